Source: an optimization exercise on an open RTL-to-GDS flow (aim: small area). Production flows keep margins and buffers that such runs may drop.
In this exercise RTL edits were held to simulation tests only and were not proved equivalent to the original.
Runs are listed by start time; runs that overlapped did not see each other's results, and the first one shown may already differ from the original design.
Some runs may be left out. An edit can pass the tests and still lose a function that they never use.
Power and IR drop assume default switching activity.

## flow/config.mk

```make
export PLATFORM = sky130hd
export DESIGN_NAME = bssl_top
export DESIGN_NICKNAME = bssl_top
export VERILOG_FILES = /design/flow/design.v
export SDC_FILE = /design/flow/constraint.sdc
export NUM_CORES = 4
export LEC_CHECK = 0
export CAP_MARGIN = 20
export CORE_MARGIN = 2
export CORE_UTILIZATION = 40
export SLEW_MARGIN = 20
```

## flow/constraint.sdc

```tcl
create_clock -name core_clock -period 10.0 [get_ports {clk}]
set_input_delay 2.0000 -clock core_clock [delete_from_list [all_inputs] [get_ports {clk}]]
set_output_delay 2.0000 -clock core_clock [all_outputs]
set_load 0.01 [all_outputs]
```

## flow/design.v

```verilog
package bssl_pkg;
  localparam int DEPTH       = 16;
  localparam int MAX_RESULTS = 16;
  localparam int NRES        = (DEPTH < MAX_RESULTS) ? DEPTH : MAX_RESULTS;
  localparam int IDX_W       = $clog2(DEPTH);
  localparam int CNT_W       = $clog2(DEPTH + 1);
  localparam int RANK_W      = 4;
  localparam int TAG_W       = 64;
  localparam int SCORE_W     = 32;
  localparam int STAMP_W     = 32;
  localparam logic CMD_INSERT = 1'b0;
  localparam logic CMD_READ   = 1'b1;
  localparam logic ST_OK   = 1'b0;
  localparam logic ST_FULL = 1'b1;
  typedef struct packed {
    logic                      cmd;
    logic [TAG_W-1:0]          entry_tag;
    logic signed [SCORE_W-1:0] new_score;
    logic [STAMP_W-1:0]        stamp;
  } in_req_t;
  typedef struct packed {
    logic                      status;
    logic                      valid_res;
    logic [RANK_W-1:0]         rank;
    logic [TAG_W-1:0]          tag_out;
    logic signed [SCORE_W-1:0] score_out;
    logic [STAMP_W-1:0]        stamp_out;
    logic                      last;
  } out_res_t;
  typedef struct packed {
    logic do_insert;
    logic rd_start;
    logic rd_next;
  } dp_cmd_t;
  typedef struct packed {
    logic out_free;
    logic multi;
    logic rd_last;
  } dp_status_t;
endpackage
module bssl_ctrl (
  input  logic                    clk,
  input  logic                    rst_n,
  input  logic                    in_valid,
  input  logic                    in_cmd,
  output logic                    in_stall,
  input  bssl_pkg::dp_status_t    st,
  output bssl_pkg::dp_cmd_t       cmd
);
  typedef enum logic {IDLE, READ} state_t;
  state_t state_r, state_nxt;
  logic   accept;
  assign accept = (state_r == IDLE) && in_valid && st.out_free;
  always_comb begin
    state_nxt    = state_r;
    cmd          = '0;
    in_stall     = 1'b1;
    unique case (state_r)
      IDLE: begin
        in_stall = !st.out_free;
        if (accept) begin
          if (in_cmd == bssl_pkg::CMD_READ) begin
            cmd.rd_start = 1'b1;
            if (st.multi) state_nxt = READ;
          end else begin
            cmd.do_insert = 1'b1;
          end
        end
      end
      READ: begin
        if (st.out_free) begin
          cmd.rd_next = 1'b1;
          if (st.rd_last) state_nxt = IDLE;
        end
      end
      default: state_nxt = IDLE;
    endcase
  end
  always_ff @(posedge clk) begin
    if (!rst_n) begin
      state_r <= IDLE;
    end else begin
      state_r <= state_nxt;
    end
  end
endmodule
module bssl_dp (
  input  logic                    clk,
  input  logic                    rst_n,
  input  bssl_pkg::in_req_t       req,
  input  bssl_pkg::dp_cmd_t       cmd,
  output bssl_pkg::dp_status_t    st,
  output logic                    out_valid,
  input  logic                    out_stall,
  output bssl_pkg::out_res_t      out_res
);
  localparam int D = bssl_pkg::DEPTH;
  localparam int IW = bssl_pkg::IDX_W;
  localparam int CW = bssl_pkg::CNT_W;
  logic [bssl_pkg::TAG_W-1:0]          tags_r   [D];
  logic signed [bssl_pkg::SCORE_W-1:0] scores_r [D];
  logic [bssl_pkg::STAMP_W-1:0]        stamps_r [D];
  logic [CW-1:0]      fill_r, fill_nxt;
  logic [IW-1:0]      rd_idx_r, rd_idx_nxt;
  logic               out_valid_r, out_valid_nxt;
  bssl_pkg::out_res_t out_r, out_nxt;
  logic [D-1:0]  gt, gt_prev, hit;
  logic [IW-1:0] pos, rd_sel;
  logic          full;
  logic [CW-1:0] n_res;
  logic          load;
  assign full  = (fill_r == CW'(D));
  assign n_res = (fill_r > CW'(bssl_pkg::NRES)) ? CW'(bssl_pkg::NRES) : fill_r;
  always_comb begin
    pos = '0;
    for (int i = 0; i < D; i++) begin
      gt[i] = (CW'(i) < fill_r) && (scores_r[i] > req.new_score);
    end
    gt_prev = {gt[D-2:0], 1'b1};
    for (int i = 0; i < D; i++) begin
      hit[i] = !gt[i] && gt_prev[i];
      if (hit[i]) pos = pos | IW'(i);
    end
  end
  assign rd_sel = cmd.rd_start ? '0 : rd_idx_r;
  assign st.out_free = !out_valid_r || !out_stall;
  assign st.multi    = (n_res > CW'(1));
  assign st.rd_last  = ((CW'(rd_idx_r) + CW'(1)) == n_res);
  assign load = cmd.do_insert || cmd.rd_start || cmd.rd_next;
  always_comb begin
    out_nxt       = out_r;
    fill_nxt      = fill_r;
    rd_idx_nxt    = rd_idx_r;
    out_valid_nxt = out_valid_r && out_stall;
    if (load) out_valid_nxt = 1'b1;
    if (cmd.do_insert) begin
      out_nxt = '0;
      out_nxt.last = 1'b1;
      if (full) begin
        out_nxt.status = bssl_pkg::ST_FULL;
      end else begin
        out_nxt.status    = bssl_pkg::ST_OK;
        out_nxt.valid_res = 1'b1;
        out_nxt.rank      = bssl_pkg::RANK_W'(pos);
        out_nxt.tag_out   = req.entry_tag;
        out_nxt.score_out = req.new_score;
        out_nxt.stamp_out = req.stamp;
        fill_nxt          = fill_r + CW'(1);
      end
    end else if (cmd.rd_start || cmd.rd_next) begin
      out_nxt.status    = bssl_pkg::ST_OK;
      out_nxt.valid_res = (fill_r != '0);
      out_nxt.rank      = bssl_pkg::RANK_W'(rd_sel);
      out_nxt.tag_out   = tags_r[rd_sel];
      out_nxt.score_out = scores_r[rd_sel];
      out_nxt.stamp_out = stamps_r[rd_sel];
      if (cmd.rd_start) begin
        out_nxt.last = !st.multi;
        rd_idx_nxt   = IW'(1);
      end else begin
        out_nxt.last = st.rd_last;
        rd_idx_nxt   = rd_idx_r + IW'(1);
      end
      if (fill_r == '0) begin
        out_nxt.tag_out   = '0;
        out_nxt.score_out = '0;
        out_nxt.stamp_out = '0;
      end
    end
  end
  always_ff @(posedge clk) begin
    if (cmd.do_insert && !full) begin
      for (int i = 0; i < D; i++) begin
        if (hit[i]) begin
          tags_r[i]   <= req.entry_tag;
          scores_r[i] <= req.new_score;
          stamps_r[i] <= req.stamp;
        end
      end
      for (int i = 1; i < D; i++) begin
        if (!gt[i] && !hit[i]) begin
          tags_r[i]   <= tags_r[i-1];
          scores_r[i] <= scores_r[i-1];
          stamps_r[i] <= stamps_r[i-1];
        end
      end
    end
  end
  always_ff @(posedge clk) begin
    out_r    <= out_nxt;
    rd_idx_r <= rd_idx_nxt;
    if (!rst_n) begin
      fill_r      <= '0;
      out_valid_r <= 1'b0;
    end else begin
      fill_r      <= fill_nxt;
      out_valid_r <= out_valid_nxt;
    end
  end
  assign out_valid = out_valid_r;
  assign out_res   = out_r;
endmodule
module bounded_sorted_score_list (
  input  logic                  clk,
  input  logic                  rst_n,
  input  logic                  in_valid,
  output logic                  in_stall,
  input  bssl_pkg::in_req_t     in_req,
  output logic                  out_valid,
  input  logic                  out_stall,
  output bssl_pkg::out_res_t    out_res
);
  bssl_pkg::dp_cmd_t    cmd;
  bssl_pkg::dp_status_t st;
  bssl_ctrl u_ctrl (
    .clk      (clk),
    .rst_n    (rst_n),
    .in_valid (in_valid),
    .in_cmd   (in_req.cmd),
    .in_stall (in_stall),
    .st       (st),
    .cmd      (cmd)
  );
  bssl_dp u_dp (
    .clk       (clk),
    .rst_n     (rst_n),
    .req       (in_req),
    .cmd       (cmd),
    .st        (st),
    .out_valid (out_valid),
    .out_stall (out_stall),
    .out_res   (out_res)
  );
endmodule
module bssl_top (
  input  logic        clk,
  input  logic        rst_n,
  input  logic        in_valid,
  output logic        in_stall,
  input  logic        in_cmd,
  input  logic [63:0] in_tag,
  input  logic [31:0] in_score,
  input  logic [31:0] in_stamp,
  output logic        out_valid,
  input  logic        out_stall,
  output logic        out_status,
  output logic        out_valid_res,
  output logic [3:0]  out_rank,
  output logic [63:0] out_tag,
  output logic [31:0] out_score,
  output logic [31:0] out_stamp,
  output logic        out_last
);
  bssl_pkg::in_req_t  req;
  bssl_pkg::out_res_t res;
  assign req.cmd       = in_cmd;
  assign req.entry_tag = in_tag;
  assign req.new_score = in_score;
  assign req.stamp     = in_stamp;
  bounded_sorted_score_list u_list (
    .clk       (clk),
    .rst_n     (rst_n),
    .in_valid  (in_valid),
    .in_stall  (in_stall),
    .in_req    (req),
    .out_valid (out_valid),
    .out_stall (out_stall),
    .out_res   (res)
  );
  assign out_status    = res.status;
  assign out_valid_res = res.valid_res;
  assign out_rank      = res.rank;
  assign out_tag       = res.tag_out;
  assign out_score     = res.score_out;
  assign out_stamp     = res.stamp_out;
  assign out_last      = res.last;
endmodule
```

## flow/run.sh

```bash
#!/bin/bash
# synth_recipe.tcl (not shown) runs the flow's synth.tcl, then flattens the netlist and writes it again
# the make line also repeats each setting of config.mk as NAME=value (left out here)
make -C /OpenROAD-flow-scripts/flow DESIGN_CONFIG=/design/flow/config.mk WORK_HOME=/design/flow/orfs CLKGATE_MAP_FILE= SYNTH_SCRIPT=/design/flow/synth_recipe.tcl finish
```

==> flow_summary.ini, run 1 <==
[place]
hpwl_um = 248000
gp_congestion = 0.963
io_buffers = 269

[grt]
antenna_found_initial = 46
grt_start_max_net_pins = 103
grt_pass1_wl_um = 627000
grt_pass1_vias = 80100
grt_overflow = 0
globalRouteMet1Util_pct = 41.4
use_met2_pct = 47.0
grt_usage_pct = 30.5
met3_usage_pct = 6.09
grt_busiest_layer = met2

[logic_synthesis]
synthTopCellsByCount = edfxtp_1, mux2_2, nand2_1
yosys_warnings = 5
avgSynthCellArea_um2 = 13.9
ys.flop_type = edfxtp_1
async_flop_share_pct = 0
synth_top_cell_area_share_pct = 58.1
synth_seq_area_share_pct = 58.2
synth_most_common_cell = edfxtp_1
syn_inst = 8135
yosysTopAreaCell = edfxtp_1
synth_nets = 8783
synthDistinctLibCells = 73
synth_seq_cells = 2194
synth_area_leaders = edfxtp_1, mux2_2, ha_1
synth-edff-count = 2186
netlist_area_um2 = 113000

[detailed_routing]
num_vias = 82300
first_pass_iters = 10
post_drt_wl_per_cell_um = 37.2
wl_um = 452000
vias_per_cell = 6.78
ant_nets = 0
drt_iter0_drc = 13200
drc = 0

[timing]
timing.fmax_mhz = 140
rsz0062_at_grt = no
drv_slew = 0
worst_slew_pin_slew_ns = 1.33
slew_headroom_pct = 11.1
fin_skew_ns = 0.0838
period_needed_ns = 7.13
final-setup-viol-count = 0
fin_crit_sh_pct = 71.3
timing_hold_violations_final = 0
setup-tns-final_ns = 0

[critical_path]
ff2ff_path_depth = 10
setup.worst_path.end_class = register
crit_type = input pin to register
r2r_end = u_list.u_dp.tags_r[8][37]$_DFFE_PP_
r2r_setup_slack_ns = 4.68
crit_arrival_ns = 7.76
crit_path_max_fanout = 35
critPathRequiredTime_ns = 10.64
r2r_start = u_list.u_dp.scores_r[8][15]$_DFFE_PP_
critPathLaunchType = input pin

[cts]
cts_resized = 0
clk_latency_ns = 0.95
cts_tree = done
clkTransAtPathRegs_ns = 0.06
root_buffer = clkbuf_16
cts_max_level = 4
cts_inserted_buffers = 240
holdBufCountCts = 0
clockBufferDepth = 4
cts.sinks = 2194
cts_setup_buffers = 0

[floorplan]
start_util_pct = 40.1
die_h_um = 535
core-area_um2 = 282000
die_area_um2 = 287000
pin_count = 270
num_rows = 195
die_w_um = 535

[finish]
area_delta_synth_final_pct = 13.4
n_fill_cell = 24900
regArea_um2 = 65800
final_layout_size_suffix_gt1_share_pct = 24.8
nNetsFinal = 8832
multiInputGateArea_um2 = 44300

[hold_path]
hp-start = u_list.u_dp.out_r[0]$_SDFFE_PP1P_
whs_endpoint = u_list.u_dp.out_r[0]$_SDFFE_PP1P_
hold_class = register to register
hold_path_depth = 2

[job]
cap_viol_max_count = 0

[status]
status = timing/DRC/antenna clean

[pwr]
finalPower_uw = 22300
vdd_drop_max_mv = 0.150
p_per_area_nw_per_um2 = 174
leakage_uw = 0.0450
==> layout make-up <==
cell class | count | area share (%)
sequential | 2194 | 51.4
multi-input combinational | 5216 | 34.6
clock buffer | 288 | 4.85
timing repair buffer | 456 | 3.91
tap | 3743 | 3.66
clock inverter | 156 | 1.36
inverter | 76 | 0.223
antenna | 19 | 0.0371
==> placed cells by master (no fill, tap or decap), types with 16 or more instances in the layout <==
cell | synthesis | layout
buf_4 | 26 | 113
edfxtp_1 | 2186 | 2186
a22oi_1 | 338 | 338
a221oi_1 | 215 | 215
diode_2 | 0 | 19
nand3_1 | 42 | 41
nor4_1 | 23 | 17
mux2_1 | 109 | 109
bufinv_16 | 0 | 31
o221ai_1 | 130 | 130
clkbuf_1 | 417 | 45
nand4_1 | 232 | 232
buf_12 | 5 | 67
a222oi_1 | 122 | 122
a22o_1 | 135 | 135
mux2_4 | 66 | 66
a21o_1 | 55 | 55
nor2_4 | 2 | 33
ha_1 | 515 | 515
nor2b_1 | 22 | 22
clkdlybuf4s50_1 | 0 | 269
nand2_1 | 738 | 735
and4_1 | 17 | 17
inv_1 | 76 | 76
clkinv_2 | 0 | 48
mux2_2 | 1405 | 1405
clkinv_1 | 0 | 47
a221o_1 | 101 | 101
nand2b_1 | 17 | 16
a21oi_1 | 218 | 217
nor2_1 | 74 | 43
clkbuf_16 | 0 | 240
o21ai_0 | 454 | 453
o211ai_1 | 22 | 22
==> per-stage QoR <==
step | setup slack, ns | hold slack [ns] | utilization (%) | area, um2 | instances
floorplan | 0.0615 | 0.498 | - | 113000 | 8135
global placement | 1.35 | 0.513 | 42.6 | 120000 | 11700
detailed placement | 2.07 | 0.509 | 42.6 | 120000 | 11700
CTS | 3.03 | 0.529 | 45.5 | 128000 | 12100
global route | 2.78 | 0.554 | 45.5 | 128000 | 12100
finish | 2.87 | 0.527 | 45.5 | 128000 | 12100
==> worst max-delay path by stage <==
stage                       from                                    end  slack (ns)
CTS                  in_score[5]   u_list.u_dp.scores_r[5][7]$_DFFE_PP_        3.03
global route        in_score[27]    u_list.u_dp.tags_r[3][27]$_DFFE_PP_        2.78
global placement    in_score[31]    u_list.u_dp.tags_r[4][58]$_DFFE_PP_        1.35
detailed placement   in_score[5]  u_list.u_dp.stamps_r[5][29]$_DFFE_PP_        2.07
floorplan            in_score[9]   u_list.u_dp.scores_r[4][0]$_DFFE_PP_        0.06
finish               in_score[5]   u_list.u_dp.scores_r[5][7]$_DFFE_PP_        2.87
==> critical path, cell delays in order <==
cell and delay (ns):
clkdlybuf4s50_1 0.48, inv_1 0.75, ha_1 0.39, a21oi_1 0.15
o21ai_0 0.21, a221o_1 0.41, a221oi_1 0.92, o211ai_1 0.18
mux2_2 0.43, nand3_4 0.84, buf_4 0.61, mux2_2 0.32
==> cell families after synthesis <==
group                      after synthesis  synth area share [%]
xor gates and xnor gates                 5                0.0388
buffers and inverters                  725                  2.85
AOI/OAI and AO/OA                     1871                  12.0
DFF                                   2194                  58.2
adders and majority gates              515                  5.70
and+or+nand+nor                       1231                  5.06
muxes                                 1594                  16.1
==> sequential cells by signal, summed over array words and instances (netlist names) <==
signal / count
u_list.u_dp.scores_r: 512
u_list.u_dp.out_r: 135
u_list.u_ctrl.state_r: 1
u_list.u_dp.rd_idx_r: 4
u_list.u_dp.stamps_r: 512
u_list.u_dp.out_valid_r: 1
u_list.u_dp.fill_r: 5
u_list.u_dp.tags_r: 1024
==> power breakdown <==
part | internal, uW | switching, uW | total, uW
sequential | 10600 | 285 | 10900
clock | 5240 | 3990 | 9230
combinational | 734 | 1430 | 2160
==> metal layers <==
metal | share of wire, % | up-vias
li1 | - | 33000
met1 | 39 | 41900
met2 | 44 | 6242
met3 | 12 | 1154
met4 | 5.1 | 42
met5 | 0.059 | -
==> run 2, diff against run 1 <==
--- a/flow/design.v
+++ b/flow/design.v
@@ -96,3 +96,3 @@
 );
-  localparam int D = bssl_pkg::DEPTH;
+  localparam int D  = bssl_pkg::DEPTH;
   localparam int IW = bssl_pkg::IDX_W;
@@ -102,13 +102,16 @@
   logic [bssl_pkg::STAMP_W-1:0]        stamps_r [D];
-  logic [CW-1:0]      fill_r, fill_nxt;
-  logic [IW-1:0]      rd_idx_r, rd_idx_nxt;
-  logic               out_valid_r, out_valid_nxt;
-  bssl_pkg::out_res_t out_r, out_nxt;
-  logic [D-1:0]  gt, gt_prev, hit;
+  logic [IW-1:0]                       place_r  [D];
+  logic [CW-1:0] fill_r;
+  logic [IW-1:0] rd_idx_r;
+  logic          out_valid_r;
+  logic          status_r, valid_res_r, last_r;
+  logic [IW-1:0] rank_r;
+  logic [D-1:0]  sel_r;
+  logic [D-1:0]  used, gt, wr, rd_hit;
   logic [IW-1:0] pos, rd_sel;
-  logic          full;
-  logic [CW-1:0] n_res;
-  logic          load;
-  assign full  = (fill_r == CW'(D));
-  assign n_res = (fill_r > CW'(bssl_pkg::NRES)) ? CW'(bssl_pkg::NRES) : fill_r;
+  logic          full, ins, load;
+  assign full = fill_r[CW-1];
+  assign ins  = cmd.do_insert && !full;
+  assign load = cmd.do_insert || cmd.rd_start || cmd.rd_next;
+  assign rd_sel = cmd.rd_start ? '0 : rd_idx_r;
   always_comb begin
@@ -116,77 +119,39 @@
     for (int i = 0; i < D; i++) begin
-      gt[i] = (CW'(i) < fill_r) && (scores_r[i] > req.new_score);
-    end
-    gt_prev = {gt[D-2:0], 1'b1};
+      used[i]   = (CW'(i) < fill_r);
+      gt[i]     = used[i] && (scores_r[i] > req.new_score);
+      wr[i]     = ins && (fill_r[IW-1:0] == IW'(i));
+      rd_hit[i] = used[i] && (place_r[i] == rd_sel);
+      pos       = pos + IW'(gt[i]);
+    end
+  end
+  assign st.out_free = !out_valid_r || !out_stall;
+  assign st.multi    = (fill_r > CW'(1));
+  assign st.rd_last  = ((CW'(rd_idx_r) + CW'(1)) == fill_r);
+  always_ff @(posedge clk) begin
     for (int i = 0; i < D; i++) begin
-      hit[i] = !gt[i] && gt_prev[i];
-      if (hit[i]) pos = pos | IW'(i);
-    end
-  end
-  assign rd_sel = cmd.rd_start ? '0 : rd_idx_r;
-  assign st.out_free = !out_valid_r || !out_stall;
-  assign st.multi    = (n_res > CW'(1));
-  assign st.rd_last  = ((CW'(rd_idx_r) + CW'(1)) == n_res);
-  assign load = cmd.do_insert || cmd.rd_start || cmd.rd_next;
-  always_comb begin
-    out_nxt       = out_r;
-    fill_nxt      = fill_r;
-    rd_idx_nxt    = rd_idx_r;
-    out_valid_nxt = out_valid_r && out_stall;
-    if (load) out_valid_nxt = 1'b1;
+      if (wr[i]) begin
+        tags_r[i]   <= req.entry_tag;
+        scores_r[i] <= req.new_score;
+        stamps_r[i] <= req.stamp;
+        place_r[i]  <= pos;
+      end else if (ins && !gt[i]) begin
+        place_r[i]  <= place_r[i] + IW'(1);
+      end
+    end
+  end
+  always_ff @(posedge clk) begin
     if (cmd.do_insert) begin
-      out_nxt = '0;
-      out_nxt.last = 1'b1;
-      if (full) begin
-        out_nxt.status = bssl_pkg::ST_FULL;
-      end else begin
-        out_nxt.status    = bssl_pkg::ST_OK;
-        out_nxt.valid_res = 1'b1;
-        out_nxt.rank      = bssl_pkg::RANK_W'(pos);
-        out_nxt.tag_out   = req.entry_tag;
-        out_nxt.score_out = req.new_score;
-        out_nxt.stamp_out = req.stamp;
-        fill_nxt          = fill_r + CW'(1);
-      end
+      status_r    <= full;
+      valid_res_r <= !full;
+      rank_r      <= full ? '0 : pos;
+      last_r      <= 1'b1;
+      sel_r       <= wr;
     end else if (cmd.rd_start || cmd.rd_next) begin
-      out_nxt.status    = bssl_pkg::ST_OK;
-      out_nxt.valid_res = (fill_r != '0);
-      out_nxt.rank      = bssl_pkg::RANK_W'(rd_sel);
-      out_nxt.tag_out   = tags_r[rd_sel];
-      out_nxt.score_out = scores_r[rd_sel];
-      out_nxt.stamp_out = stamps_r[rd_sel];
-      if (cmd.rd_start) begin
-        out_nxt.last = !st.multi;
-        rd_idx_nxt   = IW'(1);
-      end else begin
-        out_nxt.last = st.rd_last;
-        rd_idx_nxt   = rd_idx_r + IW'(1);
-      end
-      if (fill_r == '0) begin
-        out_nxt.tag_out   = '0;
-        out_nxt.score_out = '0;
-        out_nxt.stamp_out = '0;
-      end
-    end
-  end
-  always_ff @(posedge clk) begin
-    if (cmd.do_insert && !full) begin
-      for (int i = 0; i < D; i++) begin
-        if (hit[i]) begin
-          tags_r[i]   <= req.entry_tag;
-          scores_r[i] <= req.new_score;
-          stamps_r[i] <= req.stamp;
-        end
-      end
-      for (int i = 1; i < D; i++) begin
-        if (!gt[i] && !hit[i]) begin
-          tags_r[i]   <= tags_r[i-1];
-          scores_r[i] <= scores_r[i-1];
-          stamps_r[i] <= stamps_r[i-1];
-        end
-      end
-    end
-  end
-  always_ff @(posedge clk) begin
-    out_r    <= out_nxt;
-    rd_idx_r <= rd_idx_nxt;
+      status_r    <= bssl_pkg::ST_OK;
+      valid_res_r <= (fill_r != '0);
+      rank_r      <= rd_sel;
+      last_r      <= cmd.rd_start ? !st.multi : st.rd_last;
+      sel_r       <= rd_hit;
+    end
+    if (cmd.rd_start || cmd.rd_next) rd_idx_r <= rd_sel + IW'(1);
     if (!rst_n) begin
@@ -195,4 +160,16 @@
     end else begin
-      fill_r      <= fill_nxt;
-      out_valid_r <= out_valid_nxt;
+      if (ins) fill_r <= fill_r + CW'(1);
+      out_valid_r <= load || (out_valid_r && out_stall);
+    end
+  end
+  always_comb begin
+    out_res           = '0;
+    out_res.status    = status_r;
+    out_res.valid_res = valid_res_r;
+    out_res.rank      = rank_r;
+    out_res.last      = last_r;
+    for (int i = 0; i < D; i++) begin
+      out_res.tag_out   |= {bssl_pkg::TAG_W{sel_r[i]}}   & tags_r[i];
+      out_res.score_out |= {bssl_pkg::SCORE_W{sel_r[i]}} & scores_r[i];
+      out_res.stamp_out |= {bssl_pkg::STAMP_W{sel_r[i]}} & stamps_r[i];
     end
@@ -200,3 +177,2 @@
   assign out_valid = out_valid_r;
-  assign out_res   = out_r;
 endmodule
==> run 2 against run 1 <==
Still clean. Die area shrank 20%. Core utilization grew 1.4 points. Clock power shrank 7.4%. Total power shrank 11%. Register-to-register slack lost 1.3 ns. Critical path depth grew 9. Non-clock buffer count shrank 39. Hold slack lost 0.024 ns. Combinational power shrank 36%. Synthesized cell count shrank 33%. Critical path type unchanged. Largest cell class unchanged.
==> flow_summary.ini, run 2 <==
[timing]
whs_ns = 0.504
setup-tns-final_ns = 0
timing.fmax_mhz = 114
worst_slew_pin_slew_ns = 1.24
slew_headroom_pct = 17.0
fin_crit_sh_pct = 87.5
drv_slew = 0
rsz0062_at_grt = no
fin_skew_ns = 0.0808
final-setup-viol-count = 0
timing_hold_violations_final = 0
period_needed_ns = 8.75

[critical_path]
crit_type = input pin to register
cp_slowest_cell = clkdlybuf4s50_1
cp_common_cell = fa_1
crit_chain = clkdlybuf4s50_1 > inv_1 > ha_1 > nand4_1 > a21oi_1 > a2111oi_0 > o21ai_0 > nor2b_1 > mux2i_1 > fa_1 > inv_1 > fa_1 > fa_1 > fa_1 > inv_1 > ha_1 > a21o_1 > a21oi_1 > xnor2_2 > nor2_1 > a21oi_1
setup.worst_path.end_class = register
critPathLaunchType = input pin
cpPeakStageDelay_ns = 0.89
critPathRequiredTime_ns = 10.68
crit_path_max_fanout = 17
crit_family = adder cells
path_buf_inv = 4
crit_arrival_ns = 9.43

[place]
io_buffers = 269
gp_congestion = 0.967
hpwl_um = 173000
placedCellCount = 8565

[pwr]
intPower_uw = 15300
comb_power_share_pct = 7.0
p_per_area_nw_per_um2 = 191
p_switching_uw = 4610
p_sw_share_pct = 23.1
sequentialPowerShare_pct = 50.2
vdd_drop_max_mv = 0.176
p_clk_share_pct = 42.8
leakage_uw = 0.0355

[cts]
clk_latency_ns = 0.87
cts_inserted_buffers = 219
clkTransAtPathRegs_ns = 0.06
cts_resized = 0
cts_tree = done
cts_max_level = 4
cts.sinks = 2146
cts_setup_buffers = 0
clockBufferDepth = 3
root_buffer = clkbuf_16
holdBufCountCts = 0

[finish]
nNetsFinal = 6494
largest-register = u_list.u_dp.tags_r
top_regs = u_list.u_dp.tags_r (1024), u_list.u_dp.scores_r (512), u_list.u_dp.stamps_r (512)
area_delta_synth_final_pct = 16.2
final_cell_mix = edfxtp_1, ha_1, a221oi_1
layout.cells.non_filler = 8987
final_common_cell = edfxtp_1
final_layout_size_suffix_gt1_share_pct = 8.45
largest_reg_flops = 1024

[hold_path]
hold_class = register to register

[logic_synthesis]
yosys_warnings = 6
synth_top_cell_area_share_pct = 71.5
synth_most_common_cell = edfxtp_1
async_flop_share_pct = 0
avgSynthCellArea_um2 = 16.5
synth-edff-count = 2138
synth_seq_cells = 2146
syn_inst = 5435
synthTopCellsByCount = edfxtp_1, ha_1, a221oi_1
synth_nets = 6117
synth_area_leaders = edfxtp_1, ha_1, a221oi_1
ys.flop_type = edfxtp_1
synth_seq_area_share_pct = 71.7
synthDistinctLibCells = 69
netlist_area_um2 = 89800
yosysTopAreaCell = edfxtp_1

[detailed_routing]
ant_nets = 0
vias_per_cell = 6.39
drt_iter0_drc = 7644
num_vias = 57400
drc = 0
post_drt_wl_per_cell_um = 34.8
wl_um = 313000
first_pass_iters = 6

[floorplan]
die_h_um = 478
pin_count = 270
start_util_pct = 40.3
num_rows = 173
core-area_um2 = 223000
die_w_um = 478
die_area_um2 = 228000

[grt]
grt_pass1_wl_um = 431000
grt_start_max_net_pins = 117
antenna_found_initial = 38
grt_usage_pct = 26.6
grt_pass1_vias = 54500
grt_overflow = 0

[status]
status = timing/DRC/antenna clean

[job]
cap_viol_max_count = 0
run 2: through the flow:
step	util, %	total power, uW	instance area, um2	worst slack, ns
floorplan	-	10900	89800	2.66
global placement	43.4	11600	96700	0.485
detailed placement	43.4	11600	96700	0.604
CTS	46.8	20000	104000	1.49
global route	46.9	20500	104000	0.957
finish	46.9	20000	104000	1.25
run 2: routing by layer:
layer | vias up | GRT usage (%) | wire, um
met2 | 3153 | 40.4 | 139000
met3 | 557 | 5.72 | 31200
met5 | - | 0 | 285
li1 | 23800 | - | -
met1 | 29900 | 37.9 | 131000
met4 | 46 | 8.82 | 10700
run 2: layout make-up:
| cell class | count | area [um2] |
|---|---|---|
| flip-flops and latches | 2146 | 64400 |
| inverters | 94 | 473 |
| repair buffers | 417 | 4120 |
| diodes | 12 | 30.0 |
| multi-input cells | 2934 | 24100 |
| clock buffers | 247 | 5590 |
| clock inverters | 162 | 1990 |
| fillers | 18800 | 118000 |
| well taps | 2975 | 3720 |
run 2: path summary, 6_finish.rpt:
path                                         startpoint                              endpoint  slack (ns)  cells after the start
setup / recovery                           in_score[25]  u_list.u_dp.place_r[13][3]$_DFFE_PP_        1.25                     21
hold / removal          u_list.u_dp.last_r$_SDFFE_PP1P_       u_list.u_dp.last_r$_SDFFE_PP1P_        0.50                      1
setup reg to reg  u_list.u_dp.scores_r[0][21]$_DFFE_PP_  u_list.u_dp.place_r[13][3]$_DFFE_PP_        3.40                     20
hold reg to reg         u_list.u_dp.last_r$_SDFFE_PP1P_       u_list.u_dp.last_r$_SDFFE_PP1P_        0.50                      1
run 2: power by group through the flow:
| stage | Clock, uW | Combinational, uW | Sequential (uW) |
|---|---|---|---|
| 2_1_floorplan | 0 | 697 | 10200 |
| 3_3_place_gp | 0 | 1350 | 10200 |
| 3_5_place_dp | 0 | 1360 | 10200 |
| 4_1_cts | 8640 | 1370 | 10000 |
| 5_1_grt | 8980 | 1470 | 10000 |
| 6_report | 8550 | 1390 | 10000 |
run 2: cell families (layout without fill, tap and decap cells):
kind of cell / after synthesis / after routing / synth area share [%]
AO/OA/AOI/OAI: 1585 / 1585 / 13.9
AND/OR/NAND/NOR: 694 / 694 / 4.13
XOR/XNOR: 103 / 103 / 1.00
other: 0 / 12 / 0
adder cells (fa/ha/maj): 549 / 549 / 7.73
multiplexers: 3 / 3 / 0.0348
buffers and inverters: 355 / 920 / 1.55
flip-flops: 2146 / 2146 / 71.7
==> run 3, diff against run 2 <==
--- a/flow/design.v
+++ b/flow/design.v
@@ -99,6 +99,7 @@
   localparam int CW = bssl_pkg::CNT_W;
-  logic [bssl_pkg::TAG_W-1:0]          tags_r   [D];
-  logic signed [bssl_pkg::SCORE_W-1:0] scores_r [D];
-  logic [bssl_pkg::STAMP_W-1:0]        stamps_r [D];
-  logic [IW-1:0]                       place_r  [D];
+  localparam int SW = bssl_pkg::SCORE_W;
+  logic [bssl_pkg::TAG_W-1:0]   tags_r   [D];
+  logic [SW-1:0]                scores_r [D];
+  logic [bssl_pkg::STAMP_W-1:0] stamps_r [D];
+  logic [IW-1:0]                place_r  [D];
   logic [CW-1:0] fill_r;
@@ -108,6 +109,19 @@
   logic [IW-1:0] rank_r;
-  logic [D-1:0]  sel_r;
-  logic [D-1:0]  used, gt, wr, rd_hit;
+  logic [D-1:0]  used, gt, tail, sel;
   logic [IW-1:0] pos, rd_sel;
   logic          full, ins, load;
+  logic [bssl_pkg::TAG_W-1:0]   fb_tag;
+  logic [SW-1:0]                fb_score;
+  logic [bssl_pkg::STAMP_W-1:0] fb_stamp;
+  logic [IW-1:0]                fb_place;
+  function automatic logic score_gt(input logic [SW-1:0] a, input logic [SW-1:0] b);
+    logic c, ai, bi;
+    c = 1'b0;
+    for (int k = 0; k < SW; k++) begin
+      ai = (k == SW-1) ? !a[k] : a[k];
+      bi = (k == SW-1) ? !b[k] : b[k];
+      c  = (ai & !bi) | ((ai | !bi) & c);
+    end
+    score_gt = c;
+  endfunction
   assign full = fill_r[CW-1];
@@ -119,7 +133,19 @@
     for (int i = 0; i < D; i++) begin
-      used[i]   = (CW'(i) < fill_r);
-      gt[i]     = used[i] && (scores_r[i] > req.new_score);
-      wr[i]     = ins && (fill_r[IW-1:0] == IW'(i));
-      rd_hit[i] = used[i] && (place_r[i] == rd_sel);
-      pos       = pos + IW'(gt[i]);
+      used[i] = (CW'(i) < fill_r);
+      tail[i] = (CW'(i + 1) == fill_r);
+      gt[i]   = used[i] && score_gt(scores_r[i], req.new_score);
+      sel[i]  = valid_res_r && used[i] && (place_r[i] == rank_r);
+      pos     = pos + IW'(gt[i]);
+    end
+  end
+  always_comb begin
+    fb_tag   = '0;
+    fb_score = '0;
+    fb_stamp = '0;
+    fb_place = '0;
+    for (int i = 0; i < D; i++) begin
+      fb_tag   |= {bssl_pkg::TAG_W{tail[i]}}   & tags_r[i];
+      fb_score |= {SW{tail[i]}}                & scores_r[i];
+      fb_stamp |= {bssl_pkg::STAMP_W{tail[i]}} & stamps_r[i];
+      fb_place |= {IW{tail[i]}}                & place_r[i];
     end
@@ -130,11 +156,18 @@
   always_ff @(posedge clk) begin
-    for (int i = 0; i < D; i++) begin
-      if (wr[i]) begin
-        tags_r[i]   <= req.entry_tag;
-        scores_r[i] <= req.new_score;
-        stamps_r[i] <= req.stamp;
-        place_r[i]  <= pos;
-      end else if (ins && !gt[i]) begin
-        place_r[i]  <= place_r[i] + IW'(1);
-      end
+    if (ins) begin
+      tags_r[0]   <= req.entry_tag;
+      scores_r[0] <= req.new_score;
+      stamps_r[0] <= req.stamp;
+      place_r[0]  <= pos;
+    end else begin
+      tags_r[0]   <= fb_tag;
+      scores_r[0] <= fb_score;
+      stamps_r[0] <= fb_stamp;
+      place_r[0]  <= fb_place;
+    end
+    for (int i = 1; i < D; i++) begin
+      tags_r[i]   <= tags_r[i-1];
+      scores_r[i] <= scores_r[i-1];
+      stamps_r[i] <= stamps_r[i-1];
+      place_r[i]  <= place_r[i-1] + IW'(ins && !gt[i-1]);
     end
@@ -147,3 +180,2 @@
       last_r      <= 1'b1;
-      sel_r       <= wr;
     end else if (cmd.rd_start || cmd.rd_next) begin
@@ -153,3 +185,2 @@
       last_r      <= cmd.rd_start ? !st.multi : st.rd_last;
-      sel_r       <= rd_hit;
     end
@@ -171,5 +202,5 @@
     for (int i = 0; i < D; i++) begin
-      out_res.tag_out   |= {bssl_pkg::TAG_W{sel_r[i]}}   & tags_r[i];
-      out_res.score_out |= {bssl_pkg::SCORE_W{sel_r[i]}} & scores_r[i];
-      out_res.stamp_out |= {bssl_pkg::STAMP_W{sel_r[i]}} & stamps_r[i];
+      out_res.tag_out   |= {bssl_pkg::TAG_W{sel[i]}}   & tags_r[i];
+      out_res.score_out |= {SW{sel[i]}}                & scores_r[i];
+      out_res.stamp_out |= {bssl_pkg::STAMP_W{sel[i]}} & stamps_r[i];
     end
--- a/flow/config.mk
+++ b/flow/config.mk
@@ -9,3 +9,4 @@
 export CORE_MARGIN = 2
-export CORE_UTILIZATION = 40
+export CORE_UTILIZATION = 60
+export CTS_CLUSTER_SIZE = 30
 export SLEW_MARGIN = 20
==> run 3 against run 2 <==
Critical path depth increased by 1. Non-clock buffer count decreased by 40. Sequential power increased by 4%. Clock skew decreased by 0.035 ns. Count of clock-buffer cells in the layout increased by 48. Hold slack got worse by 0.16 ns.
==> flow_summary.ini, run 3 <==
[critical_path]
crit_type = input pin to register
cp_common_cell = fa_1
setup.worst_path.end_class = register
critPathLaunchType = input pin
cp_slowest_cell = clkdlybuf4s50_1
crit_chain = clkdlybuf4s50_1 > inv_2 > a21oi_1 > a211oi_1 > a2111oi_0 > o211ai_1 > a222oi_1 > o311ai_1 > maj3_1 > a221oi_1 > o21ai_1 > maj3_1 > a221oi_1 > fa_1 > fa_1 > fa_1 > fa_1 > inv_1 > ha_1 > fa_1 > xor2_1 > a22o_1
crit_family = adder cells
crit_path_max_fanout = 10
crit_arrival_ns = 9.72
cpPeakStageDelay_ns = 0.73
critPathRequiredTime_ns = 10.58
path_buf_inv = 3

[finish]
final_common_cell = dfxtp_1
top_regs = u_list.u_dp.tags_r (1024), u_list.u_dp.scores_r (512), u_list.u_dp.stamps_r (512)
largest-register = u_list.u_dp.tags_r
largest_reg_flops = 1024
final_cell_mix = dfxtp_1, a22o_1, a221oi_1
area_delta_synth_final_pct = 14.3
nNetsFinal = 7070
final_layout_size_suffix_gt1_share_pct = 7.06
n_fill_cell = 9375

[cts]
clk_latency_ns = 0.86
cts_inserted_buffers = 200
cts_setup_buffers = 0
cts.sinks = 2130
clockBufferDepth = 3
clkTransAtPathRegs_ns = 0.06
cts_max_level = 4
cts_tree = done
cts_resized = 0
root_buffer = clkbuf_16
holdBufCountCts = 0

[logic_synthesis]
synth_top_cell_area_share_pct = 56.0
synthDistinctLibCells = 82
yosysTopAreaCell = dfxtp_1
synth_nets = 7089
async_flop_share_pct = 0
synth_most_common_cell = dfxtp_1
synth_seq_area_share_pct = 56.4
synth-edff-count = 10
synth_area_leaders = dfxtp_1, a22o_1, a221oi_1
synthTopCellsByCount = dfxtp_1, a22o_1, a221oi_1
syn_inst = 6906
ys.flop_type = dfxtp_1
netlist_area_um2 = 75800
avgSynthCellArea_um2 = 11.0
synth_seq_cells = 2130
yosys_warnings = 6

[pwr]
intPower_uw = 14400
sequentialPowerShare_pct = 53.8
leakage_uw = 0.0317
p_switching_uw = 4920
vdd_drop_max_mv = 0.215
p_sw_share_pct = 25.5
p_per_area_nw_per_um2 = 223
p_clk_share_pct = 41.2
comb_power_share_pct = 5.0

[timing]
timing_hold_violations_final = 0
timing.fmax_mhz = 109
fin_crit_sh_pct = 91.4
rsz0062_at_grt = no
finalWorstSetupSlack_ns = 0.861
setup-tns-final_ns = 0
slew_headroom_pct = 11.9
final-setup-viol-count = 0
drv_slew = 0
worst_slew_pin_slew_ns = 1.32
period_needed_ns = 9.14
fin_skew_ns = 0.0455

[detailed_routing]
ant_nets = 0
drt_iter0_drc = 15900
drc = 0
wl_um = 304000
num_vias = 68000
first_pass_iters = 22
vias_per_cell = 7.81
post_drt_wl_per_cell_um = 34.9

[job]
cap_viol_max_count = 0

[floorplan]
die_w_um = 360
die_h_um = 360
pin_count = 270
die_area_um2 = 129000
num_rows = 130
core-area_um2 = 126000
start_util_pct = 60.4

[place]
post-place-ws_ns = 0.202
gp_congestion = 1.02
io_buffers = 269
hpwl_um = 165000

[grt]
grt_pass1_wl_um = 439000
grt_overflow = 0
grt_pass1_vias = 65300
antenna_found_initial = 12
grt_usage_pct = 44.8
grt_start_max_net_pins = 127

[hold_path]
hold_class = register to register

[status]
status = timing/DRC/antenna clean
==> run 3: cell count changes in the layout (fill, tap and decap cells not counted), moves of 84 or more <==
cell      previous run  this run
ha_1               539        40
nor2_1              85       204
dfxtp_1              8      2120
maj3_1               0       119
edfxtp_1          2138        10
nand4_1            231       147
nand3_1             75       159
a22oi_1              1       335
a222oi_1             0       410
==> run 3: path summary, 6_finish.rpt <==
check	depth (start not counted)	slack (ns)	endpoint	startpoint
worst max register to register	20	2.58	u_list.u_dp.rank_r[2]$_DFFE_PP_	u_list.u_dp.scores_r[11][10]$_DFF_P_
worst min-delay path	0	0.34	u_list.u_dp.tags_r[1][20]$_DFF_P_	u_list.u_dp.tags_r[0][20]$_DFF_P_
worst min register to register	0	0.34	u_list.u_dp.tags_r[1][20]$_DFF_P_	u_list.u_dp.tags_r[0][20]$_DFF_P_
worst max-delay path	22	0.86	u_list.u_dp.rank_r[2]$_DFFE_PP_	in_score[0]
==> run 3: metrics by stage <==
step | cell area, um2 | utilization (%) | hold slack [ns] | std cells | total power [uW]
6_report | 86700 | 69.0 | 0.344 | 8710 | 19300
3_3_place_gp | 79700 | 63.4 | 0.351 | 8335 | 11400
4_1_cts | 86600 | 69.0 | 0.348 | 8704 | 19200
2_1_floorplan | 75800 | - | 0.349 | 6906 | 10700
3_5_place_dp | 79700 | 63.4 | 0.357 | 8335 | 11400
5_1_grt | 86700 | 69.0 | 0.358 | 8707 | 19800
==> run 3: layout make-up <==
type | instances | area [um2] | area share [%]
Tap cell | 1650 | 2060 | 2.38
Multi-Input combinational cell | 4040 | 30500 | 35.2
Clock buffer | 295 | 5910 | 6.81
Timing Repair Buffer | 377 | 3820 | 4.40
Clock inverter | 74 | 1070 | 1.23
Sequential cell | 2130 | 42700 | 49.3
Antenna cell | 6 | 15.0 | 0.0173
Inverter | 138 | 518 | 0.598
==> run 3: layer usage <==
layer	up-vias	part of all wire (%)	track usage, %
li1	27700	-	-
met1	32600	37	60.4
met2	6399	42	64.5
met3	1284	16	14.0
met4	10	5.5	23.3
met5	-	0.021	0.0740
==> run 3: worst register-to-register path, cell delays in order (launching register included) <==
cell	delay, ns
dfxtp_1	0.38
a222oi_1	0.56
nand2_1	0.21
a311oi_1	0.43
o21ai_1	0.21
maj3_2	0.36
a221o_1	0.33
a221o_1	0.39
maj3_2	0.34
maj3_2	0.31
a221o_1	0.35
a31oi_1	0.21
fa_1	0.46
fa_1	0.56
fa_1	0.46
fa_1	0.55
inv_1	0.04
ha_1	0.22
fa_1	0.40
xor2_1	0.20
a22o_1	0.20
==> run 3: power by group through the flow <==
stage	clock network (uW)	logic, uW	registers, uW
6_report	7960	968	10400
3_5_place_dp	0	937	10500
3_3_place_gp	0	924	10500
2_1_floorplan	0	630	10100
5_1_grt	8300	1040	10400
4_1_cts	7950	944	10300
==> run 3: cells by family (layout without fill, tap and decap cells) <==
| group | count (synthesis) | after routing | share of synthesized area [%] |
|---|---|---|---|
| buf+inv | 736 | 884 | 3.65 |
| fa+ha+maj | 172 | 172 | 2.54 |
| xor+xnor | 105 | 105 | 1.21 |
| flops | 2130 | 2130 | 56.4 |
| other cells | 0 | 6 | 0 |
| compound gates | 2683 | 2683 | 28.7 |
| simple gates | 1080 | 1080 | 7.54 |
==> run 4, diff against run 3 <==
==> flow/flow/run.sh (new file) <==
#!/bin/bash
export BUFFER_PORTS_ARGS="-buffer_cell sky130_fd_sc_hd__buf_1"
export CTS_ARGS="-sink_clustering_enable -repair_clock_nets -dont_use_dummy_load -sink_clustering_size 24 -sink_clustering_max_diameter 150"
bash standard.sh > standard.log 2>&1
==> flow/standard.sh (new file) <==
#!/bin/bash
# synth_recipe.tcl (not shown) runs the flow's synth.tcl, then flattens the netlist and writes it again
# the make line also repeats each setting of config.mk as NAME=value (left out here)
make -C /OpenROAD-flow-scripts/flow DESIGN_CONFIG=/design/flow/config.mk WORK_HOME=/design/flow/orfs CLKGATE_MAP_FILE= SYNTH_SCRIPT=/design/flow/synth_recipe.tcl "${@:-finish}"
--- a/flow/config.mk
+++ b/flow/config.mk
@@ -10,3 +10,2 @@
 export CORE_UTILIZATION = 60
-export CTS_CLUSTER_SIZE = 30
 export SLEW_MARGIN = 20
removed: flow/run.sh
==> run 4 against run 3 <==
Critical path depth is 1 higher. Hold slack worse by 0.012 ns. Fmax is 5.5% higher. Worst setup slack better by 0.48 ns. Largest power group unchanged. Sequential power hardly changed.
==> flow_summary.ini, run 4 <==
[critical_path]
setup.worst_path.end_class = register
r2r_end = u_list.u_dp.rank_r[2]$_DFFE_PP_
crit_path_max_fanout = 10
crit_arrival_ns = 9.16
cp_slowest_cell = a2111oi_0
crit_family = adder cells
crit_type = input pin to register
crit_chain = buf_1 > buf_4 > inv_2 > a21oi_1 > a211oi_1 > a2111oi_0 > o211ai_1 > a222oi_1 > o311ai_1 > maj3_1 > a221oi_1 > o21ai_1 > maj3_1 > a221oi_1 > fa_1 > fa_1 > fa_1 > fa_1 > inv_1 > ha_1 > fa_1 > xor2_1 > a22o_1
ff2ff_path_depth = 20
critPathLaunchType = input pin
critPathRequiredTime_ns = 10.50
r2r_start = u_list.u_dp.scores_r[15][0]$_DFF_P_
cp_common_cell = fa_1
cpPeakStageDelay_ns = 0.58
r2r_setup_slack_ns = 2.65
path_buf_inv = 4

[timing]
timing_hold_violations_final = 0
rsz0062_at_grt = no
timing.fmax_mhz = 115
final-setup-viol-count = 0
period_needed_ns = 8.66
fin_skew_ns = 0.0587
finalWorstSetupSlack_ns = 1.34
slew_headroom_pct = 11.1
fin_crit_sh_pct = 86.6
setup-tns-final_ns = 0
whs_ns = 0.332
drv_slew = 0
worst_slew_pin_slew_ns = 1.33

[cts]
cts_inserted_buffers = 98
holdBufCountCts = 0
cts_resized = 0
cts_tree = done
root_buffer = clkbuf_16
cts.sinks = 2130
cts_max_level = 3
clk_latency_ns = 0.76
clkTransAtPathRegs_ns = 0.10
cts_setup_buffers = 0
clockBufferDepth = 3

[floorplan]
die_area_um2 = 129000
pin_count = 270
core-area_um2 = 126000
num_rows = 130
die_h_um = 360
die_w_um = 360
start_util_pct = 60.4

[finish]
top_regs = u_list.u_dp.tags_r (1024), u_list.u_dp.scores_r (512), u_list.u_dp.stamps_r (512)
n_fill_cell = 10200
area_delta_synth_final_pct = 6.05
final_layout_size_suffix_gt1_share_pct = 4.00
final_cell_mix = dfxtp_1, a22o_1, a221oi_1
largest-register = u_list.u_dp.tags_r
final_common_cell = dfxtp_1
nNetsFinal = 6968
largest_reg_flops = 1024

[pwr]
p_clk_share_pct = 27.9
p_switching_uw = 4140
p_per_area_nw_per_um2 = 195
p_sw_share_pct = 26.4
vdd_drop_max_mv = 0.179
sequentialPowerShare_pct = 66.2
intPower_uw = 11500
leakage_uw = 0.0289
comb_power_share_pct = 5.9

[grt]
grt_pass1_wl_um = 433000
grt_overflow = 0
grt_usage_pct = 44.2
antenna_found_initial = 13
grt_start_max_net_pins = 137
grt_pass1_vias = 63700

[logic_synthesis]
synth_seq_cells = 2130
yosys_warnings = 6
netlist_area_um2 = 75800
synth-edff-count = 10
synthTopCellsByCount = dfxtp_1, a22o_1, a221oi_1
synthDistinctLibCells = 82
yosysTopAreaCell = dfxtp_1
synth_top_cell_area_share_pct = 56.0
synth_nets = 7089
avgSynthCellArea_um2 = 11.0
syn_inst = 6906
synth_seq_area_share_pct = 56.4
synth_most_common_cell = dfxtp_1
ys.flop_type = dfxtp_1
async_flop_share_pct = 0
synth_area_leaders = dfxtp_1, a22o_1, a221oi_1

[place]
post-place-ws_ns = 0.713
io_buffers = 269
hpwl_um = 167000
gp_congestion = 1.03

[detailed_routing]
post_drt_wl_per_cell_um = 35.6
vias_per_cell = 7.98
first_pass_iters = 11
ant_nets = 0
drc = 0
drt_iter0_drc = 15600
wl_um = 301000
num_vias = 67400

[hold_path]
whs_endpoint = u_list.u_dp.stamps_r[5][15]$_DFF_P_
hp-start = u_list.u_dp.stamps_r[4][15]$_DFF_P_
hold_path_depth = 0
hold_class = register to register

[job]
cap_viol_max_count = 0

[status]
status = timing/DRC/antenna clean
==> run 4: per-layer routing <==
layer / global-route usage [%] / part of all wire, %
met4: 21.2 / 5.3
met1: 60.6 / 38
met5: 0 / 0.027
met2: 64.2 / 42
met3: 12.8 / 15
==> run 4: through the flow <==
step                      cells  power, uW  util [%]  area, um2
final                      8443      15700      64.1      80400
after global routing       8439      16100      64.0      80400
after CTS                  8433      15600      64.0      80400
after detailed placement   8335      11400      62.1      78000
after global placement     8335      11400      62.1      77900
after floorplan            6906      10700         -      75800
==> run 4: area by class of cell <==
| cell class | count | area, um2 | area share (%) |
|---|---|---|---|
| tap | 1650 | 2060 | 2.57 |
| multi-input combinational | 4040 | 30500 | 38.0 |
| inverter | 138 | 518 | 0.644 |
| antenna | 10 | 25.0 | 0.0311 |
| clock buffer | 98 | 2450 | 3.05 |
| timing repair buffer | 377 | 2100 | 2.61 |
| sequential | 2130 | 42700 | 53.1 |
==> run 4: power groups by stage <==
stage                     combinational, uW  sequential [uW]  clock [uW]
after floorplan                         630            10100           0
after global placement                  886            10500           0
after detailed placement                899            10500           0
after CTS                               904            10300        4360
after global routing                    994            10400        4650
final                                   928            10400        4360
==> run 4: worst reg2reg max path, cell delays in order, from the launching register on <==
cell and delay, ns:
dfxtp_1 0.36, a21oi_1 0.19, a211oi_1 0.10, a2111oi_0 0.58
o211ai_1 0.23, a222oi_1 0.51, o311ai_1 0.19, maj3_1 0.42
a221oi_1 0.42, o21ai_1 0.15, maj3_1 0.40, a221oi_1 0.43
fa_1 0.51, fa_1 0.56, fa_1 0.46, fa_1 0.55
inv_1 0.04, ha_1 0.22, fa_1 0.39, xor2_1 0.19
a22o_1 0.20
==> run 4: cells by family (layout without fill, tap and decap cells) <==
logic type / after synthesis / in the layout / synth area share (%)
AOI/OAI and AO/OA: 2683 / 2683 / 28.7
DFF: 2130 / 2130 / 56.4
and+or+nand+nor: 1080 / 1080 / 7.54
buffers and inverters: 736 / 613 / 3.65
adders and majority gates: 172 / 172 / 2.54
xor gates and xnor gates: 105 / 105 / 1.21
other: 0 / 10 / 0
==> run 4: worst max-delay path by stage <==
| stage | from | end | slack (ns) | depth (start not counted) |
|---|---|---|---|---|
| CTS | in_score[2] | u_list.u_dp.rank_r[2]$_DFFE_PP_ | 1.46 | 23 |
| global route | in_score[9] | u_list.u_dp.rank_r[2]$_DFFE_PP_ | 1.24 | 24 |
| global placement | in_score[9] | u_list.u_dp.rank_r[2]$_DFFE_PP_ | 0.73 | 24 |
| detailed placement | in_score[2] | u_list.u_dp.rank_r[2]$_DFFE_PP_ | 0.71 | 23 |
| floorplan | in_score[10] | u_list.u_dp.rank_r[2]$_DFFE_PP_ | 1.77 | 22 |
| finish | in_score[0] | u_list.u_dp.rank_r[2]$_DFFE_PP_ | 1.34 | 23 |
==> run 5, diff against run 4 <==
--- a/flow/design.v
+++ b/flow/design.v
@@ -141,11 +141,11 @@
   always_comb begin
-    fb_tag   = '0;
-    fb_score = '0;
-    fb_stamp = '0;
-    fb_place = '0;
+    fb_tag   = ins ? req.entry_tag : '0;
+    fb_score = ins ? req.new_score : '0;
+    fb_stamp = ins ? req.stamp     : '0;
+    fb_place = ins ? pos           : '0;
     for (int i = 0; i < D; i++) begin
-      fb_tag   |= {bssl_pkg::TAG_W{tail[i]}}   & tags_r[i];
-      fb_score |= {SW{tail[i]}}                & scores_r[i];
-      fb_stamp |= {bssl_pkg::STAMP_W{tail[i]}} & stamps_r[i];
-      fb_place |= {IW{tail[i]}}                & place_r[i];
+      fb_tag   |= {bssl_pkg::TAG_W{tail[i] && !ins}}   & tags_r[i];
+      fb_score |= {SW{tail[i] && !ins}}                & scores_r[i];
+      fb_stamp |= {bssl_pkg::STAMP_W{tail[i] && !ins}} & stamps_r[i];
+      fb_place |= {IW{tail[i] && !ins}}                & place_r[i];
     end
@@ -156,13 +156,6 @@
   always_ff @(posedge clk) begin
-    if (ins) begin
-      tags_r[0]   <= req.entry_tag;
-      scores_r[0] <= req.new_score;
-      stamps_r[0] <= req.stamp;
-      place_r[0]  <= pos;
-    end else begin
-      tags_r[0]   <= fb_tag;
-      scores_r[0] <= fb_score;
-      stamps_r[0] <= fb_stamp;
-      place_r[0]  <= fb_place;
-    end
+    tags_r[0]   <= fb_tag;
+    scores_r[0] <= fb_score;
+    stamps_r[0] <= fb_stamp;
+    place_r[0]  <= fb_place;
     for (int i = 1; i < D; i++) begin
==> flow/flow/run.sh (replaced) <==
#!/bin/bash
export BUFFER_PORTS_ARGS="-buffer_cell sky130_fd_sc_hd__buf_1"
export CTS_ARGS="-sink_clustering_enable -repair_clock_nets -dont_use_dummy_load -sink_clustering_size 24 -sink_clustering_max_diameter 120"
bash standard.sh > standard.log 2>&1
--- a/flow/config.mk
+++ b/flow/config.mk
@@ -9,3 +9,3 @@
 export CORE_MARGIN = 2
-export CORE_UTILIZATION = 60
+export CORE_UTILIZATION = 50
 export SLEW_MARGIN = 20
==> run 5 against run 4 <==
Critical path type unchanged. Critical endpoint is now u_list.u_dp.place_r[0][2]$_DFF_P_. Largest power group unchanged. Clock skew grew 0.0029 ns. First-iteration DRC count shrank 10%. Largest cell class unchanged. Highest routed layer unchanged. Total power decreased by 4.5%.
==> flow_summary.ini, run 5 <==
[detailed_routing]
ant_nets = 0
drc = 0
first_pass_iters = 17
post_drt_wl_per_cell_um = 36.1
vias_per_cell = 7.63
wl_um = 315000
num_vias = 66500
drt_iter0_drc = 14000

[timing]
timing_hold_violations_final = 0
timing.fmax_mhz = 112
fin_skew_ns = 0.0616
setup-tns-final_ns = 0
final-setup-viol-count = 0
period_needed_ns = 8.94
fin_crit_sh_pct = 89.4
slew_headroom_pct = 16.8
drv_slew = 0
worst_slew_pin_slew_ns = 1.24
rsz0062_at_grt = no

[logic_synthesis]
avgSynthCellArea_um2 = 11.1
synthTopCellsByCount = dfxtp_1, a22oi_1, a222oi_1
synth_nets = 6967
synth_seq_cells = 2130
synthDistinctLibCells = 85
yosysTopAreaCell = dfxtp_1
netlist_area_um2 = 75300
yosys_warnings = 6
synth_most_common_cell = dfxtp_1
synth-edff-count = 10
synth_top_cell_area_share_pct = 56.4
syn_inst = 6783
async_flop_share_pct = 0
ys.flop_type = dfxtp_1
synth_area_leaders = dfxtp_1, a222oi_1, a22oi_1
synth_seq_area_share_pct = 56.8

[grt]
met3_usage_pct = 12.1
grt_start_max_net_pins = 129
grt_busiest_layer = met2
grt_overflow = 0
globalRouteMet1Util_pct = 53.4
grt_usage_pct = 39.2
use_met2_pct = 56.9
antenna_found_initial = 25
grt_pass1_vias = 64000
grt_pass1_wl_um = 449000

[floorplan]
start_util_pct = 50.3
core-area_um2 = 150000
die_w_um = 392
die_area_um2 = 154000
pin_count = 270
die_h_um = 392
num_rows = 142

[critical_path]
critPathLaunchType = input pin
ff2ff_path_depth = 24
r2r_setup_slack_ns = 2.31
crit_path_max_fanout = 12
r2r_end = u_list.u_dp.place_r[0][2]$_DFF_P_
crit_type = input pin to register
crit_arrival_ns = 9.54
r2r_start = u_list.u_dp.scores_r[3][10]$_DFF_P_
setup.worst_path.end_class = register
critPathLaunch = in_score[1]
critPathRequiredTime_ns = 10.61
crit_end = u_list.u_dp.place_r[0][2]$_DFF_P_

[place]
placedCellCount = 8613
gp_congestion = 0.995
dpl_cell_area_um2 = 78100
hpwl_um = 172000
io_buffers = 269

[finish]
top_regs = u_list.u_dp.tags_r (1024), u_list.u_dp.scores_r (512), u_list.u_dp.stamps_r (512)
fin_area_um2 = 80500
layout.cells.non_filler = 8715
n_fill_cell = 13100
final_cell_mix = dfxtp_1, a22oi_1, a222oi_1
multiInputGateArea_um2 = 30000
regArea_um2 = 42700
nNetsFinal = 6881
largest_reg_flops = 1024
final_layout_size_suffix_gt1_share_pct = 4.35
largest-register = u_list.u_dp.tags_r
final_common_cell = dfxtp_1
area_delta_synth_final_pct = 6.97

[cts]
cts_resized = 0
clockBufferDepth = 3
cts_max_level = 3
cts_setup_buffers = 0
clkTransAtPathRegs_ns = 0.10
holdBufCountCts = 0
cts.sinks = 2130
cts_tree = done
cts_inserted_buffers = 98
root_buffer = clkbuf_16
clk_latency_ns = 0.74

[hold_path]
hold_class = register to register
hold_path_depth = 0

[pwr]
finalPower_uw = 15000
leakage_uw = 0.0277
vdd_drop_max_mv = 0.141
p_per_area_nw_per_um2 = 186

[status]
status = timing/DRC/antenna clean

[job]
cap_viol_max_count = 0
==> run 5: changes by cell type in the layout (fill, tap and decap cells not counted), moves of 67 or more <==
cell	change
a222oi_1	+143
nor2_1	-77
a22o_1	-206
a22oi_1	+281
nand2_1	+96
nand4b_1	+67
a21oi_1	-170
a221oi_1	-200
==> run 5: cell families (layout without fill, tap and decap cells) <==
family	Yosys count	count (layout)	synth area share, %
xor+xnor	105	105	1.22
simple gates	1188	1188	8.82
compound gates	2448	2448	26.9
buf+inv	738	650	3.72
flops	2130	2130	56.8
fa+ha+maj	174	174	2.59
other cells	0	4	0
==> run 5: how the worst min path moves through the flow <==
stage,start,end
after floorplan,u_list.u_dp.stamps_r[1][31]$_DFF_P_,u_list.u_dp.stamps_r[2][31]$_DFF_P_
after global placement,u_list.u_dp.stamps_r[1][20]$_DFF_P_,u_list.u_dp.stamps_r[2][20]$_DFF_P_
after detailed placement,u_list.u_dp.tags_r[2][49]$_DFF_P_,u_list.u_dp.tags_r[3][49]$_DFF_P_
after CTS,u_list.u_dp.tags_r[2][56]$_DFF_P_,u_list.u_dp.tags_r[3][56]$_DFF_P_
after global routing,u_list.u_dp.tags_r[14][63]$_DFF_P_,u_list.u_dp.tags_r[15][63]$_DFF_P_
final,u_list.u_dp.tags_r[2][56]$_DFF_P_,u_list.u_dp.tags_r[3][56]$_DFF_P_
==> run 5: metrics by stage <==
step	hold WS, ns	utilization, %	setup WS [ns]
2_1_floorplan	0.349	-	1.66
3_3_place_gp	0.351	52.2	0.365
3_5_place_dp	0.356	52.2	0.377
4_1_cts	0.344	53.8	1.12
5_1_grt	0.351	53.8	0.717
6_report	0.353	53.8	1.06
==> run 5: where the power goes <==
part | internal, uW | switching, uW | total, uW
Sequential | 9090 | 665 | 9750
Clock | 1750 | 2650 | 4400
Combinational | 323 | 476 | 799
==> run 5: routing by layer <==
metal  vias up  routed length, um
met2      5841             132000
met5         -                202
met4        34              14800
met3      1147              45700
met1     32400             122000
li1      27100                  -
==> run 5: final cells by class <==
type	instances	share of cell area [%]
Tap cell	2016	3.13
Clock buffer	98	3.05
Sequential cell	2130	53.1
Inverter	156	0.730
Timing Repair Buffer	396	2.81
Multi-Input combinational cell	3915	37.2
Antenna cell	4	0.0124
==> run 5: worst max-delay path, stage by stage <==
cell,delay [ns]
buf_1,0.22
inv_1,0.10
buf_4,0.18
a21o_1,0.12
a311oi_1,0.09
o32ai_1,0.49
maj3_1,0.30
o21ai_1,0.13
a2111oi_1,0.71
o211ai_1,0.25
maj3_1,0.41
maj3_1,0.35
a2111oi_1,0.41
nor2_1,0.12
fa_1,0.47
fa_1,0.54
fa_1,0.53
fa_1,0.54
inv_1,0.04
ha_1,0.21
fa_1,0.38
xnor2_1,0.21
nor2_1,0.09
a221o_1,0.30
a21oi_1,0.10
and3_1,0.16
nand4_1,0.07
==> run 6, diff against run 5 <==
--- a/flow/design.v
+++ b/flow/design.v
@@ -105,3 +105,2 @@
   logic [CW-1:0] fill_r;
-  logic [IW-1:0] rd_idx_r;
   logic          out_valid_r;
@@ -129,3 +128,3 @@
   assign load = cmd.do_insert || cmd.rd_start || cmd.rd_next;
-  assign rd_sel = cmd.rd_start ? '0 : rd_idx_r;
+  assign rd_sel = cmd.rd_start ? '0 : (rank_r + IW'(1));
   always_comb begin
@@ -154,3 +153,3 @@
   assign st.multi    = (fill_r > CW'(1));
-  assign st.rd_last  = ((CW'(rd_idx_r) + CW'(1)) == fill_r);
+  assign st.rd_last  = ((CW'(rank_r) + CW'(2)) == fill_r);
   always_ff @(posedge clk) begin
@@ -179,3 +178,2 @@
     end
-    if (cmd.rd_start || cmd.rd_next) rd_idx_r <= rd_sel + IW'(1);
     if (!rst_n) begin
==> run 6 against run 5 <==
Critical path depth decreased by 1. Sequential share of layout area increased by 0.29 points. Total power increased by 0.15%. Flip-flop and latch count decreased by 4. Worst setup slack improved by 0.016 ns. Critical endpoint is now u_list.u_dp.place_r[0][1]$_DFF_P_. Fmax increased by 0.19%. Hold slack got worse by 0.010 ns. First-iteration DRC count increased by 7.0%. Wire length increased by 0.54%. Core utilization increased by 0.068 points. Still clean. Critical path type unchanged. Via count about the same. Clock power about the same.
==> flow_summary.ini, run 6 <==
[timing]
rsz0062_at_grt = no
drv_slew = 0
slew_headroom_pct = 21.3
fin_skew_ns = 0.0585
setup-tns-final_ns = 0
final-setup-viol-count = 0
timing_hold_violations_final = 0
fin_crit_sh_pct = 89.2
timing.fmax_mhz = 112
worst_slew_pin_slew_ns = 1.18
period_needed_ns = 8.92

[pwr]
p_switching_uw = 3820
leakage_uw = 0.0285
p_sw_share_pct = 25.5
p_per_area_nw_per_um2 = 187
intPower_uw = 11200
comb_power_share_pct = 5.6
p_clk_share_pct = 29.3
vdd_drop_max_mv = 0.147
sequentialPowerShare_pct = 65.1

[finish]
n_fill_cell = 13000
nNetsFinal = 6857
top_regs = u_list.u_dp.tags_r (1024), u_list.u_dp.scores_r (512), u_list.u_dp.stamps_r (512)
layout.cells.non_filler = 8606
final_layout_size_suffix_gt1_share_pct = 4.32
fin_area_um2 = 79900
multiInputGateArea_um2 = 29600
area_delta_synth_final_pct = 6.80
final_cell_mix = dfxtp_1, a222oi_1, a221oi_1
regArea_um2 = 42600
largest_reg_flops = 1024
largest-register = u_list.u_dp.tags_r
final_common_cell = dfxtp_1
fin_util_pct = 53.9

[detailed_routing]
ant_nets = 0
first_pass_iters = 14
drc = 0
vias_per_cell = 7.73
drt_iter0_drc = 15000
wl_um = 316000
post_drt_wl_per_cell_um = 36.8
num_vias = 66500

[logic_synthesis]
async_flop_share_pct = 0
synth_top_cell_area_share_pct = 56.7
yosys_warnings = 6
syn_inst = 6759
synth_seq_area_share_pct = 57.0
avgSynthCellArea_um2 = 11.1
netlist_area_um2 = 74800
yosysTopAreaCell = dfxtp_1
synth_seq_cells = 2126
synth_nets = 6943
synth_most_common_cell = dfxtp_1
synth-edff-count = 6
synthTopCellsByCount = dfxtp_1, a222oi_1, clkbuf_1
synth_area_leaders = dfxtp_1, a222oi_1, a221oi_1
ys.flop_type = dfxtp_1
synthDistinctLibCells = 82

[critical_path]
crit_path_max_fanout = 12
cpPeakStageDelay_ns = 0.59
cp_slowest_cell = a211oi_1
r2r_setup_slack_ns = 2.31
crit_type = input pin to register
setup.worst_path.end_class = register
cp_common_cell = fa_1
critPathLaunchType = input pin
critPathRequiredTime_ns = 10.60
crit_arrival_ns = 9.52

[grt]
antenna_found_initial = 19
grt_pass1_wl_um = 451000
grt_start_max_net_pins = 111
grt_usage_pct = 39.7
grt_overflow = 0
grt_pass1_vias = 63100

[status]
status = timing/DRC/antenna clean

[floorplan]
die_area_um2 = 153000
core-area_um2 = 148000
start_util_pct = 50.5
die_w_um = 391
num_rows = 141
die_h_um = 391
pin_count = 270

[cts]
root_buffer = clkbuf_16
clkTransAtPathRegs_ns = 0.11
cts.sinks = 2126
clockBufferDepth = 3
cts_max_level = 3
cts_inserted_buffers = 98
clk_latency_ns = 0.78
cts_tree = done
holdBufCountCts = 0
cts_resized = 0
cts_setup_buffers = 0

[job]
cap_viol_max_count = 0

[place]
dpl_cell_area_um2 = 77400
io_buffers = 269
placedCellCount = 8503
gp_congestion = 1.00
hpwl_um = 178000

[hold_path]
hold_class = register to register
run 6: changes by cell type in the layout (fill, tap and decap cells not counted), moves of 67 or more:
cell      before  now
nand3_1      161  258
a221oi_1     363  478
nand4b_1      79    0
nand2_1      263  330
nand4_1      147   50
and3_1       104    1
a22oi_1      616  350
a222oi_1     553  673
run 6: worst paths after layout:
check        depth (start not counted)                           startpoint                                 to
min                                  0    u_list.u_dp.tags_r[6][31]$_DFF_P_  u_list.u_dp.tags_r[7][31]$_DFF_P_
max                                 26                          in_score[0]  u_list.u_dp.place_r[0][1]$_DFF_P_
max reg2reg                         23  u_list.u_dp.scores_r[3][20]$_DFF_P_  u_list.u_dp.place_r[0][1]$_DFF_P_
min reg2reg                          0    u_list.u_dp.tags_r[6][31]$_DFF_P_  u_list.u_dp.tags_r[7][31]$_DFF_P_
run 6: per-stage QoR:
stage | worst slack, ns | hold slack [ns] | total power, uW
after floorplan | 1.95 | 0.349 | 10200
after global placement | 0.846 | 0.354 | 10700
after detailed placement | 0.569 | 0.356 | 10700
after CTS | 1.34 | 0.339 | 14900
after global routing | 0.809 | 0.347 | 15400
final | 1.08 | 0.343 | 15000
run 6: cell type report:
type	instances	area share, %
diodes	5	0.0157
clock buffers	98	3.07
inverters	147	0.691
multi-input cells	3902	37.1
flip-flops and latches	2126	53.4
well taps	1930	3.02
repair buffers	398	2.77
run 6: cells by family after synthesis:
kind of cell             count (synthesis)  synth area share (%)
AO/OA/AOI/OAI                         2466                  27.5
flip-flops                            2126                  57.0
AND/OR/NAND/NOR                       1147                  7.88
buffers and inverters                  731                  3.70
adder cells (fa/ha/maj)                158                  2.39
XOR/XNOR                               107                  1.25
multiplexers                            24                 0.321
run 6: worst max-delay path, delay by kind of cell:
| family | cells | cell delay (ns) |
|---|---|---|
| and+or+nand+nor | 1 | 0.13 |
| adders and majority gates | 7 | 3.06 |
| AOI/OAI and AO/OA | 13 | 3.72 |
| buffers and inverters | 5 | 0.63 |
run 6: layer usage:
layer / part of all wire (%) / track usage [%] / up-vias
met2: 42 / 58.3 / 5892
met3: 14 / 11.2 / 1135
met1: 38 / 53.6 / 32400
li1: - / - / 27000
met5: 0.072 / 0.0319 / -
met4: 5.3 / 19.0 / 30
run 6: power by group through the flow:
stage          logic (uW)  registers (uW)  clock network, uW
5_1_grt               901            9800               4700
2_1_floorplan         543            9640                  0
6_report              839            9750               4380
4_1_cts               812            9700               4400
3_3_place_gp          798            9900                  0
3_5_place_dp          806            9900                  0
==> run 7, diff against run 6 <==
--- a/flow/config.mk
+++ b/flow/config.mk
@@ -7,5 +7,5 @@
 export LEC_CHECK = 0
-export CAP_MARGIN = 20
+export CAP_MARGIN = 10
 export CORE_MARGIN = 2
 export CORE_UTILIZATION = 50
-export SLEW_MARGIN = 20
+export SLEW_MARGIN = 10
==> run 7 against run 6 <==
Synthesized area unchanged. Clock skew unchanged. Count of clock-buffer cells in the layout unchanged. Largest cell class unchanged. Largest power group unchanged. Highest routed layer unchanged.
==> flow_summary.ini, run 7 <==
[job]
cap_viol_max_count = 0

[cts]
clockBufferDepth = 3
cts_tree = done
clkTransAtPathRegs_ns = 0.11
cts_resized = 0
cts.sinks = 2126
root_buffer = clkbuf_16
cts_inserted_buffers = 98
holdBufCountCts = 0
cts_setup_buffers = 0
cts_max_level = 3
clk_latency_ns = 0.78

[logic_synthesis]
syn_inst = 6759
synth_seq_cells = 2126
async_flop_share_pct = 0
synth_top_cell_area_share_pct = 56.7
synth_seq_area_share_pct = 57.0
avgSynthCellArea_um2 = 11.1
yosys_warnings = 6
synth_nets = 6943
synthDistinctLibCells = 82
synth_most_common_cell = dfxtp_1
synthTopCellsByCount = dfxtp_1, a222oi_1, clkbuf_1
netlist_area_um2 = 74800
yosysTopAreaCell = dfxtp_1
synth_area_leaders = dfxtp_1, a222oi_1, a221oi_1
synth-edff-count = 6
ys.flop_type = dfxtp_1

[timing]
timing.fmax_mhz = 112
final-setup-viol-count = 0
period_needed_ns = 8.92
slew_headroom_pct = 21.3
fin_skew_ns = 0.0585
rsz0062_at_grt = no
fin_crit_sh_pct = 89.2
worst_slew_pin_slew_ns = 1.18
setup-tns-final_ns = 0
timing_hold_violations_final = 0
finalWorstSetupSlack_ns = 1.08
drv_slew = 0

[critical_path]
setup.worst_path.end_class = register
critPathLaunchType = input pin
crit_arrival_ns = 9.52
crit_type = input pin to register
critPathRequiredTime_ns = 10.60
ff2ff_path_depth = 23
crit_path_max_fanout = 12

[grt]
grt_overflow = 0
grt_pass1_vias = 63100
antenna_found_initial = 19
grt_start_max_net_pins = 111
grt_pass1_wl_um = 451000
grt_usage_pct = 39.7

[pwr]
finalPower_uw = 15000
vdd_drop_max_mv = 0.147
leakage_uw = 0.0285
p_per_area_nw_per_um2 = 187

[place]
hpwl_um = 178000
post-place-ws_ns = 0.569
io_buffers = 269
gp_congestion = 1.00

[hold_path]
hold_class = register to register
hold_path_depth = 0

[finish]
final_layout_size_suffix_gt1_share_pct = 4.32
final_common_cell = dfxtp_1
largest_reg_flops = 1024
top_regs = u_list.u_dp.tags_r (1024), u_list.u_dp.scores_r (512), u_list.u_dp.stamps_r (512)
final_cell_mix = dfxtp_1, a222oi_1, a221oi_1
area_delta_synth_final_pct = 6.80
n_fill_cell = 13000
largest-register = u_list.u_dp.tags_r
nNetsFinal = 6857

[detailed_routing]
wl_um = 316000
num_vias = 66500
post_drt_wl_per_cell_um = 36.8
ant_nets = 0
vias_per_cell = 7.73
first_pass_iters = 14
drc = 0
drt_iter0_drc = 15000

[floorplan]
pin_count = 270
num_rows = 141
die_w_um = 391
start_util_pct = 50.5
core-area_um2 = 148000
die_h_um = 391
die_area_um2 = 153000

[status]
status = timing/DRC/antenna clean
run 7: cell counts after synthesis:
No cell type changed its count.
run 7: metal layers:
metal / up-vias / global-route usage [%] / routed length, um
met3: 1135 / 11.2 / 44600
met1: 32400 / 53.6 / 121000
met5: - / 0.0319 / 229
met2: 5892 / 58.3 / 134000
met4: 30 / 19.0 / 16900
li1: 27000 / - / -
run 7: critical path, cell delays in order:
cell and delay (ns):
buf_1 0.24, inv_2 0.22, a21o_1 0.17, a311oi_1 0.09, o32ai_1 0.36, maj3_1 0.27, o221ai_1 0.13, a211oi_1 0.59
o31ai_1 0.23, o31ai_1 0.43, o221ai_1 0.23, a211oi_1 0.51, o41ai_1 0.20, fa_1 0.56, inv_1 0.06, fa_1 0.52
inv_1 0.06, fa_1 0.47, fa_1 0.55, inv_1 0.05, ha_1 0.22, fa_1 0.47, a222oi_1 0.35, o21ai_0 0.17
a221oi_1 0.26, nand3_1 0.13
run 7: cells by family (layout without fill, tap and decap cells):
group / count (synthesis) / in the layout / share of synthesized area, %
AOI/OAI and AO/OA: 2466 / 2466 / 27.5
xor gates and xnor gates: 107 / 107 / 1.25
adders and majority gates: 158 / 158 / 2.39
muxes: 24 / 24 / 0.321
other: 0 / 5 / 0
DFF: 2126 / 2126 / 57.0
buffers and inverters: 731 / 643 / 3.70
and+or+nand+nor: 1147 / 1147 / 7.88
run 7: path summary, 6_finish.rpt:
path | start | end | slack, ns
worst min register to register | u_list.u_dp.tags_r[6][31]$_DFF_P_ | u_list.u_dp.tags_r[7][31]$_DFF_P_ | 0.34
worst max register to register | u_list.u_dp.scores_r[3][20]$_DFF_P_ | u_list.u_dp.place_r[0][1]$_DFF_P_ | 2.31
worst min-delay path | u_list.u_dp.tags_r[6][31]$_DFF_P_ | u_list.u_dp.tags_r[7][31]$_DFF_P_ | 0.34
worst max-delay path | in_score[0] | u_list.u_dp.place_r[0][1]$_DFF_P_ | 1.08
run 7: report_power, final:
group	switching [uW]	total [uW]	internal, uW
Combinational	509	839	330
Sequential	676	9750	9080
Clock	2630	4380	1750
Total	3820	15000	11200
run 7: per-stage QoR:
stage / utilization, % / hold WS [ns] / area [um2] / std cells
5_1_grt: 53.9 / 0.347 / 79900 / 8604
4_1_cts: 53.9 / 0.339 / 79900 / 8601
2_1_floorplan: - / 0.349 / 74800 / 6759
3_3_place_gp: 52.2 / 0.354 / 77400 / 8503
3_5_place_dp: 52.2 / 0.356 / 77400 / 8503
6_report: 53.9 / 0.343 / 79900 / 8606
run 7: final cells by class:
type	instances	area (um2)	share of cell area, %
Tap cell	1930	2410	3.02
Clock buffer	98	2450	3.07
Sequential cell	2126	42600	53.4
Inverter	147	552	0.691
Multi-Input combinational cell	3902	29600	37.1
Antenna cell	5	12.5	0.0157
Timing Repair Buffer	398	2220	2.77
==> run 8, diff against run 7 <==
--- a/flow/design.v
+++ b/flow/design.v
@@ -134,6 +134,9 @@
       tail[i] = (CW'(i + 1) == fill_r);
+      sel[i]  = valid_res_r && used[i] && (place_r[i] == rank_r);
+    end
+    for (int i = 0; i < D - 1; i++) begin
       gt[i]   = used[i] && score_gt(scores_r[i], req.new_score);
-      sel[i]  = valid_res_r && used[i] && (place_r[i] == rank_r);
       pos     = pos + IW'(gt[i]);
     end
+    gt[D-1] = 1'b0;
   end
--- a/flow/config.mk
+++ b/flow/config.mk
@@ -7,5 +7,5 @@
 export LEC_CHECK = 0
-export CAP_MARGIN = 10
+export CAP_MARGIN = 20
 export CORE_MARGIN = 2
 export CORE_UTILIZATION = 50
-export SLEW_MARGIN = 10
+export SLEW_MARGIN = 20
==> run 8 against run 7 <==
Sequential power about the same. Final cell count fell by 0.16%. Wire length shrank 2.6%. Largest cell class unchanged. Critical path type unchanged.
==> flow_summary.ini, run 8 <==
[detailed_routing]
drt_iter0_drc = 14400
wl_um = 308000
first_pass_iters = 11
post_drt_wl_per_cell_um = 35.9
drc = 0
ant_nets = 0
num_vias = 65100
vias_per_cell = 7.57

[logic_synthesis]
synth_seq_cells = 2126
synth_area_leaders = dfxtp_1, a22oi_1, a222oi_1
yosys_warnings = 6
avgSynthCellArea_um2 = 11.1
synth_nets = 6903
async_flop_share_pct = 0
synth_seq_area_share_pct = 57.1
yosysTopAreaCell = dfxtp_1
synthTopCellsByCount = dfxtp_1, a22oi_1, a222oi_1
syn_inst = 6722
synth_top_cell_area_share_pct = 56.9
synth_most_common_cell = dfxtp_1
synthDistinctLibCells = 83
netlist_area_um2 = 74600
synth-edff-count = 6
ys.flop_type = dfxtp_1

[timing]
timing_hold_violations_final = 0
final-setup-viol-count = 0
timing.fmax_mhz = 109
whs_ns = 0.349
drv_slew = 0
period_needed_ns = 9.14
fin_skew_ns = 0.0733
setup-tns-final_ns = 0
worst_slew_pin_slew_ns = 1.27
slew_headroom_pct = 15.7
rsz0062_at_grt = no
fin_crit_sh_pct = 91.4

[cts]
cts_setup_buffers = 0
clockBufferDepth = 3
cts_max_level = 3
clkTransAtPathRegs_ns = 0.10
root_buffer = clkbuf_16
cts.sinks = 2126
cts_resized = 0
holdBufCountCts = 0
clk_latency_ns = 0.78
cts_inserted_buffers = 98
cts_tree = done

[floorplan]
start_util_pct = 50.4
core-area_um2 = 148000
die_h_um = 390
pin_count = 270
num_rows = 141
die_w_um = 390
die_area_um2 = 152000

[finish]
nNetsFinal = 6834
largest-register = u_list.u_dp.tags_r
largest_reg_flops = 1024
n_fill_cell = 12900
final_layout_size_suffix_gt1_share_pct = 4.53
final_common_cell = dfxtp_1
regArea_um2 = 42600
final_cell_mix = dfxtp_1, a22oi_1, a222oi_1
top_regs = u_list.u_dp.tags_r (1024), u_list.u_dp.scores_r (512), u_list.u_dp.stamps_r (512)
multiInputGateArea_um2 = 29600
area_delta_synth_final_pct = 6.97

[critical_path]
crit_family = adder cells
crit_arrival_ns = 9.75
ff2ff_path_depth = 25
cpPeakStageDelay_ns = 0.53
r2r_end = u_list.u_dp.place_r[0][1]$_DFF_P_
cp_common_cell = fa_1
critPathRequiredTime_ns = 10.61
crit_path_max_fanout = 5
setup.worst_path.end_class = register
path_buf_inv = 5
cp_slowest_cell = a221oi_1
r2r_setup_slack_ns = 1.87
critPathLaunchType = input pin
crit_type = input pin to register
r2r_start = u_list.u_dp.scores_r[5][0]$_DFF_P_

[grt]
grt_pass1_vias = 62000
grt_start_max_net_pins = 113
antenna_found_initial = 23
grt_usage_pct = 38.6
grt_pass1_wl_um = 440000
grt_overflow = 0

[place]
io_buffers = 269
hpwl_um = 168000
gp_congestion = 0.979

[status]
status = timing/DRC/antenna clean

[job]
cap_viol_max_count = 0

[pwr]
leakage_uw = 0.0276
p_per_area_nw_per_um2 = 187
vdd_drop_max_mv = 0.194

[hold_path]
hp-start = u_list.u_dp.stamps_r[12][20]$_DFF_P_
hold_path_depth = 0
whs_endpoint = u_list.u_dp.stamps_r[13][20]$_DFF_P_
hold_class = register to register
## run 8: logic make-up (layout without fill, tap and decap cells)
group | Yosys count | count (layout) | synth area share (%)
compound gates | 2296 | 2296 | 25.6
xor+xnor | 103 | 103 | 1.21
fa+ha+maj | 212 | 212 | 3.13
buf+inv | 700 | 629 | 3.54
flops | 2126 | 2126 | 57.1
other cells | 0 | 11 | 0
simple gates | 1285 | 1285 | 9.37
## run 8: how the worst max path moves through the flow
stage	slack [ns]	start	end	cells after the start
2_1_floorplan	1.52	in_score[1]	u_list.u_dp.place_r[0][1]$_DFF_P_	27
3_3_place_gp	0.38	in_score[1]	u_list.u_dp.place_r[0][1]$_DFF_P_	26
3_5_place_dp	0.28	in_score[1]	u_list.u_dp.place_r[0][1]$_DFF_P_	26
4_1_cts	1.04	in_score[1]	u_list.u_dp.place_r[0][1]$_DFF_P_	26
5_1_grt	0.53	in_score[1]	u_list.u_dp.place_r[0][1]$_DFF_P_	26
6_report	0.86	in_score[1]	u_list.u_dp.place_r[0][1]$_DFF_P_	26
## run 8: per-stage QoR
stage	cells	total power (uW)	utilization [%]	worst slack, ns	cell area (um2)
5_1_grt	8590	15300	53.9	0.534	79800
3_5_place_dp	8483	10600	52.2	0.275	77300
6_report	8592	14900	53.9	0.857	79800
3_3_place_gp	8483	10600	52.2	0.375	77300
2_1_floorplan	6722	10100	-	1.52	74600
4_1_cts	8581	14900	53.9	1.04	79800
## run 8: power by group
part	total (uW)	switching, uW	internal, uW
clock network	4390	2640	1750
logic	800	470	330
registers	9730	659	9070
## run 8: worst reg2reg max path: stages (launching register included)
cell and delay [ns]:
dfxtp_1 0.37, nor2b_1 0.15, maj3_1 0.36, maj3_1 0.38, maj3_1 0.36, a221oi_1 0.48
a2111oi_0 0.15, o32ai_1 0.43, maj3_1 0.26, o311ai_1 0.24, a221oi_1 0.53, a2111oi_0 0.15
o21ai_1 0.29, fa_1 0.49, fa_1 0.53, fa_1 0.50, inv_1 0.05, fa_1 0.47
inv_1 0.05, fa_1 0.36, inv_1 0.11, fa_1 0.43, a222oi_1 0.36, nand2_1 0.09
a221oi_1 0.24, nand4_1 0.13
## run 8: area by class of cell
type                       instances  area share [%]
tap                             1930            3.03
timing repair buffer             393            2.79
sequential                      2126            53.4
antenna                           11          0.0345
multi-input combinational       3896            37.0
inverter                         138           0.649
clock buffer                      98            3.07
## run 8: per-layer routing
| metal | routed length (um) | track usage (%) |
|---|---|---|
| met1 | 119000 | 52.8 |
| met2 | 130000 | 56.5 |
| met3 | 42700 | 9.80 |
| met4 | 16900 | 19.3 |
| met5 | 175 | 0 |

==> port drivers added, routing unchanged <==
How much do the figures lean on ideal ports? The routed layouts below were timed once more, with nothing changed but the port constraints.
Step 1 assumes that a clkbuf_16 drives the clock port and a buf_2 every other input.
Step 2 adds t to the input delays and takes it off the output delays; t is the mean of the earliest and latest rising clock arrival at the registers after step 1. Input paths then give back, and output paths get back, about the clock's delay inside the block.
Slacks: ideal ports / drivers / drivers and shift; pairs: ideal ports / drivers.
| run | shift t [ns] | setup WS [ns] | clock arrival spread, ns | worst register clock-pin slew, ns | worst slew at a driven data input, ns |
|---|---|---|---|---|---|
| run 1 | 1.005 | 2.873 / 2.819 / 1.814 | 0.085 / 0.084 | 0.07 / 0.07 | 0.25 |
| run 2 | 0.936 | 1.251 / 1.306 / 0.369 | 0.116 / 0.117 | 0.07 / 0.07 | 0.26 |
| run 3 | 0.913 | 0.861 / 0.919 / 0.006 | 0.061 / 0.060 | 0.07 / 0.07 | 0.14 |
| run 4 | 0.820 | 1.341 / 1.399 / 0.580 | 0.085 / 0.085 | 0.11 / 0.11 | 0.14 |
| run 5 | 0.816 | 1.062 / 1.083 / 0.268 | 0.097 / 0.097 | 0.11 / 0.11 | 0.20 |
| run 6 | 0.823 | 1.078 / 1.115 / 0.292 | 0.084 / 0.084 | 0.11 / 0.11 | 0.17 |
| run 7 | 0.823 | 1.078 / 1.115 / 0.292 | 0.084 / 0.084 | 0.11 / 0.11 | 0.17 |
| run 8 | 0.827 | 0.857 / 0.870 / 0.043 | 0.079 / 0.078 | 0.11 / 0.11 | 0.15 |
After both steps every run listed still meets setup and hold. For run 1, which loses most, drivers alone change the setup slack by -0.054 ns; drivers and shift together by -1.059 ns.
